This design comes from an exercise in tuning for small area and a short achievable clock period on the open sky130 flow, not from production work.
The RTL was checked by simulation tests, not by an equivalence proof against the original design.
Order is by start time. A run may have started before the one above it ended, and the first run may already hold edits.
The series may have gaps, and a smaller design here may also do less where the tests do not look.
No activity file was given, so power comes from the tool's default toggle rates.

==> flow/design.v <==
package alu_issue_queue_pkg;
  localparam int unsigned TagWMax = 16;
  localparam logic [5:0] arithAdd  = 6'd1;
  localparam logic [5:0] arithSub  = 6'd2;
  localparam logic [5:0] arithShra = 6'd3;
  localparam logic [5:0] logicAnd  = 6'd4;
  localparam logic [5:0] logicOr   = 6'd5;
  localparam logic [5:0] logicShl  = 6'd6;
  localparam logic [5:0] logicShrl = 6'd7;
  localparam logic [5:0] logicXor  = 6'd8;
  typedef struct packed {
    logic [5:0]                    func;
    logic [4:0]                    c0;
    logic [TagWMax-1:0]            destTag;
    logic [1:0]                    srcReady;
    logic [1:0][TagWMax-1:0]       srcTag;
    logic [1:0][31:0]              srcData;
  } iq_entry_t;
endpackage
module alu_iq_entry_wakeup #(
  parameter int unsigned TAG_W = 6
) (
  input  logic             ready_cur,
  input  logic [TAG_W-1:0] tag_cur,
  input  logic             res_valid,
  input  logic [TAG_W-1:0] res_tag,
  output logic             hit
);
  assign hit = res_valid && !ready_cur && (tag_cur == res_tag);
endmodule
module alu_issue_queue #(
  parameter int unsigned DEPTH = 8,
  parameter int unsigned TAG_W = 6
) (
  input  logic               clk,
  input  logic               reset,
  input  logic               en,
  input  logic               inValid,
  output logic               inReady,
  input  logic [5:0]         inFunc,
  input  logic [4:0]         inC0,
  input  logic [TAG_W-1:0]   inDestTag,
  input  logic [1:0]         inSrcReady,
  input  logic [2*TAG_W-1:0] inSrcTag,
  input  logic [63:0]        inSrcData,
  input  logic               resValid,
  input  logic [TAG_W-1:0]   resTag,
  input  logic [31:0]        resData,
  input  logic               allow,
  input  logic               flush,
  output logic               issueValid,
  output logic [5:0]         funcSelect,
  output logic [31:0]        dataIn0,
  output logic [31:0]        dataIn1,
  output logic [4:0]         c0,
  output logic [TAG_W-1:0]   issueTag
);
  localparam int unsigned N = DEPTH;
  logic [N-1:0]            vld_q;
  logic [N-1:0][1:0]       rdy_q;
  logic [N-1:0][1:0][31:0] dat_q;
  logic [N-1:0][5:0]       fn_q;
  logic [N-1:0][4:0]       k_q;
  logic [N-1:0][TAG_W-1:0] dt_q;
  logic [N-1:0][N-1:0]     older_q;    
  logic                    iv_q;
  logic [5:0]              is_fn_q;
  logic [4:0]              is_k_q;
  logic [TAG_W-1:0]        is_dt_q;
  logic [1:0][31:0]        is_dat_q;
  logic [N-1:0] elig, sel;
  logic         sel_found;
  always_comb begin
    for (int i = 0; i < N; i++) elig[i] = vld_q[i] & rdy_q[i][0] & rdy_q[i][1];
    for (int i = 0; i < N; i++) begin
      logic blocked;
      blocked = 1'b0;
      for (int j = 0; j < N; j++) begin
        if (j < i) blocked = blocked | (elig[j] &  older_q[j][i]);
        if (j > i) blocked = blocked | (elig[j] & ~older_q[i][j]);
      end
      sel[i] = elig[i] & ~blocked;
    end
  end
  assign sel_found = |elig;
  logic [N-1:0] free_1h, ins_w;
  always_comb begin
    logic taken;
    taken = 1'b0;
    for (int i = 0; i < N; i++) begin
      free_1h[i] = ~vld_q[i] & ~taken;
      taken      = taken | ~vld_q[i];
    end
  end
  assign inReady = ~&vld_q;
  assign ins_w   = free_1h & {N{en & inValid}};
  logic [1:0]       new_rdy;
  logic [1:0][31:0] new_dat;
  for (genvar s = 0; s < 2; s++) begin : g_new
    logic hit_in;
    alu_iq_entry_wakeup #(.TAG_W(TAG_W)) u_wk_in (
      .ready_cur (inSrcReady[s]),
      .tag_cur   (inSrcTag[s*TAG_W +: TAG_W]),
      .res_valid (resValid),
      .res_tag   (resTag),
      .hit       (hit_in)
    );
    assign new_rdy[s] = inSrcReady[s] | hit_in;
    always_comb begin
      new_dat[s] = inSrcReady[s] ? inSrcData[s*32 +: 32] : resData;
      if (!new_rdy[s]) new_dat[s][TAG_W-1:0] = inSrcTag[s*TAG_W +: TAG_W];
    end
  end
  logic take;       
  assign take = en & allow;
  for (genvar i = 0; i < N; i++) begin : g_slot
    for (genvar s = 0; s < 2; s++) begin : g_src
      logic hit, wk;
      alu_iq_entry_wakeup #(.TAG_W(TAG_W)) u_wk (
        .ready_cur (rdy_q[i][s]),
        .tag_cur   (dat_q[i][s][TAG_W-1:0]),
        .res_valid (resValid),
        .res_tag   (resTag),
        .hit       (hit)
      );
      assign wk = en & vld_q[i] & hit;
      always_ff @(posedge clk) begin
        if (ins_w[i]) begin
          rdy_q[i][s] <= new_rdy[s];
          dat_q[i][s] <= new_dat[s];
        end else if (wk) begin
          rdy_q[i][s] <= 1'b1;
          dat_q[i][s] <= resData;
        end
      end
    end
    always_ff @(posedge clk) begin
      if (ins_w[i]) begin
        fn_q[i] <= inFunc;
        k_q[i]  <= inC0;
        dt_q[i] <= inDestTag;
      end
    end
    always_ff @(posedge clk) begin
      if (reset) vld_q[i] <= 1'b0;
      else if (en) begin
        if (flush) vld_q[i] <= 1'b0;
        else       vld_q[i] <= (vld_q[i] & ~(allow & sel[i])) | (inValid & free_1h[i]);
      end
    end
    for (genvar j = i + 1; j < N; j++) begin : g_age
      always_ff @(posedge clk) begin
        if (ins_w[j])      older_q[i][j] <= 1'b1;
        else if (ins_w[i]) older_q[i][j] <= 1'b0;
      end
    end
  end
  logic [5:0]       mx_fn;
  logic [4:0]       mx_k;
  logic [TAG_W-1:0] mx_dt;
  logic [1:0][31:0] mx_dat;
  always_comb begin
    mx_fn  = '0;
    mx_k   = '0;
    mx_dt  = '0;
    mx_dat = '0;
    for (int i = 0; i < N; i++) begin
      mx_fn  = mx_fn  | (fn_q[i]  & {6{sel[i]}});
      mx_k   = mx_k   | (k_q[i]   & {5{sel[i]}});
      mx_dt  = mx_dt  | (dt_q[i]  & {TAG_W{sel[i]}});
      mx_dat = mx_dat | (dat_q[i] & {64{sel[i]}});
    end
  end
  always_ff @(posedge clk) begin
    if (reset)     iv_q <= 1'b0;
    else if (en)   iv_q <= ~flush & (allow ? sel_found : iv_q);
  end
  always_ff @(posedge clk) begin
    if (take) begin
      is_fn_q  <= mx_fn;
      is_k_q   <= mx_k;
      is_dt_q  <= mx_dt;
      is_dat_q <= mx_dat;
    end
  end
  assign issueValid = iv_q;
  assign funcSelect = is_fn_q;
  assign c0         = is_k_q;
  assign issueTag   = is_dt_q;
  assign dataIn0    = is_dat_q[0];
  assign dataIn1    = is_dat_q[1];
endmodule
==> flow/run.sh <==
#!/bin/bash
# synth_recipe.tcl (not shown) runs the flow's synth.tcl, then flattens the netlist and writes it again
# the make line also repeats each setting of config.mk as NAME=value (left out here)
make -C /OpenROAD-flow-scripts/flow DESIGN_CONFIG=/design/flow/config.mk WORK_HOME=/design/flow/orfs CLKGATE_MAP_FILE= SYNTH_SCRIPT=/design/flow/synth_recipe.tcl finish
==> flow/config.mk <==
export PLATFORM = sky130hd
export DESIGN_NAME = alu_issue_queue
export DESIGN_NICKNAME = alu_issue_queue
export VERILOG_FILES = /design/flow/design.v
export SDC_FILE = /design/flow/constraint.sdc
export NUM_CORES = 4
export LEC_CHECK = 0
export CAP_MARGIN = 20
export CORE_MARGIN = 2
export CORE_UTILIZATION = 40
export PLACE_DENSITY = 0.6
export SLEW_MARGIN = 20
==> flow/constraint.sdc <==
create_clock -name core_clock -period 5.0 [get_ports {clk}]
set_input_delay 1.0000 -clock core_clock [delete_from_list [all_inputs] [get_ports {clk}]]
set_output_delay 1.0000 -clock core_clock [all_outputs]
set_load 0.01 [all_outputs]
==> results of run 1 <==
through the flow:
step                hold WS (ns)  setup WS (ns)  cells  total power, mW   util
global placement           0.442          0.992   4394             8.31  0.447
floorplan                  0.430         0.0356   3149             7.89      -
detailed placement         0.447          0.941   4395             8.32  0.447
CTS                        0.458           1.30   4552             14.3  0.477
global route               0.470           1.13   4553             14.6  0.477
finish                     0.462           1.07   4554             14.3  0.477
layer usage:
layer | vias to the layer above | track usage | wire (µm)
met1 | 13500 | 0.353 | 48900
met2 | 1677 | 0.424 | 57900
met5 | - | 0 | 20
met4 | 4 | 0.0992 | 4410
li1 | 12100 | - | -
met3 | 256 | 0.0372 | 11900
registers in the layout, summed over array words and instances, names as in the netlist, 5 cells and up:
| name | cells |
|---|---|
| is_fn_q | 6 |
| is_k_q | 5 |
| k_q | 40 |
| is_dt_q | 6 |
| vld_q | 8 |
| older_q | 28 |
| rdy_q | 16 |
| dt_q | 48 |
| dat_q | 512 |
| is_dat_q | 64 |
| fn_q | 48 |
path summary, 6_finish.rpt:
| path | end | slack [ns] | depth (start not counted) |
|---|---|---|---|
| worst max register to register | is_dat_q[36]$_DFFE_PP_ | 1.07 | 6 |
| worst min register to register | older_q[29]$_SDFFE_PP1P_ | 0.46 | 2 |
| worst max-delay path | is_dat_q[36]$_DFFE_PP_ | 1.07 | 6 |
| worst min-delay path | older_q[29]$_SDFFE_PP1P_ | 0.46 | 2 |
kinds of logic after synthesis:
| group | count (synthesis) | share of synthesized area |
|---|---|---|
| AO/OA/AOI/OAI | 830 | 0.145 |
| XOR/XNOR | 108 | 0.0262 |
| buffers and inverters | 527 | 0.0590 |
| flip-flops | 782 | 0.641 |
| multiplexers | 64 | 0.0178 |
| AND/OR/NAND/NOR | 838 | 0.110 |
power groups by stage:
stage / registers, mW / logic, mW / clock network (mW)
floorplan: 7.43 / 0.462 / 0
global placement: 7.43 / 0.885 / 0
detailed placement: 7.43 / 0.891 / 0
CTS: 7.29 / 0.895 / 6.13
global route: 7.29 / 0.971 / 6.39
finish: 7.29 / 0.904 / 6.06
cell type report:
type                       count  share of cell area
multi-input combinational   1840               0.261
timing repair buffer         340              0.0787
clock buffer                 114              0.0535
antenna                        2            0.000117
tap                         1176              0.0344
sequential                   782               0.541
inverter                     257              0.0231
clock inverter                43             0.00893
worst max-delay path: stages, from the launching register on:
cell	delay (ns)
edfxtp_1	0.60
nand3_1	0.42
o22ai_1	0.39
nor4b_4	0.08
buf_4	0.32
a2111oi_0	1.05
nand3_1	0.58
layout by cell type, fill, tap and decap left out, types with 87 or more instances in the layout:
cell type and count:
a21oi_1 452, a22oi_1 162, buf_4 96, clkbuf_16 87, clkdlybuf4s50_1 220, edfxtp_1 745, inv_1 248, nand2_1 114
nand3_1 89, nor2_1 266, nor3_1 244, xnor2_1 90
==> results.sh, run 1 <==
export IMPL_ant_nets=0
export IMPL_period_share=0.785
export IMPL_clock_sinks=782
export IMPL_cts_root_buf="clkbuf_16"
export IMPL_synthTopCellsByCount="edfxtp_1 (745), a21oi_1 (452), nor2_1 (273)"
export IMPL_ctsResizeCount=0
export IMPL_synthFlopType="edfxtp_1"
export IMPL_ys_types=52
export IMPL_htreeDepth=3
export IMPL_synthesis_area_um2=36000
export IMPL_power_frac_comb=0.063
export IMPL_wirelength_um=123000
export IMPL_reg2reg_from="rdy_q[6]$_SDFFCE_PN1P_"
export IMPL_dieArea_um2=92500
export IMPL_power_frac_seq=0.511
export IMPL_io_buffers=222
export IMPL_clk_latency_ns=0.66
export IMPL_hold_violations=0
export IMPL_multi_input_area_um2=11100
export IMPL_internal_power_mw=10.9
export IMPL_netlist_instances=3149
export IMPL_p_clk_frac=0.425
export IMPL_crit_path_max_fanout=50
export IMPL_synth_area_top_cells="edfxtp_1 (62%), a21oi_1 (6.3%), nor3_1 (3.4%)"
export IMPL_synth_net_count=3289
export IMPL_floorplan_initialDensity=0.402
export IMPL_die_height_um=304
export IMPL_worstMarginPinSlew_ns=1.15
export IMPL_track_usage=0.260
export IMPL_period_needed_ns=3.93
export IMPL_dp_hpwl_um=77000
export IMPL_setup_viol=0
export IMPL_rsz0062_at_grt="no"
export IMPL_arrival_ns=4.14
export IMPL_vdd_drop_max_uv=234
export IMPL_fin_nets=3447
export IMPL_power_density_nw_per_um2=333
export IMPL_initialDrtViolationCount=3619
export IMPL_core_um2=89600
export IMPL_synthToLayoutAreaGrowth_pct=18.6
export IMPL_synth_seq_area_share=0.641
export IMPL_numCtsBuffers=86
export IMPL_register_area_um2=23100
export IMPL_synth_avg_cell_area_um2=11.4
export IMPL_finalWeightedCongestion=0.926
export IMPL_fmaxAchievable_mhz=255
export IMPL_rows=110
export IMPL_synth_async_sr_flop_share=0
export IMPL_synth_edf_count=745
export IMPL_drv_slew=0
export IMPL_cap_violations=0
export IMPL_synth_seq_cells=782
export IMPL_startpoint="rdy_q[6]$_SDFFCE_PN1P_"
export IMPL_clock_path_buffers=3
export IMPL_hp_start="older_q[29]$_SDFFE_PP1P_"
export IMPL_clk_pin_slew_worst_paths_ns=0.06
export IMPL_final_area_um2=42800
export IMPL_hold_path_class="reg -> reg"
export IMPL_power_switching_share=0.232
export IMPL_critPathKind="reg -> reg"
export IMPL_io_pins=223
export IMPL_post_drt_wl_per_cell_um=27.0
export IMPL_cp_start_kind="flip-flop"
export IMPL_final_layout_size_suffix_gt1_frac=0.0820
export IMPL_tns_ns=0
export IMPL_antenna_found_initial=4
export IMPL_power_switching_mw=3.31
export IMPL_post_cts_buffers=0
export IMPL_fill_cells=8003
export IMPL_grt_max_degree=67
export IMPL_synth_most_common_cell="edfxtp_1"
export IMPL_holdBufCountCts=0
export IMPL_yosys_area_top_type_share=0.621
export IMPL_synth_warnings=1
export IMPL_die_w_um=304
export IMPL_grt_pass1_wl_um=179000
export IMPL_crit_path_end_kind="flip-flop"
export IMPL_num_vias=27500
export IMPL_vias_per_cell=6.04
export IMPL_grt_pass1_vias=26500
export IMPL_dpl_cell_area_um2=40100
export IMPL_p_leak_nw=15.1
export IMPL_status="no timing/DRC/antenna violations"
export IMPL_slew_headroom=0.211
export IMPL_required_ns=5.22
export IMPL_drtPass1Iterations=8
export IMPL_finClkSkew_ns=0.0239
export IMPL_cts_tree="built"
export IMPL_synth_top_cell_by_area="edfxtp_1"
export IMPL_drc=0
export IMPL_gr_total_overflow=0
==> inputs of run 2 (changes only) <==
--- a/flow/design.v
+++ b/flow/design.v
@@ -124,14 +124,12 @@
         .hit       (hit)
       );
       assign wk = en & vld_q[i] & hit;
+      logic hold;
+      assign hold = ~(ins_w[i] | wk);
       always_ff @(posedge clk) begin
-        if (ins_w[i]) begin
-          rdy_q[i][s] <= new_rdy[s];
-          dat_q[i][s] <= new_dat[s];
-        end else if (wk) begin
-          rdy_q[i][s] <= 1'b1;
-          dat_q[i][s] <= resData;
-        end
+        rdy_q[i][s] <= (ins_w[i] & new_rdy[s]) | wk | (hold & rdy_q[i][s]);
+        dat_q[i][s] <= ({32{ins_w[i]}} & new_dat[s]) | ({32{wk}} & resData) |
+                       ({32{hold}} & dat_q[i][s]);
       end
     end
     always_ff @(posedge clk) begin
@@ -165,23 +163,23 @@
     mx_dt  = '0;
     mx_dat = '0;
     for (int i = 0; i < N; i++) begin
-      mx_fn  = mx_fn  | (fn_q[i]  & {6{sel[i]}});
-      mx_k   = mx_k   | (k_q[i]   & {5{sel[i]}});
-      mx_dt  = mx_dt  | (dt_q[i]  & {TAG_W{sel[i]}});
-      mx_dat = mx_dat | (dat_q[i] & {64{sel[i]}});
+      mx_fn  = mx_fn  | (fn_q[i]  & {6{sel_t[i]}});
+      mx_k   = mx_k   | (k_q[i]   & {5{sel_t[i]}});
+      mx_dt  = mx_dt  | (dt_q[i]  & {TAG_W{sel_t[i]}});
+      mx_dat = mx_dat | (dat_q[i] & {64{sel_t[i]}});
     end
   end
   always_ff @(posedge clk) begin
     if (reset)     iv_q <= 1'b0;
     else if (en)   iv_q <= ~flush & (allow ? sel_found : iv_q);
   end
+  logic [N-1:0] sel_t;
+  assign sel_t = sel & {N{take}};
   always_ff @(posedge clk) begin
-    if (take) begin
-      is_fn_q  <= mx_fn;
-      is_k_q   <= mx_k;
-      is_dt_q  <= mx_dt;
-      is_dat_q <= mx_dat;
-    end
+    is_fn_q  <= mx_fn  | (is_fn_q  & {6{~take}});
+    is_k_q   <= mx_k   | (is_k_q   & {5{~take}});
+    is_dt_q  <= mx_dt  | (is_dt_q  & {TAG_W{~take}});
+    is_dat_q <= mx_dat | (is_dat_q & {64{~take}});
   end
   assign issueValid = iv_q;
   assign funcSelect = is_fn_q;
--- a/flow/config.mk
+++ b/flow/config.mk
@@ -9,4 +9,5 @@
 export CORE_MARGIN = 2
 export CORE_UTILIZATION = 40
 export PLACE_DENSITY = 0.6
+export SETUP_SLACK_MARGIN = 2.0
 export SLEW_MARGIN = 20
==> run 2 against run 1 <==
  * Area after synthesis shrank 3.4%
  * Hold slack worse by 0.013 ns
  * Non-clock buffer count up 56
  * Highest routed layer unchanged
  * Clock power rose by 5.9%
  * Design area decreased by 2.6%
  * Via count rose by 16%
  * Flip-flop and latch count unchanged
  * First-iteration DRC count up 18%
  * Still clean on timing, DRC and antenna
==> results.sh, run 2 <==
export IMPL_setup_viol=0
export IMPL_power_switching_mw=3.49
export IMPL_die_height_um=299
export IMPL_worstMarginPinSlew_ns=1.09
export IMPL_largest_register="dat_q"
export IMPL_clock_path_buffers=3
export IMPL_p_leak_nw=15.7
export IMPL_synth_net_count=3773
export IMPL_rsz0062_at_grt="yes"
export IMPL_synthTopCellsByCount="dfxtp_1 (646), a221o_1 (430), nor2_1 (412)"
export IMPL_grt_max_degree=72
export IMPL_clk_pin_slew_worst_paths_ns=0.06
export IMPL_final_cell_mix="dfxtp_1 (641), a221o_1 (430), nor2_1 (403), inv_1 (255), nor4_1 (254)"
export IMPL_critPathKind="in -> reg"
export IMPL_synth_most_common_cell="dfxtp_1"
export IMPL_cap_violations=0
export IMPL_period_needed_ns=3.03
export IMPL_power_switching_share=0.243
export IMPL_power_density_nw_per_um2=346
export IMPL_yosys_area_top_type_share=0.371
export IMPL_synth_warnings=1
export IMPL_internal_power_mw=10.9
export IMPL_clock_sinks=782
export IMPL_vias_per_cell=6.47
export IMPL_power_frac_seq=0.477
export IMPL_synth_seq_area_share=0.488
export IMPL_final_layout_size_suffix_gt1_frac=0.104
export IMPL_post_drt_wl_per_cell_um=28.0
export IMPL_top_regs="dat_q: 512 flops, is_dat_q: 64 flops"
export IMPL_final_common_cell="dfxtp_1"
export IMPL_synthToLayoutAreaGrowth_pct=19.5
export IMPL_arrival_ns=3.54
export IMPL_ys_types=63
export IMPL_drtPass1Iterations=6
export IMPL_dp_hpwl_um=78800
export IMPL_p_clk_frac=0.446
export IMPL_fin_nets=3846
export IMPL_clk_latency_ns=0.65
export IMPL_crit_path_end_kind="flip-flop"
export IMPL_floorplan_initialDensity=0.403
export IMPL_cts_tree="built"
export IMPL_status="no timing/DRC/antenna violations"
export IMPL_finalWeightedCongestion=0.867
export IMPL_core_um2=86500
export IMPL_grt_pass1_wl_um=204000
export IMPL_crit_path_max_fanout=17
export IMPL_synthesis_area_um2=34800
export IMPL_power_frac_comb=0.077
export IMPL_num_vias=31900
export IMPL_cp_start_kind="input pin"
export IMPL_finClkSkew_ns=0.0231
export IMPL_ant_nets=0
export IMPL_holdBufCountCts=0
export IMPL_netlist_instances=3633
export IMPL_hold_ws_ns=0.449
export IMPL_synth_edf_count=136
export IMPL_vdd_drop_max_uv=233
export IMPL_hold_path_class="reg -> reg"
export IMPL_numCtsBuffers=82
export IMPL_synth_area_top_cells="dfxtp_1 (37%), a221o_1 (12%), edfxtp_1 (12%)"
export IMPL_synth_avg_cell_area_um2=9.59
export IMPL_synth_top_cell_by_area="dfxtp_1"
export IMPL_largest_reg_flops=512
export IMPL_fmaxAchievable_mhz=330
export IMPL_synth_seq_cells=782
export IMPL_synth_async_sr_flop_share=0
export IMPL_grt_pass1_vias=30700
export IMPL_cts_root_buf="clkbuf_16"
export IMPL_synthFlopType="dfxtp_1"
export IMPL_tns_ns=0
export IMPL_slew_headroom=0.273
export IMPL_rows=108
export IMPL_dieArea_um2=89500
export IMPL_required_ns=5.51
export IMPL_antenna_found_initial=3
export IMPL_htreeDepth=3
export IMPL_drv_slew=0
export IMPL_hold_violations=0
export IMPL_die_w_um=299
export IMPL_track_usage=0.296
export IMPL_io_pins=223
export IMPL_place_ws_ns=0.619
export IMPL_initialDrtViolationCount=4254
export IMPL_drc=0
export IMPL_period_share=0.606
export IMPL_wirelength_um=138000
export IMPL_gr_total_overflow=0
export IMPL_io_buffers=222
export IMPL_fin_ws_ns=1.97
-- run 2: cell count changes in the layout (fill, tap and decap cells not counted), moves of 137 or more --
cell	change
nor4_1	+252
nor3_1	-206
nor2_1	+137
dfxtp_1	+604
edfxtp_1	-609
a221o_1	+430
a21oi_1	-446
-- run 2: final timing paths --
check / slack [ns] / from / end / cells after the start
setup / recovery: 1.97 / allow / is_dat_q[14]$_DFF_P_ / 8
hold / removal: 0.45 / k_q[19]$_DFFE_PP_ / is_k_q[4]$_DFF_P_ / 2
setup reg to reg: 1.99 / vld_q[7]$_SDFFE_PP0P_ / is_dat_q[14]$_DFF_P_ / 6
hold reg to reg: 0.45 / k_q[19]$_DFFE_PP_ / is_k_q[4]$_DFF_P_ / 2
-- run 2: area by class of cell --
class	instances	area, µm²
fillers	7992	44800
flip-flops and latches	782	17000
multi-input cells	2183	15500
repair buffers	396	3840
clock buffers	114	2350
well taps	1155	1450
inverters	261	982
clock inverters	36	473
diodes	2	5.00
-- run 2: cell families (layout without fill, tap and decap cells) --
| logic type | count (synthesis) | in the layout | synth area share |
|---|---|---|---|
| and+or+nand+nor | 1153 | 1153 | 0.165 |
| xor gates and xnor gates | 108 | 108 | 0.0272 |
| buffers and inverters | 674 | 807 | 0.0784 |
| AOI/OAI and AO/OA | 864 | 870 | 0.226 |
| DFF | 782 | 782 | 0.488 |
| muxes | 52 | 52 | 0.0149 |
| other | 0 | 2 | 0 |
-- run 2: what timing repair did --
action | in CTS | in global routing
cloned | 5 | 1
pin swaps | 9 | 2
setup buffers | 24 | 3
setup endpoints to repair | 715 | 247
resized for setup | 33 | 23
-- run 2: power by group through the flow --
stage	clock network (mW)	registers (mW)	logic (mW)
3_3_place_gp	0	7.00	1.08
2_1_floorplan	0	6.94	0.678
5_1_grt	6.72	6.90	1.19
6_report	6.42	6.87	1.11
4_1_cts	6.47	6.87	1.09
3_5_place_dp	0	7.00	1.09
-- run 2: per-layer routing --
metal	track usage	vias up	share of wire
met3	0.0604	331	0.10
li1	-	14000	-
met5	0	-	0.00017
met4	0.124	4	0.039
met1	0.398	15700	0.41
met2	0.465	1881	0.45
-- run 2: critical path, stage by stage --
cell and delay (ns):
clkdlybuf4s50_1 0.55, and2_2 0.41, o211ai_4 0.14, buf_4 0.21, buf_4 0.29, nor4_1 0.09, a2111oi_0 0.70, nand3_1 0.14
-- run 2: through the flow --
| stage | power [mW] | cells | cell area, µm² | util |
|---|---|---|---|---|
| floorplan | 7.62 | 3633 | 34900 | - |
| detailed placement | 8.09 | 4743 | 38400 | 0.444 |
| global route | 14.8 | 4927 | 41600 | 0.481 |
| global placement | 8.08 | 4743 | 38400 | 0.444 |
| CTS | 14.4 | 4922 | 41500 | 0.480 |
| finish | 14.4 | 4929 | 41600 | 0.482 |
==> inputs of run 3 (changes only) <==
--- a/flow/design.v
+++ b/flow/design.v
@@ -28,6 +28,30 @@
 );
   assign hit = res_valid && !ready_cur && (tag_cur == res_tag);
 endmodule
+module alu_iq_aoi222 (
+  input  logic [2:0] s,
+  input  logic [2:0] d,
+  output logic       y_n
+);
+  assign y_n = ~|(s & d);
+endmodule
+module alu_iq_nand3 (
+  input  logic [2:0] a,
+  output logic       y
+);
+  assign y = ~&a;
+endmodule
+module alu_iq_sel9 (
+  input  logic [8:0] s,
+  input  logic [8:0] d,
+  output logic       y
+);
+  logic [2:0] t;
+  for (genvar g = 0; g < 3; g++) begin : g_aoi
+    alu_iq_aoi222 u_aoi (.s(s[3*g +: 3]), .d(d[3*g +: 3]), .y_n(t[g]));
+  end
+  alu_iq_nand3 u_nand (.a(t), .y(y));
+endmodule
 module alu_issue_queue #(
   parameter int unsigned DEPTH = 8,
   parameter int unsigned TAG_W = 6
@@ -153,34 +177,30 @@
       end
     end
   end
-  logic [5:0]       mx_fn;
-  logic [4:0]       mx_k;
-  logic [TAG_W-1:0] mx_dt;
-  logic [1:0][31:0] mx_dat;
-  always_comb begin
-    mx_fn  = '0;
-    mx_k   = '0;
-    mx_dt  = '0;
-    mx_dat = '0;
-    for (int i = 0; i < N; i++) begin
-      mx_fn  = mx_fn  | (fn_q[i]  & {6{sel_t[i]}});
-      mx_k   = mx_k   | (k_q[i]   & {5{sel_t[i]}});
-      mx_dt  = mx_dt  | (dt_q[i]  & {TAG_W{sel_t[i]}});
-      mx_dat = mx_dat | (dat_q[i] & {64{sel_t[i]}});
-    end
+  logic [N-1:0] sel_t;
+  assign sel_t = sel & {N{take}};
+  localparam int unsigned IW = 6 + 5 + TAG_W + 64;
+  logic [N-1:0][IW-1:0] slot_w;
+  logic [IW-1:0]        is_q, is_d;
+  for (genvar i = 0; i < N; i++) begin : g_slot_w
+    assign slot_w[i] = {dat_q[i][1], dat_q[i][0], dt_q[i], k_q[i], fn_q[i]};
+  end
+  for (genvar b = 0; b < IW; b++) begin : g_is
+    logic [8:0] d9;
+    for (genvar i = 0; i < N; i++) begin : g_d
+      assign d9[i] = slot_w[i][b];
+    end
+    assign d9[8] = is_q[b];
+    alu_iq_sel9 u_sel (.s({~take, sel_t}), .d(d9), .y(is_d[b]));
   end
   always_ff @(posedge clk) begin
     if (reset)     iv_q <= 1'b0;
     else if (en)   iv_q <= ~flush & (allow ? sel_found : iv_q);
   end
-  logic [N-1:0] sel_t;
-  assign sel_t = sel & {N{take}};
   always_ff @(posedge clk) begin
-    is_fn_q  <= mx_fn  | (is_fn_q  & {6{~take}});
-    is_k_q   <= mx_k   | (is_k_q   & {5{~take}});
-    is_dt_q  <= mx_dt  | (is_dt_q  & {TAG_W{~take}});
-    is_dat_q <= mx_dat | (is_dat_q & {64{~take}});
-  end
+    is_q <= is_d;
+  end
+  assign {is_dat_q[1], is_dat_q[0], is_dt_q, is_k_q, is_fn_q} = is_q;
   assign issueValid = iv_q;
   assign funcSelect = is_fn_q;
   assign c0         = is_k_q;
--- a/flow/config.mk
+++ b/flow/config.mk
@@ -11,3 +11,5 @@
 export PLACE_DENSITY = 0.6
 export SETUP_SLACK_MARGIN = 2.0
 export SLEW_MARGIN = 20
+export SYNTH_HIERARCHICAL = 1
+export SYNTH_MINIMUM_KEEP_SIZE = 0
==> run 3 against run 2 <==
  * Combinational power decreased by 11%
  * Synthesized cell count is 20% lower
  * Critical path depth down 2
  * First-iteration DRC count rose by 24%
  * Clock skew grew 0.0058 ns
  * Cell count shrank 15%
  * Clock-buffer cell count up 5
  * Sequential power rose by 0.9%
  * Total power is 0.78% lower
  * Critical path type unchanged
  * Core utilization increased by 0.66 points
  * Global-route usage rose by 1.0 points
==> results.sh, run 3 <==
export IMPL_crit_path_end_kind="flip-flop"
export IMPL_cts_root_buf="clkbuf_16"
export IMPL_synth_comb_area_leader="compound AO/OA/AOI/OAI gates"
export IMPL_vias_per_cell=6.94
export IMPL_finalWeightedCongestion=0.933
export IMPL_status="no timing/DRC/antenna violations"
export IMPL_drv_slew=0
export IMPL_track_usage=0.306
export IMPL_final_cell_mix="dfxtp_1 (639), nor2_1 (506), a221o_1 (489), a222oi_1 (243), clkdlybuf4s50_1 (213)"
export IMPL_reg2reg_from="vld_q[7]$_SDFFE_PP0P_"
export IMPL_synth_seq_cells=782
export IMPL_grt_pass1_wl_um=190000
export IMPL_slew_headroom=0.375
export IMPL_io_buffers=222
export IMPL_finClkSkew_ns=0.0289
export IMPL_worstMarginPinSlew_ns=0.934
export IMPL_floorplan_initialDensity=0.403
export IMPL_synth_xor_area_frac=0.0298
export IMPL_tns_ns=0
export IMPL_ant_nets=0
export IMPL_grt_max_degree=82
export IMPL_hold_violations=0
export IMPL_largest_register="dat_q"
export IMPL_synthTopCellsByCount="dfxtp_1 (646), nor2_1 (522), a221o_1 (489)"
export IMPL_fmaxAchievable_mhz=343
export IMPL_cts_tree="built"
export IMPL_cap_violations=0
export IMPL_synth_compound_area_frac=0.252
export IMPL_netlist_instances=2909
export IMPL_largest_reg_flops=512
export IMPL_die_w_um=286
export IMPL_dieArea_um2=81500
export IMPL_holdBufCountCts=0
export IMPL_final_core_util=0.488
export IMPL_ys_types=53
export IMPL_cp_start_kind="input pin"
export IMPL_r2r_end="is_q[73]$_DFF_P_"
export IMPL_drc=0
export IMPL_synth_top_cell_by_area="dfxtp_1"
export IMPL_io_pins=223
export IMPL_yosys_area_top_type_share=0.408
export IMPL_synth_area_top_cells="dfxtp_1 (41%), a221o_1 (15%), edfxtp_1 (13%)"
export IMPL_htreeDepth=3
export IMPL_vdd_drop_max_uv=243
export IMPL_synthToLayoutAreaGrowth_pct=21.2
export IMPL_synth_warnings=7
export IMPL_crit_path_max_fanout=39
export IMPL_antenna_found_initial=0
export IMPL_critPathKind="in -> reg"
export IMPL_fill_cells=6908
export IMPL_top_regs="dat_q: 512 flops, is_q: 81 flops"
export IMPL_arrival_ns=3.44
export IMPL_clk_pin_slew_worst_paths_ns=0.06
export IMPL_core_um2=78700
export IMPL_rr_worst_depth=6
export IMPL_place_ws_ns=1.14
export IMPL_fin_nets=3206
export IMPL_p_leak_nw=14.5
export IMPL_die_height_um=286
export IMPL_hold_path_class="reg -> reg"
export IMPL_synthAdderAreaFrac=0
export IMPL_rsz0062_at_grt="no"
export IMPL_synth_edf_count=136
export IMPL_final_layout_size_suffix_gt1_frac=0.113
export IMPL_required_ns=5.52
export IMPL_final_common_cell="dfxtp_1"
export IMPL_synth_mux_area_frac=0.0245
export IMPL_numCtsBuffers=84
export IMPL_setup_viol=0
export IMPL_synth_seq_area_share=0.537
export IMPL_post_drt_wl_per_cell_um=31.0
export IMPL_synth_most_common_cell="dfxtp_1"
export IMPL_synthesis_area_um2=31700
export IMPL_worstHoldPathCells=2
export IMPL_clk_latency_ns=0.65
export IMPL_synth_net_count=3049
export IMPL_power_density_nw_per_um2=372
export IMPL_fin_ws_ns=2.08
export IMPL_synth_avg_cell_area_um2=10.9
export IMPL_hp_start="older_q[30]$_SDFFE_PN1P_"
export IMPL_rows=103
export IMPL_hold_ws_ns=0.460
export IMPL_synthFlopType="dfxtp_1"
export IMPL_initialDrtViolationCount=5294
export IMPL_worstHoldEndpoint="older_q[30]$_SDFFE_PN1P_"
export IMPL_period_share=0.583
export IMPL_drtPass1Iterations=6
export IMPL_synthSimpleGateAreaFrac=0.119
export IMPL_grt_pass1_vias=28400
export IMPL_gr_total_overflow=0
export IMPL_period_needed_ns=2.92
export IMPL_dp_hpwl_um=69400
export IMPL_clock_path_buffers=3
export IMPL_num_vias=29100
export IMPL_r2r_setup_slack_ns=2.41
export IMPL_wirelength_um=130000
export IMPL_clock_sinks=782
export IMPL_synth_async_sr_flop_share=0
==> run 3: cell types whose count changed after synthesis, moves of 32 or more <==
cell	previous run	this run
nand2_1	140	64
nand3_1	160	112
nor4_1	256	2
a22o_1	34	2
o211ai_1	54	4
a221o_1	430	489
a22oi_1	86	24
nor2_1	412	522
buf_2	88	49
clkbuf_1	276	198
inv_1	255	5
a222oi_1	76	243
a2111oi_0	81	0
==> run 3: cell type report <==
cell class                 instances  area (µm²)  area share
clock buffer                     119        2480      0.0644
timing repair buffer             344        3460      0.0900
multi-input combinational       1843       13700       0.358
clock inverter                    36         345     0.00898
inverter                          11        57.6     0.00150
tap                             1050        1310      0.0342
antenna                            1        2.50   0.0000651
sequential                       782       17000       0.443
==> run 3: cells by family after synthesis <==
kind of cell | after synthesis
simple gates | 831
compound gates | 828
flops | 782
buf+inv | 284
xor+xnor | 108
mux | 76
==> run 3: Yosys stat by module (local to each module, per instance), excerpt <==
module           area [µm²]  copies in the design  flip-flops and latches
alu_iq_nand3           5.00                    81                       0
alu_issue_queue       27500                     1                     782
alu_iq_aoi222          10.0                   243                       0
==> run 3: how the worst max path moves through the flow <==
stage / start / to / slack [ns] / cells past startpoint
after CTS: vld_q[5]$_SDFFE_PP0P_ / inReady / 1.81 / 4
final: inValid / dat_q[107]$_DFF_P_ / 2.08 / 6
after detailed placement: resTag[4] / dat_q[419]$_DFF_P_ / 1.14 / 9
after global routing: inSrcTag[3] / dat_q[193]$_DFF_P_ / 2.04 / 8
after global placement: resTag[5] / dat_q[419]$_DFF_P_ / 1.15 / 9
after floorplan: en / is_q[0]$_DFF_P_ / 1.08 / 10
==> run 3: metal layers <==
metal	track usage	wire [µm]	vias to the layer above
li1	-	-	12000
met1	0.399	49600	14300
met2	0.478	57400	2246
met3	0.0693	15800	485
met4	0.154	7140	0
met5	0	0	-
==> run 3: repair_timing <==
action	in CTS	in global routing
pin swaps	1	6
setup buffers	2	25
gates resized for setup	34	24
setup endpoints to repair	175	182
==> run 3: stage by stage <==
step,power [mW],cells,instance area [µm²]
after floorplan,7.57,2909,31800
after global placement,7.94,4003,35100
after detailed placement,7.98,4003,35100
after CTS,14.3,4160,38100
after global routing,14.7,4185,38400
final,14.3,4186,38400
==> run 3: critical path, stage by stage <==
cell and delay [ns]:
clkdlybuf4s50_1 0.52, nand4b_1 0.20, buf_4 0.58, buf_4 0.69, nor2_1 0.10, a221o_1 0.29
==> run 3: power breakdown <==
| part | switching (mW) | internal (mW) |
|---|---|---|
| Sequential | 0.225 | 6.71 |
| Clock | 2.65 | 3.72 |
| Combinational | 0.509 | 0.475 |
==> inputs of run 4 (changes only) <==
--- a/flow/design.v
+++ b/flow/design.v
@@ -80,33 +80,21 @@
   output logic [TAG_W-1:0]   issueTag
 );
   localparam int unsigned N = DEPTH;
-  logic [N-1:0]            vld_q;
-  logic [N-1:0][1:0]       rdy_q;
+  logic [N-1:0]            vld_q, vld_d;
+  logic [N-1:0][1:0]       rdy_q, rdy_d;
   logic [N-1:0][1:0][31:0] dat_q;
   logic [N-1:0][5:0]       fn_q;
   logic [N-1:0][4:0]       k_q;
   logic [N-1:0][TAG_W-1:0] dt_q;
-  logic [N-1:0][N-1:0]     older_q;    
+  logic [N-1:0][N-1:0]     older_q, older_d;    
+  logic [N-1:0]            sel_q, sel_d;
+  logic                    found_q, found_d;
+  logic                    full_q;
   logic                    iv_q;
   logic [5:0]              is_fn_q;
   logic [4:0]              is_k_q;
   logic [TAG_W-1:0]        is_dt_q;
   logic [1:0][31:0]        is_dat_q;
-  logic [N-1:0] elig, sel;
-  logic         sel_found;
-  always_comb begin
-    for (int i = 0; i < N; i++) elig[i] = vld_q[i] & rdy_q[i][0] & rdy_q[i][1];
-    for (int i = 0; i < N; i++) begin
-      logic blocked;
-      blocked = 1'b0;
-      for (int j = 0; j < N; j++) begin
-        if (j < i) blocked = blocked | (elig[j] &  older_q[j][i]);
-        if (j > i) blocked = blocked | (elig[j] & ~older_q[i][j]);
-      end
-      sel[i] = elig[i] & ~blocked;
-    end
-  end
-  assign sel_found = |elig;
   logic [N-1:0] free_1h, ins_w;
   always_comb begin
     logic taken;
@@ -116,7 +104,7 @@
       taken      = taken | ~vld_q[i];
     end
   end
-  assign inReady = ~&vld_q;
+  assign inReady = ~full_q;
   assign ins_w   = free_1h & {N{en & inValid}};
   logic [1:0]       new_rdy;
   logic [1:0][31:0] new_dat;
@@ -150,8 +138,9 @@
       assign wk = en & vld_q[i] & hit;
       logic hold;
       assign hold = ~(ins_w[i] | wk);
+      assign rdy_d[i][s] = (ins_w[i] & new_rdy[s]) | wk | (hold & rdy_q[i][s]);
       always_ff @(posedge clk) begin
-        rdy_q[i][s] <= (ins_w[i] & new_rdy[s]) | wk | (hold & rdy_q[i][s]);
+        rdy_q[i][s] <= rdy_d[i][s];
         dat_q[i][s] <= ({32{ins_w[i]}} & new_dat[s]) | ({32{wk}} & resData) |
                        ({32{hold}} & dat_q[i][s]);
       end
@@ -163,22 +152,47 @@
         dt_q[i] <= inDestTag;
       end
     end
-    always_ff @(posedge clk) begin
-      if (reset) vld_q[i] <= 1'b0;
-      else if (en) begin
-        if (flush) vld_q[i] <= 1'b0;
-        else       vld_q[i] <= (vld_q[i] & ~(allow & sel[i])) | (inValid & free_1h[i]);
-      end
-    end
-    for (genvar j = i + 1; j < N; j++) begin : g_age
-      always_ff @(posedge clk) begin
-        if (ins_w[j])      older_q[i][j] <= 1'b1;
-        else if (ins_w[i]) older_q[i][j] <= 1'b0;
-      end
-    end
+    always_comb begin
+      if (reset)     vld_d[i] = 1'b0;
+      else if (!en)  vld_d[i] = vld_q[i];
+      else if (flush) vld_d[i] = 1'b0;
+      else           vld_d[i] = (vld_q[i] & ~(allow & sel_q[i])) | (inValid & free_1h[i]);
+    end
+    for (genvar j = 0; j < N; j++) begin : g_age
+      if (j > i) begin : g_pair
+        assign older_d[i][j] = ins_w[j] | (~ins_w[i] & older_q[i][j]);
+        always_ff @(posedge clk) older_q[i][j] <= older_d[i][j];
+      end else begin : g_none
+        assign older_d[i][j] = 1'b0;
+      end
+    end
+  end
+  always_ff @(posedge clk) vld_q <= vld_d;
+  logic [N-1:0] elig_d;
+  always_comb begin
+    for (int i = 0; i < N; i++) elig_d[i] = vld_d[i] & rdy_d[i][0] & rdy_d[i][1];
+    for (int i = 0; i < N; i++) begin
+      logic blocked;
+      blocked = 1'b0;
+      for (int j = 0; j < N; j++) begin
+        if (j < i) blocked = blocked | (elig_d[j] &  older_d[j][i]);
+        if (j > i) blocked = blocked | (elig_d[j] & ~older_d[i][j]);
+      end
+      sel_d[i] = elig_d[i] & ~blocked;
+    end
+  end
+  assign found_d = |elig_d;
+  always_ff @(posedge clk) begin
+    sel_q   <= sel_d;
+    found_q <= found_d;
+    full_q  <= &vld_d;
+  end
+  always_ff @(posedge clk) begin
+    if (reset)     iv_q <= 1'b0;
+    else if (en)   iv_q <= ~flush & (allow ? found_q : iv_q);
   end
   logic [N-1:0] sel_t;
-  assign sel_t = sel & {N{take}};
+  assign sel_t = sel_q & {N{take}};
   localparam int unsigned IW = 6 + 5 + TAG_W + 64;
   logic [N-1:0][IW-1:0] slot_w;
   logic [IW-1:0]        is_q, is_d;
@@ -192,10 +206,6 @@
     end
     assign d9[8] = is_q[b];
     alu_iq_sel9 u_sel (.s({~take, sel_t}), .d(d9), .y(is_d[b]));
-  end
-  always_ff @(posedge clk) begin
-    if (reset)     iv_q <= 1'b0;
-    else if (en)   iv_q <= ~flush & (allow ? sel_found : iv_q);
   end
   always_ff @(posedge clk) begin
     is_q <= is_d;
--- a/flow/config.mk
+++ b/flow/config.mk
@@ -9,7 +9,7 @@
 export CORE_MARGIN = 2
 export CORE_UTILIZATION = 40
 export PLACE_DENSITY = 0.6
-export SETUP_SLACK_MARGIN = 2.0
+export SETUP_SLACK_MARGIN = 2.8
 export SLEW_MARGIN = 20
 export SYNTH_HIERARCHICAL = 1
 export SYNTH_MINIMUM_KEEP_SIZE = 0
==> run 4 against run 3 <==
  * Critical path depth increased by 6
  * Via count increased by 11%
  * Hold slack got worse by 0.010 ns
  * Design area increased by 16%
  * First-iteration DRC count increased by 22%
  * Clock power increased by 2%
  * Still clean
  * Highest routed layer is now met5
  * Sequential share of layout area decreased by 5.5 points
  * Combinational power increased by 34%
  * Critical endpoint is now sel_q[3]$_DFF_P_
  * Clock-buffer cell count decreased by 1
==> results.sh, run 4 <==
export IMPL_status="no timing/DRC/antenna violations"
export IMPL_drc=0
export IMPL_period_share=0.563
export IMPL_core_um2=79100
export IMPL_synth_seq_area_share=0.537
export IMPL_critical_path_most_common_cell="buf_12"
export IMPL_antenna_found_initial=12
export IMPL_grt_max_degree=82
export IMPL_largest_reg_flops=512
export IMPL_synth_most_common_cell="dfxtp_1"
export IMPL_clock_path_buffers=3
export IMPL_cp_start_kind="input pin"
export IMPL_synthSimpleGateAreaFrac=0.115
export IMPL_io_buffers=222
export IMPL_cpPeakStageDelay_ns=0.41
export IMPL_synth_mux_area_frac=0.0216
export IMPL_synth_top_cell_by_area="dfxtp_1"
export IMPL_netlist_instances=2949
export IMPL_num_vias=32200
export IMPL_synthFlopType="dfxtp_1"
export IMPL_synthesis_area_um2=32000
export IMPL_ys_types=71
export IMPL_synth_net_count=3089
export IMPL_synthToLayoutAreaGrowth_pct=39.1
export IMPL_final_common_cell="dfxtp_1"
export IMPL_period_needed_ns=2.81
export IMPL_holdBufCountCts=0
export IMPL_final_cell_mix="dfxtp_1 (608), nor2_1 (525), a221o_1 (500), a222oi_1 (245), edfxtp_1 (136)"
export IMPL_fill_cells=6401
export IMPL_dp_hpwl_um=76400
export IMPL_gr_usage_met1=0.458
export IMPL_cts_tree="built"
export IMPL_post_drt_wl_per_cell_um=35.7
export IMPL_grtUsageMet3=0.112
export IMPL_synth_async_sr_flop_share=0
export IMPL_busiest_layer="met2"
export IMPL_cp_cell_sequence="buf_12 > buf_12 > xnor2_2 > nand3b_1 > nor4_4 > nand2_1 > a221oi_2 > o221ai_2 > buf_4 > o22ai_1 > a211o_1 > a2111oi_2"
export IMPL_drv_slew=0
export IMPL_yosys_area_top_type_share=0.410
export IMPL_io_pins=223
export IMPL_final_layout_size_suffix_gt1_frac=0.272
export IMPL_htreeDepth=3
export IMPL_power_density_nw_per_um2=332
export IMPL_initialDrtViolationCount=6441
export IMPL_numCtsBuffers=84
export IMPL_crit_path_max_fanout=6
export IMPL_fmaxAchievable_mhz=356
export IMPL_gr_total_overflow=0
export IMPL_clk_latency_ns=0.66
export IMPL_worstMarginPinSlew_ns=0.941
export IMPL_met2_usage=0.517
export IMPL_wirelength_um=159000
export IMPL_synth_warnings=7
export IMPL_arrival_ns=3.32
export IMPL_synth_comb_area_leader="compound AO/OA/AOI/OAI gates"
export IMPL_grt_pass1_wl_um=216000
export IMPL_rsz0062_at_grt="yes"
export IMPL_hold_violations=0
export IMPL_required_ns=5.50
export IMPL_synth_seq_cells=792
export IMPL_vdd_drop_max_uv=258
export IMPL_floorplan_initialDensity=0.405
export IMPL_vias_per_cell=7.23
export IMPL_fin_nets=3474
export IMPL_clk_pin_slew_worst_paths_ns=0.06
export IMPL_rows=103
export IMPL_crit_path_end_kind="flip-flop"
export IMPL_cap_violations=0
export IMPL_slew_headroom=0.372
export IMPL_track_usage=0.355
export IMPL_setup_viol=0
export IMPL_finClkSkew_ns=0.0383
export IMPL_ant_nets=0
export IMPL_top_regs="dat_q: 512 flops, is_q: 81 flops"
export IMPL_synthTopCellsByCount="dfxtp_1 (656), nor2_1 (563), a221o_1 (500)"
export IMPL_place_ws_ns=0.602
export IMPL_cts_root_buf="clkbuf_16"
export IMPL_largest_register="dat_q"
export IMPL_fin_ws_ns=2.19
export IMPL_synth_avg_cell_area_um2=10.9
export IMPL_synth_edf_count=136
export IMPL_tns_ns=0
export IMPL_finalWeightedCongestion=0.949
export IMPL_crit_family="compound AO/OA/AOI/OAI gates"
export IMPL_hold_path_class="reg -> reg"
export IMPL_die_height_um=287
export IMPL_synth_compound_area_frac=0.261
export IMPL_grt_pass1_vias=31000
export IMPL_drtPass1Iterations=11
export IMPL_synth_xor_area_frac=0.0295
export IMPL_synthAdderAreaFrac=0
export IMPL_clock_sinks=792
export IMPL_dieArea_um2=82400
export IMPL_die_w_um=287
export IMPL_synth_area_top_cells="dfxtp_1 (41%), a221o_1 (16%), edfxtp_1 (13%)"
export IMPL_critPathKind="in -> reg"
export IMPL_crit_path_top_delay_cell="a221oi_2"
export IMPL_p_leak_nw=17.4
export IMPL_crit_buf_inv=3
## run 4: changes by cell type in the layout (fill, tap and decap cells not counted), sizes merged, moves of 26 or more
cell	before	now
buf	124	410
clkdlybuf4s50	213	106
nor2	524	566
a21oi	4	35
nand2	65	39
## run 4: final cells by class
cell class,count,area [µm²],share of cell area
multi-input cells,1876,15900,0.357
repair buffers,556,7030,0.158
flip-flops and latches,792,17300,0.388
diodes,7,17.5,0.000393
clock buffers,118,2410,0.0542
repair inverters,3,21.3,0.000477
inverters,21,148,0.00331
well taps,1050,1310,0.0295
clock inverters,33,383,0.00859
## run 4: logic make-up after synthesis
logic type | after synthesis
AND/OR/NAND/NOR | 817
multiplexers | 69
flip-flops | 792
AO/OA/AOI/OAI | 876
buffers and inverters | 287
XOR/XNOR | 108
## run 4: stage by stage
| stage | instance area (µm²) | hold slack (ns) | std cells | utilization | power [mW] |
|---|---|---|---|---|---|
| floorplan | 33500 | 0.422 | 2949 | - | 7.69 |
| finish | 44600 | 0.450 | 4456 | 0.563 | 14.8 |
| CTS | 42700 | 0.450 | 4382 | 0.540 | 14.6 |
| global route | 44600 | 0.475 | 4453 | 0.563 | 15.1 |
| detailed placement | 36200 | 0.441 | 4051 | 0.457 | 8.13 |
| global placement | 36200 | 0.433 | 4051 | 0.457 | 8.08 |
## run 4: modules after synthesis (local to each module, per instance), excerpt
module           flip-flops and latches  copies in the design  cell area (µm²)  cells inside
alu_iq_aoi222                         0                   243             10.0             1
alu_iq_nand3                          0                    81             5.00             1
alu_issue_queue                     792                     1            27800          2463
## run 4: power breakdown
group	internal [mW]	switching, mW
clock network	3.74	2.74
logic	0.633	0.684
registers	6.77	0.215
## run 4: final timing paths
| kind | depth (start not counted) | startpoint | end | slack (ns) |
|---|---|---|---|---|
| worst max-delay path | 12 | resTag[3] | sel_q[3]$_DFF_P_ | 2.19 |
| worst min-delay path | 2 | found_q$_DFF_P_ | iv_q$_SDFFE_PP0P_ | 0.45 |
| worst max register to register | 7 | vld_q[2]$_DFF_P_ | sel_q[0]$_DFF_P_ | 2.35 |
| worst min register to register | 2 | found_q$_DFF_P_ | iv_q$_SDFFE_PP0P_ | 0.45 |
## run 4: repair_timing
action                                  CTS  global route
cloned                                   51            23
setup buffers                           129            44
gates resized for setup                 840           203
endpoints found under the setup margin  868           621
pin swaps                                81            74
## run 4: tightest hold or removal path, stage by stage, from the launching register on
cell	delay (ns)
dfxtp_1	0.30
nand2_1	0.05
a21oi_1	0.05
## run 4: per-layer routing
layer	wire length (µm)	vias up
met4	12000	10
met2	65800	3037
met1	57000	15700
li1	-	12700
met3	24100	738
met5	57	-
==> inputs of run 5 (changes only) <==
--- a/flow/design.v
+++ b/flow/design.v
@@ -52,6 +52,49 @@
   end
   alu_iq_nand3 u_nand (.a(t), .y(y));
 endmodule
+module alu_iq_elig (
+  input  logic       stay,       
+  input  logic [1:0] rdy,        
+  input  logic [1:0] hit,        
+  input  logic       ins,        
+  input  logic       ins_elig,   
+  output logic       elig
+);
+  assign elig = (stay & (rdy[0] | hit[0]) & (rdy[1] | hit[1])) | (ins & ins_elig);
+endmodule
+module alu_iq_pick #(
+  parameter int unsigned N = 8
+) (
+  input  logic         elig,
+  input  logic [N-2:0] elig_o,    
+  input  logic [N-2:0] older_o,   
+  output logic         sel
+);
+  assign sel = elig & ~|(elig_o & older_o);
+endmodule
+module alu_iq_sel10 (
+  input  logic [9:0] s,
+  input  logic [9:0] d,
+  output logic       y
+);
+  logic [3:0] t;
+  for (genvar g = 0; g < 3; g++) begin : g_aoi
+    alu_iq_aoi222 u_aoi (.s(s[3*g +: 3]), .d(d[3*g +: 3]), .y_n(t[g]));
+  end
+  assign t[3] = ~(s[9] & d[9]);
+  assign y = ~&t;
+endmodule
+module alu_iq_dbit (
+  input  logic ld_new,
+  input  logic v_new,
+  input  logic ld_res,
+  input  logic v_res,
+  input  logic hold,
+  input  logic q,
+  output logic d
+);
+  assign d = (ld_new & v_new) | (ld_res & v_res) | (hold & q);
+endmodule
 module alu_issue_queue #(
   parameter int unsigned DEPTH = 8,
   parameter int unsigned TAG_W = 6
@@ -87,6 +130,9 @@
   logic [N-1:0][4:0]       k_q;
   logic [N-1:0][TAG_W-1:0] dt_q;
   logic [N-1:0][N-1:0]     older_q, older_d;    
+  logic [31:0]             res_q;
+  logic [N-1:0][1:0]       pend_q;
+  always_ff @(posedge clk) res_q <= resData;
   logic [N-1:0]            sel_q, sel_d;
   logic                    found_q, found_d;
   logic                    full_q;
@@ -106,7 +152,7 @@
   end
   assign inReady = ~full_q;
   assign ins_w   = free_1h & {N{en & inValid}};
-  logic [1:0]       new_rdy;
+  logic [1:0]       new_rdy, new_pend;
   logic [1:0][31:0] new_dat;
   for (genvar s = 0; s < 2; s++) begin : g_new
     logic hit_in;
@@ -117,17 +163,20 @@
       .res_tag   (resTag),
       .hit       (hit_in)
     );
-    assign new_rdy[s] = inSrcReady[s] | hit_in;
+    assign new_rdy[s]  = inSrcReady[s] | hit_in;
+    assign new_pend[s] = hit_in;
     always_comb begin
-      new_dat[s] = inSrcReady[s] ? inSrcData[s*32 +: 32] : resData;
-      if (!new_rdy[s]) new_dat[s][TAG_W-1:0] = inSrcTag[s*TAG_W +: TAG_W];
+      new_dat[s] = inSrcData[s*32 +: 32];
+      if (!inSrcReady[s]) new_dat[s][TAG_W-1:0] = inSrcTag[s*TAG_W +: TAG_W];
     end
   end
   logic take;       
   assign take = en & allow;
+  logic [N-1:0][1:0] hit_a;
   for (genvar i = 0; i < N; i++) begin : g_slot
     for (genvar s = 0; s < 2; s++) begin : g_src
       logic hit, wk;
+      assign hit_a[i][s] = hit;
       alu_iq_entry_wakeup #(.TAG_W(TAG_W)) u_wk (
         .ready_cur (rdy_q[i][s]),
         .tag_cur   (dat_q[i][s][TAG_W-1:0]),
@@ -136,13 +185,26 @@
         .hit       (hit)
       );
       assign wk = en & vld_q[i] & hit;
-      logic hold;
-      assign hold = ~(ins_w[i] | wk);
-      assign rdy_d[i][s] = (ins_w[i] & new_rdy[s]) | wk | (hold & rdy_q[i][s]);
+      assign rdy_d[i][s] = ins_w[i] ? new_rdy[s] : (rdy_q[i][s] | wk);
+      always_ff @(posedge clk) begin
+        pend_q[i][s] <= ~reset & ~flush & (wk | (ins_w[i] & new_pend[s]));
+      end
+      logic ld_new, ld_res, hold;
+      assign ld_new = ins_w[i];
+      assign ld_res = pend_q[i][s];
+      assign hold   = ~(ld_new | ld_res);
+      logic [31:0] dat_d;
+      for (genvar b = 0; b < 32; b++) begin : g_b
+        alu_iq_dbit u_dbit (
+          .ld_new (ld_new), .v_new (new_dat[s][b]),
+          .ld_res (ld_res), .v_res (res_q[b]),
+          .hold   (hold),   .q     (dat_q[i][s][b]),
+          .d      (dat_d[b])
+        );
+      end
       always_ff @(posedge clk) begin
         rdy_q[i][s] <= rdy_d[i][s];
-        dat_q[i][s] <= ({32{ins_w[i]}} & new_dat[s]) | ({32{wk}} & resData) |
-                       ({32{hold}} & dat_q[i][s]);
+        dat_q[i][s] <= dat_d;
       end
     end
     always_ff @(posedge clk) begin
@@ -168,18 +230,36 @@
     end
   end
   always_ff @(posedge clk) vld_q <= vld_d;
-  logic [N-1:0] elig_d;
-  always_comb begin
-    for (int i = 0; i < N; i++) elig_d[i] = vld_d[i] & rdy_d[i][0] & rdy_d[i][1];
-    for (int i = 0; i < N; i++) begin
-      logic blocked;
-      blocked = 1'b0;
-      for (int j = 0; j < N; j++) begin
-        if (j < i) blocked = blocked | (elig_d[j] &  older_d[j][i]);
-        if (j > i) blocked = blocked | (elig_d[j] & ~older_d[i][j]);
-      end
-      sel_d[i] = elig_d[i] & ~blocked;
-    end
+  logic [N-1:0] elig_d, stay;
+  logic         ins_ok, new_elig;
+  assign ins_ok   = ~reset & ~flush;
+  assign new_elig = new_rdy[0] & new_rdy[1];
+  for (genvar i = 0; i < N; i++) begin : g_sel
+    assign stay[i] = ~reset & vld_q[i] & ~(en & (flush | (allow & sel_q[i])));
+    alu_iq_elig u_elig (
+      .stay     (stay[i]),
+      .rdy      (rdy_q[i]),
+      .hit      (hit_a[i] & {2{en}}),
+      .ins      (ins_w[i] & ins_ok),
+      .ins_elig (new_elig),
+      .elig     (elig_d[i])
+    );
+    logic [N-2:0] elig_o, older_o;
+    for (genvar j = 0; j < N; j++) begin : g_o
+      if (j < i) begin : g_lo
+        assign elig_o[j]  = elig_d[j];
+        assign older_o[j] = older_d[j][i];
+      end else if (j > i) begin : g_hi
+        assign elig_o[j-1]  = elig_d[j];
+        assign older_o[j-1] = ~older_d[i][j];
+      end
+    end
+    alu_iq_pick #(.N(N)) u_pick (
+      .elig    (elig_d[i]),
+      .elig_o  (elig_o),
+      .older_o (older_o),
+      .sel     (sel_d[i])
+    );
   end
   assign found_d = |elig_d;
   always_ff @(posedge clk) begin
@@ -193,19 +273,39 @@
   end
   logic [N-1:0] sel_t;
   assign sel_t = sel_q & {N{take}};
-  localparam int unsigned IW = 6 + 5 + TAG_W + 64;
-  logic [N-1:0][IW-1:0] slot_w;
+  localparam int unsigned FW = 6 + 5 + TAG_W;
+  localparam int unsigned IW = FW + 64;
+  logic [N-1:0][FW-1:0] slot_f;
   logic [IW-1:0]        is_q, is_d;
-  for (genvar i = 0; i < N; i++) begin : g_slot_w
-    assign slot_w[i] = {dat_q[i][1], dat_q[i][0], dt_q[i], k_q[i], fn_q[i]};
-  end
-  for (genvar b = 0; b < IW; b++) begin : g_is
+  for (genvar i = 0; i < N; i++) begin : g_slot_f
+    assign slot_f[i] = {dt_q[i], k_q[i], fn_q[i]};
+  end
+  for (genvar b = 0; b < FW; b++) begin : g_isf
     logic [8:0] d9;
     for (genvar i = 0; i < N; i++) begin : g_d
-      assign d9[i] = slot_w[i][b];
+      assign d9[i] = slot_f[i][b];
     end
     assign d9[8] = is_q[b];
     alu_iq_sel9 u_sel (.s({~take, sel_t}), .d(d9), .y(is_d[b]));
+  end
+  for (genvar s = 0; s < 2; s++) begin : g_isd
+    logic         byp;
+    logic [N-1:0] sel_s;
+    logic [N-1:0] pend_s;
+    for (genvar i = 0; i < N; i++) begin : g_p
+      assign pend_s[i] = pend_q[i][s];
+    end
+    assign byp   = |(sel_q & pend_s);
+    assign sel_s = sel_t & {N{~byp}};
+    for (genvar b = 0; b < 32; b++) begin : g_b
+      logic [9:0] d10;
+      for (genvar i = 0; i < N; i++) begin : g_d
+        assign d10[i] = dat_q[i][s][b];
+      end
+      assign d10[8] = res_q[b];
+      assign d10[9] = is_q[FW + 32*s + b];
+      alu_iq_sel10 u_sel (.s({~take, take & byp, sel_s}), .d(d10), .y(is_d[FW + 32*s + b]));
+    end
   end
   always_ff @(posedge clk) begin
     is_q <= is_d;
==> run 5 against run 4 <==
  * Maximum frequency is 21% higher
  * Global-route usage is 1.9 points lower
  * Register-to-register slack better by 0.42 ns
  * First-iteration DRC count up 30%
  * Critical path type unchanged
  * Still clean
  * Wire length down 8.3%
==> results.sh, run 5 <==
export IMPL_status="no timing/DRC/antenna violations"
export IMPL_crit_path_max_fanout=8
export IMPL_holdBufCountCts=0
export IMPL_register_area_um2=18400
export IMPL_startpoint="inSrcReady[1]"
export IMPL_r2r_end="is_q[26]$_DFF_P_"
export IMPL_power_density_nw_per_um2=348
export IMPL_cp_start_kind="input pin"
export IMPL_hold_path_class="reg -> reg"
export IMPL_cts_root_buf="clkbuf_16"
export IMPL_numCtsBuffers=89
export IMPL_crit_path_top_delay_cell="nand3b_1"
export IMPL_synth_most_common_cell="a222oi_1"
export IMPL_required_ns=5.55
export IMPL_crit_path_end_kind="flip-flop"
export IMPL_final_cell_mix="a222oi_1 (755), dfxtp_1 (622), inv_1 (547), buf_4 (164), edfxtp_1 (136)"
export IMPL_r2r_setup_slack_ns=2.77
export IMPL_slew_headroom=0.243
export IMPL_clock_sinks=840
export IMPL_final_core_util=0.529
export IMPL_synthTopCellsByCount="a222oi_1 (755), dfxtp_1 (704), inv_1 (559)"
export IMPL_die_w_um=289
export IMPL_grt_pass1_wl_um=209000
export IMPL_cts_tree="built"
export IMPL_p_leak_nw=19.2
export IMPL_synth_warnings=7
export IMPL_grt_max_degree=48
export IMPL_ys_types=50
export IMPL_finalPower_mw=14.8
export IMPL_num_vias=31800
export IMPL_reg2reg_from="sel_q[3]$_DFF_P_"
export IMPL_critPathKind="in -> reg"
export IMPL_crit_family="simple AND/OR/NAND/NOR gates"
export IMPL_largest_register="dat_q"
export IMPL_gr_total_overflow=0
export IMPL_track_usage=0.336
export IMPL_initialDrtViolationCount=8373
export IMPL_floorplan_initialDensity=0.403
export IMPL_busiest_layer="met2"
export IMPL_finClkSkew_ns=0.0255
export IMPL_synth_net_count=3000
export IMPL_synth_seq_cells=840
export IMPL_arrival_ns=2.88
export IMPL_grtUsageMet3=0.0950
export IMPL_synth_avg_cell_area_um2=11.3
export IMPL_synthToLayoutAreaGrowth_pct=31.2
export IMPL_largest_reg_flops=512
export IMPL_cp_cell_sequence="clkbuf_4 > nand3b_1 > nor4_4 > buf_4 > nor2_4 > nor2_4 > buf_12 > nand2_2 > nand2_4 > a22oi_1 > and4_1"
export IMPL_hold_violations=0
export IMPL_critical_path_most_common_cell="nor2_4"
export IMPL_final_layout_size_suffix_gt1_frac=0.225
export IMPL_dieArea_um2=83300
export IMPL_clock_path_buffers=3
export IMPL_top_regs="dat_q: 512 flops, is_q: 81 flops"
export IMPL_synth_area_top_cells="dfxtp_1 (43%), a222oi_1 (23%), edfxtp_1 (13%)"
export IMPL_dpl_cell_area_um2=36500
export IMPL_yosys_area_top_type_share=0.435
export IMPL_clk_pin_slew_worst_paths_ns=0.05
export IMPL_io_buffers=222
export IMPL_clk_latency_ns=0.67
export IMPL_io_pins=223
export IMPL_netlist_instances=2860
export IMPL_fin_nets=3521
export IMPL_rsz0062_at_grt="yes"
export IMPL_period_needed_ns=2.33
export IMPL_synthFlopType="dfxtp_1"
export IMPL_multi_input_area_um2=13100
export IMPL_finalWeightedCongestion=0.923
export IMPL_hold_ws_ns=0.442
export IMPL_synth_async_sr_flop_share=0
export IMPL_drtPass1Iterations=17
export IMPL_final_common_cell="a222oi_1"
export IMPL_crit_buf_inv=3
export IMPL_rows=104
export IMPL_ant_nets=0
export IMPL_setup_viol=0
export IMPL_vias_per_cell=7.03
export IMPL_grt_pass1_vias=31500
export IMPL_cpPeakStageDelay_ns=0.30
export IMPL_fill_cells=6898
export IMPL_crit_cells=11
export IMPL_die_height_um=289
export IMPL_post_drt_wl_per_cell_um=32.3
export IMPL_met2_usage=0.515
export IMPL_vdd_drop_max_uv=262
export IMPL_tns_ns=0
export IMPL_worstHoldPathCells=2
export IMPL_drc=0
export IMPL_final_area_um2=42500
export IMPL_synthesis_area_um2=32400
export IMPL_synth_top_cell_by_area="dfxtp_1"
export IMPL_core_um2=80400
export IMPL_crit_end="sel_q[7]$_DFF_P_"
export IMPL_worstMarginPinSlew_ns=1.13
export IMPL_drv_slew=0
export IMPL_synth_seq_area_share=0.561
export IMPL_period_share=0.465
export IMPL_dp_hpwl_um=74800
export IMPL_fmaxAchievable_mhz=430
export IMPL_antenna_found_initial=5
export IMPL_htreeDepth=3
export IMPL_cap_violations=0
export IMPL_wirelength_um=146000
export IMPL_gr_usage_met1=0.419
export IMPL_rr_worst_depth=7
export IMPL_synth_edf_count=136
## run 5: logic make-up (layout without fill, tap and decap cells)
family                    Yosys count  after routing  share of synthesized area
AOI/OAI and AO/OA                 874            874                      0.262
xor gates and xnor gates          108            108                     0.0292
buffers and inverters             626           1189                     0.0779
DFF                               840            840                      0.561
muxes                              12             12                    0.00417
other                               0              4                          0
and+or+nand+nor                   400            430                     0.0662
## run 5: area by class of cell
| type | count | area share |
|---|---|---|
| Timing Repair inverter | 8 | 0.00168 |
| Sequential cell | 840 | 0.432 |
| Clock inverter | 30 | 0.00739 |
| Tap cell | 1060 | 0.0312 |
| Clock buffer | 133 | 0.0594 |
| Multi-Input combinational cell | 1424 | 0.308 |
| Inverter | 563 | 0.0524 |
| Antenna cell | 4 | 0.000235 |
| Timing Repair Buffer | 455 | 0.108 |
## run 5: layer usage
| metal | share of wire | wire length (µm) |
|---|---|---|
| met4 | 0.068 | 9910 |
| met5 | 0.000075 | 11 |
| met2 | 0.44 | 63500 |
| met1 | 0.35 | 51000 |
| met3 | 0.15 | 21300 |
## run 5: what timing repair did
| item | 4_1_cts | 5_1_grt |
|---|---|---|
| pin swaps | 107 | 46 |
| gates resized for setup | 711 | 66 |
| cloned | 48 | 1 |
| setup buffers | 126 | 31 |
| endpoints found under the setup margin | 883 | 334 |
## run 5: per-stage QoR
step	cells	setup WS, ns
floorplan	2860	1.69
global placement	4142	0.846
detailed placement	4142	0.759
CTS	4479	2.69
global route	4516	2.58
finish	4517	2.67
## run 5: worst min path at each step
stage | startpoint | to
global route | found_q$_DFF_P_ | iv_q$_SDFFE_PP0P_
floorplan | found_q$_DFF_P_ | iv_q$_SDFFE_PP0P_
global placement | found_q$_DFF_P_ | iv_q$_SDFFE_PP0P_
finish | found_q$_DFF_P_ | iv_q$_SDFFE_PP0P_
CTS | found_q$_DFF_P_ | iv_q$_SDFFE_PP0P_
detailed placement | found_q$_DFF_P_ | iv_q$_SDFFE_PP0P_
## run 5: power breakdown
part | total (mW) | switching, mW | leakage (nW) | internal (mW)
registers | 7.39 | 0.272 | 7.00 | 7.12
clock network | 6.50 | 2.83 | 1.38 | 3.67
logic | 0.925 | 0.473 | 10.8 | 0.452
total | 14.8 | 3.58 | 19.2 | 11.2
## run 5: per-module statistics from Yosys (local to each module, per instance), a selection
module | cell area (µm²) | flops+latches | times used
alu_iq_aoi222 | 10.0 | 0 | 243
alu_iq_dbit | 13.8 | 0 | 512
alu_iq_elig | 22.5 | 0 | 8
alu_iq_nand3 | 5.00 | 0 | 17
alu_iq_sel10 | 10.0 | 0 | 64
alu_issue_queue | 20300 | 840 | 1
## run 5: worst register-to-register path, delay by kind of cell (launching register included)
| family | cells | cell delay, ns |
|---|---|---|
| AOI/OAI and AO/OA | 2 | 0.39 |
| buffers and inverters | 2 | 0.32 |
| DFF | 1 | 0.38 |
| and+or+nand+nor | 3 | 1.09 |
==> inputs of run 6 (changes only) <==
--- a/flow/config.mk
+++ b/flow/config.mk
@@ -8,8 +8,11 @@
 export CAP_MARGIN = 20
 export CORE_MARGIN = 2
 export CORE_UTILIZATION = 40
+export CTS_CLUSTER_DIAMETER = 90
+export CTS_CLUSTER_SIZE = 26
 export PLACE_DENSITY = 0.6
 export SETUP_SLACK_MARGIN = 2.8
 export SLEW_MARGIN = 20
 export SYNTH_HIERARCHICAL = 1
 export SYNTH_MINIMUM_KEEP_SIZE = 0
+export TNS_END_PERCENT = 10
==> run 6 against run 5 <==
  * Synthesized cell count did not move
  * Flip-flop and latch count is the same
  * Area after synthesis unchanged
==> results.sh, run 6 <==
export IMPL_status="no timing/DRC/antenna violations"
export IMPL_initialDrtViolationCount=8403
export IMPL_p_leak_nw=18.6
export IMPL_wirelength_um=142000
export IMPL_busiest_layer="met2"
export IMPL_crit_buf_inv=3
export IMPL_cpPeakStageDelay_ns=0.30
export IMPL_crit_path_max_fanout=5
export IMPL_grt_pass1_vias=30000
export IMPL_cp_start_kind="input pin"
export IMPL_synth_mux_area_frac=0.00417
export IMPL_arrival_ns=2.89
export IMPL_ys_types=50
export IMPL_synthAdderAreaFrac=0
export IMPL_dp_cells=4166
export IMPL_worstMarginPinSlew_ns=0.983
export IMPL_r2r_end="dat_q[439]$_DFF_P_"
export IMPL_synth_edf_count=136
export IMPL_fin_ws_ns=2.61
export IMPL_synth_net_count=3000
export IMPL_clock_path_buffers=3
export IMPL_vias_per_cell=7.03
export IMPL_final_common_cell="a222oi_1"
export IMPL_top_regs="dat_q: 512 flops, is_q: 81 flops"
export IMPL_required_ns=5.50
export IMPL_synthTopCellsByCount="a222oi_1 (755), dfxtp_1 (704), inv_1 (559)"
export IMPL_stdcell_count=4362
export IMPL_yosys_area_top_type_share=0.435
export IMPL_drv_slew=0
export IMPL_crit_path_end_kind="flip-flop"
export IMPL_r2r_setup_slack_ns=2.67
export IMPL_io_buffers=222
export IMPL_synth_most_common_cell="a222oi_1"
export IMPL_synth_async_sr_flop_share=0
export IMPL_finalWeightedCongestion=0.936
export IMPL_grt_pass1_wl_um=199000
export IMPL_numCtsBuffers=41
export IMPL_num_vias=30700
export IMPL_drc=0
export IMPL_cap_violations=0
export IMPL_io_pins=223
export IMPL_synthToLayoutAreaGrowth_pct=25.5
export IMPL_crit_cells=12
export IMPL_final_core_util=0.506
export IMPL_htreeDepth=2
export IMPL_final_layout_size_suffix_gt1_frac=0.162
export IMPL_rows=104
export IMPL_fmaxAchievable_mhz=418
export IMPL_rsz0062_at_grt="yes"
export IMPL_synth_seq_area_share=0.561
export IMPL_hold_ws_ns=0.480
export IMPL_critPathKind="in -> reg"
export IMPL_place_ws_ns=0.694
export IMPL_rr_worst_depth=8
export IMPL_cts_root_buf="clkbuf_16"
export IMPL_floorplan_initialDensity=0.403
export IMPL_grtUsageMet3=0.0649
export IMPL_final_cell_mix="a222oi_1 (755), dfxtp_1 (660), inv_1 (555), edfxtp_1 (136), nand2_1 (118)"
export IMPL_synthSimpleGateAreaFrac=0.0662
export IMPL_synthesis_area_um2=32400
export IMPL_clock_sinks=840
export IMPL_dieArea_um2=83300
export IMPL_ant_nets=0
export IMPL_drtPass1Iterations=15
export IMPL_clk_pin_slew_worst_paths_ns=0.09
export IMPL_synth_compound_area_frac=0.262
export IMPL_largest_register="dat_q"
export IMPL_crit_path_top_delay_cell="nor4_4"
export IMPL_crit_end="sel_q[0]$_DFF_P_"
export IMPL_met2_usage=0.512
export IMPL_cts_tree="built"
export IMPL_startpoint="resTag[1]"
export IMPL_cp_cell_sequence="buf_4 > bufbuf_16 > xor2_2 > nor4_4 > nor2_4 > nor2_4 > buf_6 > nand2_4 > nand2_4 > a22o_1 > a221oi_2 > and4_1"
export IMPL_synth_comb_area_leader="compound AO/OA/AOI/OAI gates"
export IMPL_crit_family="simple AND/OR/NAND/NOR gates"
export IMPL_slew_headroom=0.344
export IMPL_die_height_um=289
export IMPL_grt_max_degree=47
export IMPL_antenna_found_initial=7
export IMPL_die_w_um=289
export IMPL_gr_total_overflow=0
export IMPL_synth_xor_area_frac=0.0292
export IMPL_synth_top_cell_by_area="dfxtp_1"
export IMPL_period_needed_ns=2.39
export IMPL_post_drt_wl_per_cell_um=32.7
export IMPL_setup_viol=0
export IMPL_gr_usage_met1=0.408
export IMPL_synth_avg_cell_area_um2=11.3
export IMPL_netlist_instances=2860
export IMPL_track_usage=0.319
export IMPL_vdd_drop_max_uv=252
export IMPL_synthFlopType="dfxtp_1"
export IMPL_hold_violations=0
export IMPL_synth_area_top_cells="dfxtp_1 (43%), a222oi_1 (23%), edfxtp_1 (13%)"
export IMPL_clk_latency_ns=0.63
export IMPL_core_um2=80400
export IMPL_hold_path_class="reg -> reg"
export IMPL_dp_hpwl_um=75200
export IMPL_period_share=0.479
export IMPL_largest_reg_flops=512
export IMPL_finClkSkew_ns=0.0418
export IMPL_synth_seq_cells=840
export IMPL_tns_ns=0
export IMPL_power_density_nw_per_um2=301
export IMPL_synth_warnings=7
export IMPL_fin_nets=3421
export IMPL_reg2reg_from="vld_q[2]$_DFF_P_"
## run 6: cell counts after synthesis
No cell type changed its count.
## run 6: per-layer routing
layer	routed length [µm]	part of all wire
met5	50	0.00035
met4	8380	0.059
met3	19000	0.13
met2	64100	0.45
met1	50900	0.36
## run 6: tightest hold or removal path: cells and delay by family (launching register included)
kind,cells,cell delay [ns]
flip-flops,1,0.33
AND/OR/NAND/NOR,2,0.12
## run 6: repair_timing
| action | in CTS | in global routing |
|---|---|---|
| cloned | 36 | 14 |
| setup endpoints to repair | 882 | 542 |
| setup buffers | 57 | 25 |
| hold buffers | 0 | 0 |
| pin swaps | 112 | 55 |
| resized for setup | 475 | 109 |
## run 6: power by group
part	internal, mW	switching [mW]	total (mW)
logic	0.445	0.474	0.919
registers	7.12	0.271	7.39
clock network	1.62	2.33	3.95
## run 6: cell families after synthesis
logic type,Yosys count
AO/OA/AOI/OAI,874
flip-flops,840
buffers and inverters,626
AND/OR/NAND/NOR,400
XOR/XNOR,108
multiplexers,12
## run 6: per-module statistics from Yosys, one instance, submodules excluded, excerpt
module | area, µm² | cells inside
alu_iq_sel10 | 10.0 | 2
alu_iq_dbit | 13.8 | 2
alu_iq_nand3 | 5.00 | 1
alu_iq_elig | 22.5 | 3
alu_issue_queue | 20300 | 1222
alu_iq_aoi222 | 10.0 | 1
## run 6: worst min path at each step
stage                     depth (start not counted)                from  slack (ns)                 end
after CTS                                         2   k_q[24]$_DFFE_PP_        0.48    is_q[10]$_DFF_P_
after floorplan                                   2     found_q$_DFF_P_        0.42   iv_q$_SDFFE_PP0P_
final                                             2    is_q[48]$_DFF_P_        0.48    is_q[48]$_DFF_P_
after global routing                              2  dat_q[125]$_DFF_P_        0.51  dat_q[125]$_DFF_P_
after global placement                            2  dt_q[27]$_DFFE_PP_        0.45    is_q[14]$_DFF_P_
after detailed placement                          2    is_q[33]$_DFF_P_        0.46    is_q[33]$_DFF_P_
## run 6: stage by stage
stage	area [µm²]	total power, mW
finish	40700	12.3
global route	40700	12.6
CTS	39800	12.3
detailed placement	36400	8.31
global placement	36400	8.26
floorplan	32500	7.87
## run 6: cell type report
cell class / count / area (µm²)
Sequential cell: 840 / 18300
Tap cell: 1060 / 1330
Timing Repair inverter: 3 / 22.5
Clock buffer: 53 / 1100
Multi-Input combinational cell: 1407 / 12800
Timing Repair Buffer: 425 / 4880
Fill cell: 7080 / 39700
Clock inverter: 9 / 133
Antenna cell: 2 / 5.00
Inverter: 563 / 2190
==> inputs of run 7 (changes only) <==
==> flow/flow/run.sh (new file) <==
#!/bin/bash
# The standard layout, except that the port buffers are the smallest buffer
# cell instead of the one buffer_ports picks by default. The standard flow's log
# goes to standard.log in the work folder.
set -euo pipefail
export BUFFER_PORTS_ARGS="-buffer_cell sky130_fd_sc_hd__buf_1"
bash standard.sh > standard.log 2>&1
==> flow/standard.sh (new file) <==
#!/bin/bash
# synth_recipe.tcl (not shown) runs the flow's synth.tcl, then flattens the netlist and writes it again
# the make line also repeats each setting of config.mk as NAME=value (left out here)
make -C /OpenROAD-flow-scripts/flow DESIGN_CONFIG=/design/flow/config.mk WORK_HOME=/design/flow/orfs CLKGATE_MAP_FILE= SYNTH_SCRIPT=/design/flow/synth_recipe.tcl "${@:-finish}"
removed: flow/run.sh
==> run 7 against run 6 <==
  * Hold slack lost 0.037 ns
  * Critical path depth fell by 2
  * Sequential power hardly changed
==> results.sh, run 7 <==
export IMPL_register_area_um2=18200
export IMPL_final_cell_mix="a222oi_1 (755), dfxtp_1 (674), inv_1 (549), buf_1 (204), edfxtp_1 (136)"
export IMPL_numCtsBuffers=40
export IMPL_synth_edf_count=136
export IMPL_finClkSkew_ns=0.0465
export IMPL_vias_per_cell=6.85
export IMPL_crit_path_max_fanout=16
export IMPL_io_pins=223
export IMPL_dp_hpwl_um=72700
export IMPL_stdcell_count=4375
export IMPL_ys_types=50
export IMPL_place_ws_ns=0.994
export IMPL_dieArea_um2=83300
export IMPL_largest_register="dat_q"
export IMPL_core_um2=80400
export IMPL_arrival_ns=2.94
export IMPL_startpoint="resTag[5]"
export IMPL_synth_seq_cells=840
export IMPL_cp_start_kind="input pin"
export IMPL_required_ns=5.52
export IMPL_wirelength_um=136000
export IMPL_grt_pass1_wl_um=191000
export IMPL_p_leak_nw=17.4
export IMPL_fin_nets=3433
export IMPL_yosys_area_top_type_share=0.435
export IMPL_antenna_found_initial=8
export IMPL_final_area_um2=39200
export IMPL_clock_path_buffers=3
export IMPL_vdd_drop_max_uv=237
export IMPL_grt_max_degree=74
export IMPL_synth_seq_area_share=0.561
export IMPL_drc=0
export IMPL_floorplan_initialDensity=0.403
export IMPL_clock_sinks=840
export IMPL_finalWeightedCongestion=0.937
export IMPL_initialDrtViolationCount=7698
export IMPL_power_density_nw_per_um2=309
export IMPL_gr_total_overflow=0
export IMPL_clk_pin_slew_worst_paths_ns=0.10
export IMPL_hold_ws_ns=0.444
export IMPL_multi_input_area_um2=12800
export IMPL_largest_reg_flops=512
export IMPL_slew_headroom=0.266
export IMPL_synth_area_top_cells="dfxtp_1 (43%), a222oi_1 (23%), edfxtp_1 (13%)"
export IMPL_hold_violations=0
export IMPL_fin_ws_ns=2.58
export IMPL_reg2reg_from="sel_q[7]$_DFF_P_"
export IMPL_hold_path_class="in -> reg"
export IMPL_synthToLayoutAreaGrowth_pct=20.9
export IMPL_hp_start="resData[0]"
export IMPL_setup_viol=0
export IMPL_synth_async_sr_flop_share=0
export IMPL_status="no timing/DRC/antenna violations"
export IMPL_post_drt_wl_per_cell_um=31.0
export IMPL_synthTopCellsByCount="a222oi_1 (755), dfxtp_1 (704), inv_1 (559)"
export IMPL_period_needed_ns=2.42
export IMPL_ant_nets=0
export IMPL_cap_violations=0
export IMPL_final_common_cell="a222oi_1"
export IMPL_fmaxAchievable_mhz=413
export IMPL_cts_root_buf="clkbuf_16"
export IMPL_critPathKind="in -> reg"
export IMPL_io_buffers=222
export IMPL_holdBufCountCts=0
export IMPL_synth_net_count=3000
export IMPL_synth_avg_cell_area_um2=11.3
export IMPL_period_share=0.485
export IMPL_crit_path_end_kind="flip-flop"
export IMPL_tns_ns=0
export IMPL_dpl_cell_area_um2=35000
export IMPL_synthFlopType="dfxtp_1"
export IMPL_die_height_um=289
export IMPL_synthesis_area_um2=32400
export IMPL_grt_pass1_vias=27800
export IMPL_die_w_um=289
export IMPL_fill_cells=7302
export IMPL_top_regs="dat_q: 512 flops, is_q: 81 flops"
export IMPL_rsz0062_at_grt="yes"
export IMPL_netlist_instances=2860
export IMPL_synth_top_cell_by_area="dfxtp_1"
export IMPL_worstMarginPinSlew_ns=1.10
export IMPL_dp_cells=4143
export IMPL_htreeDepth=2
export IMPL_num_vias=30000
export IMPL_track_usage=0.306
export IMPL_final_layout_size_suffix_gt1_frac=0.152
export IMPL_cts_tree="built"
export IMPL_clk_latency_ns=0.65
export IMPL_synth_warnings=7
export IMPL_rows=104
export IMPL_drv_slew=0
export IMPL_synth_most_common_cell="a222oi_1"
export IMPL_drtPass1Iterations=14
-- run 7: path summary, 6_finish.rpt --
kind                 endpoint  slack, ns  cells past startpoint
max          sel_q[1]$_DFF_P_       2.58                     10
min          res_q[0]$_DFF_P_       0.44                      1
max reg2reg  is_q[28]$_DFF_P_       2.59                      8
min reg2reg   is_q[6]$_DFF_P_       0.47                      2
-- run 7: power by group --
| part | internal [mW] | switching [mW] | total (mW) |
|---|---|---|---|
| combinational | 0.346 | 0.435 | 0.781 |
| sequential | 7.12 | 0.258 | 7.38 |
| clock | 1.64 | 2.31 | 3.95 |
| total | 9.11 | 3.00 | 12.1 |
-- run 7: layout make-up --
cell class	count	area share
flip-flops and latches	840	0.465
multi-input cells	1422	0.328
repair buffers	424	0.0842
inverters	563	0.0569
well taps	1060	0.0338
clock buffers	50	0.0278
clock inverters	10	0.00335
repair inverters	2	0.000447
diodes	4	0.000255
-- run 7: critical path: stages --
cell and delay [ns]:
buf_4 0.15, buf_12 0.16, xnor2_2 0.19, nand3_2 0.15, nor4_4 0.39, and2_4 0.24, o221ai_4 0.17, nand2_4 0.16
a22oi_1 0.10, and4_1 0.20
-- run 7: timing repair --
action | 4_1_cts | 5_1_grt
resized for setup | 215 | 75
pin swaps | 82 | 52
setup buffers | 98 | 36
endpoints found under the setup margin | 814 | 603
endpoints found under the hold margin | 0 | 0
gates cloned | 27 | 7
-- run 7: layer usage --
metal	wire, µm	global-route usage
met1	50000	0.408
met2	60500	0.478
met3	19000	0.0741
met4	6070	0.126
met5	46	0
-- run 7: logic make-up (layout without fill, tap and decap cells) --
group / count (synthesis) / count (layout) / synth area share
AO/OA/AOI/OAI: 874 / 874 / 0.262
flip-flops: 840 / 840 / 0.561
AND/OR/NAND/NOR: 400 / 428 / 0.0662
XOR/XNOR: 108 / 108 / 0.0292
multiplexers: 12 / 12 / 0.00417
other: 0 / 4 / 0
buffers and inverters: 626 / 1049 / 0.0779
-- run 7: per-module statistics from Yosys, one instance, submodules excluded, a selection --
module | copies in the design | area [µm²] | flops+latches
alu_iq_elig | 8 | 22.5 | 0
alu_iq_sel10 | 64 | 10.0 | 0
alu_issue_queue | 1 | 20300 | 840
alu_iq_nand3 | 17 | 5.00 | 0
alu_iq_aoi222 | 243 | 10.0 | 0
alu_iq_dbit | 512 | 13.8 | 0
-- run 7: through the flow --
stage                      util  power, mW
after floorplan               -       7.87
after global placement    0.435       8.20
after detailed placement  0.436       8.22
after CTS                 0.477       12.1
after global routing      0.487       12.5
final                     0.487       12.1
==> inputs of run 8 (changes only) <==
--- a/flow/config.mk
+++ b/flow/config.mk
@@ -15,4 +15,4 @@
 export SLEW_MARGIN = 20
 export SYNTH_HIERARCHICAL = 1
 export SYNTH_MINIMUM_KEEP_SIZE = 0
-export TNS_END_PERCENT = 10
+export TNS_END_PERCENT = 0
==> run 8 against run 7 <==
  * Synthesized cell count unchanged
  * Still clean
  * Cell count down 1.6%
  * Sequential share of layout area up 1.6 points
  * Highest routed layer unchanged
  * Via count down 2.1%
  * Design area down 3.4%
  * Worst setup slack worse by 0.14 ns
  * Wire length down 4.2%
  * Critical path type is now reg -> reg
  * Maximum frequency down 5.5%
  * Flip-flop and latch count unchanged
==> results.sh, run 8 <==
export IMPL_power_density_nw_per_um2=321
export IMPL_io_pins=223
export IMPL_crit_path_top_delay_cell="dfxtp_1"
export IMPL_cp_cell_sequence="a22oi_1 > nand4_1 > buf_12 > buf_4 > buf_4 > nor2_4 > buf_4 > buf_12 > a222oi_1 > nand4_1"
export IMPL_synthesis_area_um2=32400
export IMPL_worstMarginPinSlew_ns=1.19
export IMPL_cp_start_kind="flip-flop"
export IMPL_post_drt_wl_per_cell_um=30.2
export IMPL_top_regs="dat_q: 512 flops, is_q: 81 flops"
export IMPL_io_buffers=222
export IMPL_cts_root_buf="clkbuf_16"
export IMPL_slew_headroom=0.203
export IMPL_clock_path_buffers=3
export IMPL_final_layout_size_suffix_gt1_frac=0.119
export IMPL_clk_latency_ns=0.64
export IMPL_dieArea_um2=83300
export IMPL_floorplan_initialDensity=0.403
export IMPL_yosys_area_top_type_share=0.435
export IMPL_grt_pass1_vias=27200
export IMPL_wirelength_um=130000
export IMPL_synthToLayoutAreaGrowth_pct=16.8
export IMPL_drv_slew=0
export IMPL_crit_path_end_kind="flip-flop"
export IMPL_rsz0062_at_grt="yes"
export IMPL_synth_net_count=3000
export IMPL_required_ns=5.49
export IMPL_fin_ws_ns=2.44
export IMPL_hold_path_class="in -> reg"
export IMPL_synth_warnings=7
export IMPL_core_um2=80400
export IMPL_initialDrtViolationCount=7950
export IMPL_synth_avg_cell_area_um2=11.3
export IMPL_status="no timing/DRC/antenna violations"
export IMPL_drc=0
export IMPL_crit_path_max_fanout=17
export IMPL_synthFlopType="dfxtp_1"
export IMPL_antenna_found_initial=12
export IMPL_clk_pin_slew_worst_paths_ns=0.10
export IMPL_place_ws_ns=1.10
export IMPL_fill_cells=7477
export IMPL_die_height_um=289
export IMPL_period_share=0.513
export IMPL_grt_max_degree=71
export IMPL_cpPeakStageDelay_ns=0.54
export IMPL_largest_reg_flops=512
export IMPL_rows=104
export IMPL_final_cell_mix="a222oi_1 (755), dfxtp_1 (683), inv_1 (552), buf_1 (215), edfxtp_1 (136)"
export IMPL_htreeDepth=2
export IMPL_synth_area_top_cells="dfxtp_1 (43%), a222oi_1 (23%), edfxtp_1 (13%)"
export IMPL_numCtsBuffers=41
export IMPL_drtPass1Iterations=13
export IMPL_cap_violations=0
export IMPL_synth_seq_area_share=0.561
export IMPL_synthTopCellsByCount="a222oi_1 (755), dfxtp_1 (704), inv_1 (559)"
export IMPL_arrival_ns=3.05
export IMPL_tns_ns=0
export IMPL_dp_cells=4146
export IMPL_hold_violations=0
export IMPL_ys_types=50
export IMPL_largest_register="dat_q"
export IMPL_num_vias=29400
export IMPL_critPathKind="reg -> reg"
export IMPL_synth_top_cell_by_area="dfxtp_1"
export IMPL_cts_tree="built"
export IMPL_critical_path_most_common_cell="buf_4"
export IMPL_synth_edf_count=136
export IMPL_final_common_cell="a222oi_1"
export IMPL_ant_nets=0
export IMPL_stdcell_count=4304
export IMPL_synth_most_common_cell="a222oi_1"
export IMPL_holdBufCountCts=0
export IMPL_synth_seq_cells=840
export IMPL_dp_hpwl_um=72000
export IMPL_netlist_instances=2860
export IMPL_die_w_um=289
export IMPL_vdd_drop_max_uv=260
export IMPL_clock_sinks=840
export IMPL_track_usage=0.299
export IMPL_gr_total_overflow=0
export IMPL_vias_per_cell=6.82
export IMPL_period_needed_ns=2.56
export IMPL_fin_nets=3359
export IMPL_grt_pass1_wl_um=187000
export IMPL_finClkSkew_ns=0.0342
export IMPL_finalWeightedCongestion=0.879
export IMPL_setup_viol=0
export IMPL_synth_async_sr_flop_share=0
export IMPL_p_leak_nw=16.8
export IMPL_fmaxAchievable_mhz=390
-- run 8: cell counts after synthesis --
No cell type changed its count.
-- run 8: path summary, 6_finish.rpt --
| kind | start | end | slack [ns] | cells past startpoint |
|---|---|---|---|---|
| max | sel_q[2]$_DFF_P_ | is_q[75]$_DFF_P_ | 2.44 | 10 |
| min | resData[22] | res_q[22]$_DFF_P_ | 0.45 | 1 |
| max reg2reg | sel_q[2]$_DFF_P_ | is_q[75]$_DFF_P_ | 2.44 | 10 |
| min reg2reg | found_q$_DFF_P_ | iv_q$_SDFFE_PP0P_ | 0.45 | 2 |
-- run 8: area by class of cell --
type,count,area (µm²),area share
repair inverters,3,22.5,0.000595
clock buffers,50,1110,0.0294
inverters,563,2190,0.0580
well taps,1060,1330,0.0350
flip-flops and latches,840,18200,0.481
diodes,4,10.0,0.000264
clock inverters,14,183,0.00483
repair buffers,362,2440,0.0645
multi-input cells,1408,12300,0.326
-- run 8: cells by family (layout without fill, tap and decap cells) --
logic type / Yosys count / in the layout / synth area share
AOI/OAI and AO/OA: 874 / 874 / 0.262
and+or+nand+nor: 400 / 414 / 0.0662
xor gates and xnor gates: 108 / 108 / 0.0292
muxes: 12 / 12 / 0.00417
other: 0 / 4 / 0
DFF: 840 / 840 / 0.561
buffers and inverters: 626 / 992 / 0.0779
-- run 8: routing by layer --
| metal | routed length, µm | global-route usage | vias to the layer above | part of all wire |
|---|---|---|---|---|
| met5 | 111 | 0 | - | 0.00085 |
| met4 | 5620 | 0.116 | 18 | 0.043 |
| met3 | 17200 | 0.0581 | 329 | 0.13 |
| met2 | 57100 | 0.464 | 2199 | 0.44 |
| met1 | 49900 | 0.412 | 14400 | 0.38 |
| li1 | - | - | 12400 | - |
-- run 8: stage by stage --
stage	hold slack, ns	cell area, µm²	util	power [mW]
final	0.452	37900	0.471	12.2
after global routing	0.436	37800	0.471	12.5
after CTS	0.431	37700	0.469	12.2
after detailed placement	0.436	35000	0.435	8.20
after global placement	0.436	35000	0.435	8.18
after floorplan	0.417	32500	-	7.87
-- run 8: worst max-delay path, delay by kind of cell (launching register included) --
family          cells  cell delay, ns
compound gates      2            0.69
simple gates        3            0.39
flops               1            0.54
buf+inv             5            0.79
-- run 8: modules after synthesis, one instance, submodules excluded, excerpt --
| module | cells inside | cell area (µm²) | flip-flops and latches |
|---|---|---|---|
| alu_iq_dbit | 2 | 13.8 | 0 |
| alu_iq_aoi222 | 1 | 10.0 | 0 |
| alu_issue_queue | 1222 | 20300 | 840 |
| alu_iq_elig | 3 | 22.5 | 0 |
| alu_iq_sel10 | 2 | 10.0 | 0 |
| alu_iq_nand3 | 1 | 5.00 | 0 |
-- run 8: power breakdown --
group | internal (mW) | switching, mW
sequential | 7.12 | 0.247
combinational | 0.321 | 0.406
clock | 1.74 | 2.33
-- run 8: what timing repair did --
action	in CTS	in global routing
setup buffers	68	3
resized for setup	114	26
setup endpoints to repair	792	710
gates cloned	18	1
pin swaps	36	15
==> inputs of run 9 (changes only) <==
--- a/flow/design.v
+++ b/flow/design.v
@@ -95,6 +95,25 @@
 );
   assign d = (ld_new & v_new) | (ld_res & v_res) | (hold & q);
 endmodule
+module alu_iq_dbyte (
+  input  logic       ld_new,
+  input  logic [7:0] v_new,
+  input  logic       ld_res,
+  input  logic [7:0] v_res,
+  input  logic [7:0] q,
+  output logic [7:0] d
+);
+  logic hold;
+  assign hold = ~(ld_new | ld_res);
+  for (genvar b = 0; b < 8; b++) begin : g_b
+    alu_iq_dbit u_dbit (
+      .ld_new (ld_new), .v_new (v_new[b]),
+      .ld_res (ld_res), .v_res (v_res[b]),
+      .hold   (hold),   .q     (q[b]),
+      .d      (d[b])
+    );
+  end
+endmodule
 module alu_issue_queue #(
   parameter int unsigned DEPTH = 8,
   parameter int unsigned TAG_W = 6
@@ -185,21 +204,17 @@
         .hit       (hit)
       );
       assign wk = en & vld_q[i] & hit;
-      assign rdy_d[i][s] = ins_w[i] ? new_rdy[s] : (rdy_q[i][s] | wk);
+      assign rdy_d[i][s] = free_1h[i] ? new_rdy[s] : (rdy_q[i][s] | wk);
       always_ff @(posedge clk) begin
         pend_q[i][s] <= ~reset & ~flush & (wk | (ins_w[i] & new_pend[s]));
       end
-      logic ld_new, ld_res, hold;
-      assign ld_new = ins_w[i];
-      assign ld_res = pend_q[i][s];
-      assign hold   = ~(ld_new | ld_res);
       logic [31:0] dat_d;
-      for (genvar b = 0; b < 32; b++) begin : g_b
-        alu_iq_dbit u_dbit (
-          .ld_new (ld_new), .v_new (new_dat[s][b]),
-          .ld_res (ld_res), .v_res (res_q[b]),
-          .hold   (hold),   .q     (dat_q[i][s][b]),
-          .d      (dat_d[b])
+      for (genvar g = 0; g < 4; g++) begin : g_byte
+        alu_iq_dbyte u_dbyte (
+          .ld_new (free_1h[i]),   .v_new (new_dat[s][8*g +: 8]),
+          .ld_res (pend_q[i][s]), .v_res (res_q[8*g +: 8]),
+          .q      (dat_q[i][s][8*g +: 8]),
+          .d      (dat_d[8*g +: 8])
         );
       end
       always_ff @(posedge clk) begin
@@ -208,7 +223,7 @@
       end
     end
     always_ff @(posedge clk) begin
-      if (ins_w[i]) begin
+      if (free_1h[i]) begin
         fn_q[i] <= inFunc;
         k_q[i]  <= inC0;
         dt_q[i] <= inDestTag;
--- a/flow/config.mk
+++ b/flow/config.mk
@@ -12,7 +12,7 @@
 export CTS_CLUSTER_SIZE = 26
 export PLACE_DENSITY = 0.6
 export SETUP_SLACK_MARGIN = 2.8
-export SLEW_MARGIN = 20
+export SLEW_MARGIN = 70
 export SYNTH_HIERARCHICAL = 1
 export SYNTH_MINIMUM_KEEP_SIZE = 0
-export TNS_END_PERCENT = 0
+export TNS_END_PERCENT = 10
==> run 9 against run 8 <==
  * Design area is 2.9% higher
  * Global-route usage is 0.63 points lower
  * Synthesized cell count is 1.7% higher
  * First-iteration DRC count is 1.6% lower
  * Critical path depth is 9 lower
  * Flip-flop and latch count stayed put
  * Sequential share of layout area is 1.0 points lower
  * Combinational power is 8.4% higher
  * Non-clock buffer count is 3 higher
  * Area after synthesis is 0.53% higher
  * Via count is 0.27% higher
==> results.sh, run 9 <==
export IMPL_status="no timing/DRC/antenna violations"
export IMPL_worstHoldEndpoint="res_q[30]$_DFF_P_"
export IMPL_antenna_found_initial=14
export IMPL_wirelength_um=129000
export IMPL_synth_xor_area_frac=0.0290
export IMPL_htreeDepth=2
export IMPL_drtPass1Iterations=14
export IMPL_clock_path_buffers=3
export IMPL_synth_seq_cells=840
export IMPL_synth_top_cell_by_area="dfxtp_1"
export IMPL_vdd_drop_max_uv=238
export IMPL_synth_avg_cell_area_um2=11.2
export IMPL_hp_start="resData[30]"
export IMPL_required_ns=4.00
export IMPL_dp_hpwl_um=76900
export IMPL_gr_total_overflow=0
export IMPL_synthSimpleGateAreaFrac=0.0739
export IMPL_track_usage=0.293
export IMPL_period_share=0.461
export IMPL_synth_comb_area_leader="compound AO/OA/AOI/OAI gates"
export IMPL_setup_viol=0
export IMPL_die_w_um=289
export IMPL_period_needed_ns=2.31
export IMPL_synth_area_top_cells="dfxtp_1 (43%), a222oi_1 (23%), edfxtp_1 (13%)"
export IMPL_netlist_instances=2910
export IMPL_crit_path_max_fanout=2
export IMPL_yosys_area_top_type_share=0.432
export IMPL_drv_slew=0
export IMPL_cp_start_kind="flip-flop"
export IMPL_initialDrtViolationCount=7824
export IMPL_crit_path_end_kind="output pin"
export IMPL_synth_seq_area_share=0.558
export IMPL_clk_pin_slew_worst_paths_ns=0.10
export IMPL_floorplan_initialDensity=0.405
export IMPL_tns_ns=0
export IMPL_rsz0062_at_grt="yes"
export IMPL_synth_mux_area_frac=0.00415
export IMPL_rr_worst_depth=9
export IMPL_io_buffers=222
export IMPL_finalPower_mw=12.1
export IMPL_num_vias=29400
export IMPL_multi_input_area_um2=13100
export IMPL_crit_buf_inv=1
export IMPL_rows=104
export IMPL_hold_path_class="in -> reg"
export IMPL_worstMarginPinSlew_ns=0.460
export IMPL_synth_most_common_cell="a222oi_1"
export IMPL_vias_per_cell=6.75
export IMPL_synthesis_area_um2=32600
export IMPL_final_common_cell="a222oi_1"
export IMPL_p_leak_nw=17.1
export IMPL_clk_latency_ns=0.62
export IMPL_reg2reg_from="vld_q[3]$_DFF_P_"
export IMPL_cts_root_buf="clkbuf_16"
export IMPL_r2r_setup_slack_ns=2.76
export IMPL_cp_cell_sequence="buf_1"
export IMPL_synth_edf_count=136
export IMPL_crit_path_top_delay_cell="dfxtp_1"
export IMPL_cts_tree="built"
export IMPL_synth_net_count=3050
export IMPL_grt_max_degree=50
export IMPL_synth_warnings=7
export IMPL_power_density_nw_per_um2=311
export IMPL_numCtsBuffers=41
export IMPL_largest_register="dat_q"
export IMPL_ys_types=46
export IMPL_arrival_ns=1.31
export IMPL_synthToLayoutAreaGrowth_pct=19.6
export IMPL_die_height_um=289
export IMPL_slew_headroom=0.693
export IMPL_final_cell_mix="a222oi_1 (756), dfxtp_1 (639), inv_1 (543), buf_1 (193), edfxtp_1 (136)"
export IMPL_core_um2=80500
export IMPL_crit_family="flip-flops"
export IMPL_synth_compound_area_frac=0.260
export IMPL_worstHoldPathCells=1
export IMPL_synthTopCellsByCount="a222oi_1 (756), dfxtp_1 (704), inv_1 (556)"
export IMPL_fill_cells=7346
export IMPL_finalWeightedCongestion=0.980
export IMPL_final_core_util=0.484
export IMPL_finClkSkew_ns=0.0459
export IMPL_cap_violations=0
export IMPL_top_regs="dat_q: 512 flops, is_q: 81 flops"
export IMPL_grt_pass1_vias=28000
export IMPL_drc=0
export IMPL_ant_nets=0
export IMPL_io_pins=223
export IMPL_fin_nets=3407
export IMPL_synth_async_sr_flop_share=0
export IMPL_final_layout_size_suffix_gt1_frac=0.159
export IMPL_register_area_um2=18300
export IMPL_cpPeakStageDelay_ns=0.35
export IMPL_clock_sinks=840
export IMPL_synthFlopType="dfxtp_1"
export IMPL_synthAdderAreaFrac=0
export IMPL_dieArea_um2=83800
export IMPL_critPathKind="reg -> out"
export IMPL_r2r_end="dat_q[319]$_DFF_P_"
export IMPL_grt_pass1_wl_um=185000
export IMPL_fmaxAchievable_mhz=434
export IMPL_post_drt_wl_per_cell_um=29.5
export IMPL_largest_reg_flops=512
export IMPL_hold_violations=0
run 9: cell count changes after synthesis, moves of 4 or more:
| cell | before | now |
|---|---|---|
| nor2_1 | 63 | 114 |
| o21ai_0 | 11 | 20 |
| a22oi_1 | 26 | 22 |
| nand3_1 | 37 | 45 |
| a21oi_1 | 31 | 35 |
| o211ai_1 | 2 | 6 |
| a211oi_1 | 10 | 0 |
| nor3b_1 | 5 | 0 |
run 9: metal layers:
| layer | track usage | part of all wire | vias up |
|---|---|---|---|
| met5 | 0 | 0.00068 | - |
| met4 | 0.117 | 0.037 | 14 |
| met3 | 0.0648 | 0.13 | 332 |
| met2 | 0.461 | 0.45 | 2144 |
| met1 | 0.390 | 0.38 | 14300 |
| li1 | - | - | 12700 |
run 9: how the worst max path moves through the flow:
stage / endpoint / cells after the start / from / slack [ns]
finish: dataIn0[0] / 1 / is_q[17]$_DFF_P_ / 2.69
global route: sel_q[1]$_DFF_P_ / 12 / inSrcReady[0] / 2.65
CTS: is_q[49]$_DFF_P_ / 9 / sel_q[7]$_DFF_P_ / 2.71
detailed placement: sel_q[4]$_DFF_P_ / 10 / resTag[0] / 1.71
global placement: sel_q[3]$_DFF_P_ / 10 / en / 1.41
floorplan: sel_q[0]$_DFF_P_ / 10 / vld_q[0]$_DFF_P_ / 2.31
run 9: per-stage QoR:
| stage | setup slack (ns) | std cells | cell area, µm² | hold WS [ns] |
|---|---|---|---|---|
| 6_report | 2.69 | 4359 | 39000 | 0.456 |
| 5_1_grt | 2.65 | 4357 | 39000 | 0.432 |
| 4_1_cts | 2.71 | 4334 | 38500 | 0.432 |
| 3_5_place_dp | 1.71 | 4238 | 36400 | 0.452 |
| 3_3_place_gp | 1.41 | 4200 | 35200 | 0.453 |
| 2_1_floorplan | 2.31 | 2910 | 32800 | 0.437 |
run 9: layout make-up:
class,instances,share of cell area
Antenna cell,7,0.000450
Clock buffer,57,0.0284
Clock inverter,11,0.00356
Inverter,556,0.0546
Multi-Input combinational cell,1463,0.336
Sequential cell,840,0.471
Tap cell,1060,0.0340
Timing Repair Buffer,365,0.0721
run 9: where the power goes:
group	leakage [nW]	total, mW	internal (mW)	switching, mW
clock	0.604	3.96	1.66	2.31
sequential	7.02	7.38	7.12	0.266
combinational	9.50	0.788	0.343	0.445
run 9: logic make-up (layout without fill, tap and decap cells):
| logic type | Yosys count | in the layout |
|---|---|---|
| other cells | 0 | 7 |
| flops | 840 | 840 |
| mux | 12 | 12 |
| compound gates | 876 | 876 |
| xor+xnor | 108 | 108 |
| simple gates | 461 | 467 |
| buf+inv | 613 | 989 |
run 9: timing repair:
action / 4_1_cts / 5_1_grt
gates resized for setup: 123 / 33
hold buffers: 0 / 0
hold endpoints to repair: 0 / 0
setup buffers: 15 / 13
endpoints found under the setup margin: 417 / 364
pin swaps: 36 / 22
cloned: 13 / 4
run 9: modules after synthesis, one instance, submodules excluded, a selection:
module | flip-flops and latches | copies in the design | cell area (µm²)
alu_iq_dbit | 0 | 512 | 13.8
alu_iq_aoi222 | 0 | 243 | 10.0
alu_iq_dbyte | 0 | 64 | 3.75
alu_iq_sel10 | 0 | 64 | 10.0
alu_iq_nand3 | 0 | 17 | 5.00
alu_iq_elig | 0 | 8 | 22.5
alu_issue_queue | 840 | 1 | 20200
==> inputs of run 10 (changes only) <==
--- a/flow/design.v
+++ b/flow/design.v
@@ -171,6 +171,8 @@
   end
   assign inReady = ~full_q;
   assign ins_w   = free_1h & {N{en & inValid}};
+  logic res_v;
+  assign res_v = resValid & en;
   logic [1:0]       new_rdy, new_pend;
   logic [1:0][31:0] new_dat;
   for (genvar s = 0; s < 2; s++) begin : g_new
@@ -178,7 +180,7 @@
     alu_iq_entry_wakeup #(.TAG_W(TAG_W)) u_wk_in (
       .ready_cur (inSrcReady[s]),
       .tag_cur   (inSrcTag[s*TAG_W +: TAG_W]),
-      .res_valid (resValid),
+      .res_valid (res_v),
       .res_tag   (resTag),
       .hit       (hit_in)
     );
@@ -199,11 +201,11 @@
       alu_iq_entry_wakeup #(.TAG_W(TAG_W)) u_wk (
         .ready_cur (rdy_q[i][s]),
         .tag_cur   (dat_q[i][s][TAG_W-1:0]),
-        .res_valid (resValid),
+        .res_valid (res_v),
         .res_tag   (resTag),
         .hit       (hit)
       );
-      assign wk = en & vld_q[i] & hit;
+      assign wk = vld_q[i] & hit;
       assign rdy_d[i][s] = free_1h[i] ? new_rdy[s] : (rdy_q[i][s] | wk);
       always_ff @(posedge clk) begin
         pend_q[i][s] <= ~reset & ~flush & (wk | (ins_w[i] & new_pend[s]));
@@ -254,7 +256,7 @@
     alu_iq_elig u_elig (
       .stay     (stay[i]),
       .rdy      (rdy_q[i]),
-      .hit      (hit_a[i] & {2{en}}),
+      .hit      (hit_a[i]),
       .ins      (ins_w[i] & ins_ok),
       .ins_elig (new_elig),
       .elig     (elig_d[i])
@@ -311,7 +313,7 @@
       assign pend_s[i] = pend_q[i][s];
     end
     assign byp   = |(sel_q & pend_s);
-    assign sel_s = sel_t & {N{~byp}};
+    assign sel_s = sel_t & ~pend_s;
     for (genvar b = 0; b < 32; b++) begin : g_b
       logic [9:0] d10;
       for (genvar i = 0; i < N; i++) begin : g_d
==> run 10 against run 9 <==
  * Register-to-register slack worse by 0.03 ns
  * Cell count is 1.4% higher
  * Synthesized cell count is 0.48% lower
  * Die area is 0.39% lower
  * Via count hardly changed
  * Critical path depth is 11 higher
  * Worst setup slack worse by 0.076 ns
  * Maximum frequency is 3.2% lower
  * Area after synthesis is 0.39% lower
  * Largest power group unchanged
  * Clock power is 2% higher
  * Sequential share of layout area is 1.1 points lower
==> results.sh, run 10 <==
export IMPL_status="no timing/DRC/antenna violations"
export IMPL_synth_avg_cell_area_um2=11.2
export IMPL_final_area_um2=39800
export IMPL_dp_cells=4255
export IMPL_num_vias=29500
export IMPL_synth_edf_count=136
export IMPL_setup_viol=0
export IMPL_io_buffers=222
export IMPL_gr_total_overflow=0
export IMPL_period_needed_ns=2.38
export IMPL_slew_headroom=0.661
export IMPL_dpl_cell_area_um2=36400
export IMPL_drv_slew=0
export IMPL_antenna_found_initial=14
export IMPL_finClkSkew_ns=0.0308
export IMPL_fmaxAchievable_mhz=420
export IMPL_cts_root_buf="clkbuf_16"
export IMPL_clk_latency_ns=0.62
export IMPL_core_um2=80400
export IMPL_die_height_um=289
export IMPL_reg2reg_from="vld_q[3]$_DFF_P_"
export IMPL_dp_hpwl_um=78500
export IMPL_post_drt_wl_per_cell_um=27.8
export IMPL_finalWeightedCongestion=0.942
export IMPL_p_leak_nw=17.5
export IMPL_fill_cells=7289
export IMPL_synth_warnings=7
export IMPL_worstMarginPinSlew_ns=0.508
export IMPL_ys_types=48
export IMPL_dieArea_um2=83400
export IMPL_numCtsBuffers=41
export IMPL_period_share=0.476
export IMPL_synthToLayoutAreaGrowth_pct=22.5
export IMPL_synthesis_area_um2=32500
export IMPL_hold_path_class="in -> reg"
export IMPL_largest_reg_flops=512
export IMPL_cts_tree="built"
export IMPL_io_pins=223
export IMPL_rsz0062_at_grt="yes"
export IMPL_clk_pin_slew_worst_paths_ns=0.11
export IMPL_rows=104
export IMPL_worstHoldEndpoint="res_q[22]$_DFF_P_"
export IMPL_top_regs="dat_q: 512 flops, is_q: 81 flops"
export IMPL_critPathKind="in -> reg"
export IMPL_drtPass1Iterations=14
export IMPL_clock_path_buffers=3
export IMPL_synth_net_count=3036
export IMPL_fin_nets=3466
export IMPL_synth_async_sr_flop_share=0
export IMPL_synthTopCellsByCount="a222oi_1 (755), dfxtp_1 (704), inv_1 (558)"
export IMPL_clock_sinks=840
export IMPL_grt_max_degree=65
export IMPL_synth_seq_cells=840
export IMPL_die_w_um=289
export IMPL_r2r_setup_slack_ns=2.73
export IMPL_required_ns=5.56
export IMPL_cap_violations=0
export IMPL_register_area_um2=18300
export IMPL_grt_pass1_vias=27400
export IMPL_track_usage=0.276
export IMPL_ant_nets=0
export IMPL_htreeDepth=2
export IMPL_crit_path_max_fanout=5
export IMPL_multi_input_area_um2=13300
export IMPL_vias_per_cell=6.67
export IMPL_cp_start_kind="input pin"
export IMPL_hp_start="resData[22]"
export IMPL_vdd_drop_max_uv=194
export IMPL_final_cell_mix="a222oi_1 (755), dfxtp_1 (647), inv_1 (545), buf_1 (205), edfxtp_1 (136)"
export IMPL_yosys_area_top_type_share=0.434
export IMPL_hold_violations=0
export IMPL_synth_area_top_cells="dfxtp_1 (43%), a222oi_1 (23%), edfxtp_1 (13%)"
export IMPL_final_layout_size_suffix_gt1_frac=0.173
export IMPL_worstHoldPathCells=1
export IMPL_netlist_instances=2896
export IMPL_r2r_end="dat_q[219]$_DFF_P_"
export IMPL_synth_top_cell_by_area="dfxtp_1"
export IMPL_tns_ns=0
export IMPL_grt_pass1_wl_um=177000
export IMPL_drc=0
export IMPL_place_ws_ns=1.22
export IMPL_wirelength_um=123000
export IMPL_largest_register="dat_q"
export IMPL_floorplan_initialDensity=0.404
export IMPL_fin_ws_ns=2.62
export IMPL_final_common_cell="a222oi_1"
export IMPL_synthFlopType="dfxtp_1"
export IMPL_initialDrtViolationCount=7172
export IMPL_rr_worst_depth=9
export IMPL_crit_path_end_kind="flip-flop"
export IMPL_arrival_ns=2.94
export IMPL_finalPower_mw=12.2
export IMPL_power_density_nw_per_um2=307
export IMPL_stdcell_count=4419
export IMPL_synth_seq_area_share=0.560
export IMPL_synth_most_common_cell="a222oi_1"
## run 10: changes by cell type in the layout (fill, tap and decap cells not counted), moves of 10 or more
cell	change
buf_4	+54
dfxtp_4	-16
nor4_4	+16
nor4_2	-15
buf_6	+13
buf_1	+12
and2_4	-11
buf_2	-10
o21ai_0	-10
## run 10: layout make-up
| cell class | count | share of cell area |
|---|---|---|
| clock buffers | 55 | 0.0282 |
| multi-input cells | 1444 | 0.335 |
| repair buffers | 437 | 0.0839 |
| well taps | 1060 | 0.0333 |
| flip-flops and latches | 840 | 0.460 |
| inverters | 562 | 0.0546 |
| clock inverters | 13 | 0.00491 |
| diodes | 8 | 0.000503 |
## run 10: Yosys stat by module (local to each module, per instance), a selection
module           copies in the design  area, µm²  cells
alu_iq_aoi222                     243       10.0      1
alu_iq_dbit                       512       13.8      2
alu_iq_dbyte                       64       3.75      1
alu_iq_elig                         8       22.5      3
alu_iq_nand3                       17       5.00      1
alu_iq_sel10                       64       10.0      2
alu_issue_queue                     1      20100   1194
## run 10: what timing repair did
| item | 4_1_cts | 5_1_grt |
|---|---|---|
| setup buffers | 45 | 22 |
| hold buffers | 0 | 0 |
| endpoints found under the setup margin | 418 | 291 |
| pin swaps | 63 | 27 |
| resized for setup | 119 | 80 |
| cloned | 10 | 7 |
| hold endpoints to repair | 0 | 0 |
## run 10: logic make-up (layout without fill, tap and decap cells)
logic type	after synthesis	count (layout)	synth area share
AOI/OAI and AO/OA	871	871	0.260
xor gates and xnor gates	108	108	0.0291
buffers and inverters	619	1067	0.0762
DFF	840	840	0.560
muxes	13	13	0.00447
other	0	8	0
and+or+nand+nor	445	452	0.0697
## run 10: critical path, stage by stage
cell and delay [ns]:
buf_8 0.10, buf_8 0.12, bufbuf_16 0.27, xnor2_4 0.14, nand3_4 0.09, nor4_4 0.04, buf_4 0.16, o221ai_4 0.28
nand2_4 0.11, a22o_1 0.25, a221oi_2 0.16, and4_1 0.21
## run 10: layer usage
metal,vias to the layer above,track usage,wire length [µm]
li1,12800,-,-
met4,14,0.0990,4210
met3,288,0.0566,15500
met5,-,0,101
met1,14400,0.371,47100
met2,2026,0.442,55800
## run 10: metrics by stage
step	util	hold slack [ns]
2_1_floorplan	-	0.437
3_3_place_gp	0.436	0.457
3_5_place_dp	0.453	0.460
4_1_cts	0.482	0.436
5_1_grt	0.495	0.439
6_report	0.495	0.463
## run 10: power breakdown
part,internal [mW],switching (mW)
combinational,0.358,0.454
clock,1.76,2.28
sequential,7.12,0.242
total,9.25,2.98
## run 10: how the worst max path moves through the flow
stage	to	cells after the start	slack, ns	from
finish	sel_q[2]$_DFF_P_	12	2.62	resTag[4]
global route	sel_q[2]$_DFF_P_	13	2.56	resTag[4]
CTS	sel_q[0]$_DFF_P_	13	2.70	resTag[0]
detailed placement	sel_q[1]$_DFF_P_	13	1.22	resTag[0]
global placement	sel_q[3]$_DFF_P_	13	1.11	resTag[0]
floorplan	is_q[49]$_DFF_P_	6	1.72	en

-- re-timing with driven ports --
The results above use ideal ports. As a check the final layouts listed here were re-extracted and re-timed, cells and wires unchanged. Step 1 (the two cells are an assumption about what drives the block):
set clk [get_ports {clk}]
set_driving_cell -lib_cell sky130_fd_sc_hd__clkbuf_16 $clk
set_driving_cell -lib_cell sky130_fd_sc_hd__buf_2 [delete_from_list [all_inputs] $clk]
Step 2, shift: input delay + t, output delay - t, t = (earliest + latest rising clock arrival at the registers) / 2. This alone moves slack from input paths to output paths. Three values: ideal, step 1, step 2; two values: the first two.
run	shift t [ns]	setup WS [ns]	hold WS [ns]	clock arrival spread, ns
run 1	0.722	1.073 / 1.073 / 0.910	0.462 / 0.462 / 0.462	0.025 / 0.025
run 2	0.706	1.969 / 1.978 / 1.273	0.449 / 0.449 / 0.449	0.025 / 0.025
run 3	0.703	2.084 / 2.126 / 1.423	0.460 / 0.460 / 0.460	0.030 / 0.030
run 4	0.716	2.187 / 2.212 / 1.495	0.450 / 0.450 / 0.450	0.042 / 0.043
run 5	0.724	2.673 / 2.670 / 1.946	0.442 / 0.442 / 0.442	0.028 / 0.027
run 6	0.679	2.606 / 2.618 / 1.939	0.480 / 0.480 / 0.480	0.042 / 0.042
run 7	0.693	2.577 / 2.591 / 1.911	0.444 / 0.400 / 0.472	0.047 / 0.047
run 8	0.688	2.436 / 2.436 / 1.853	0.452 / 0.407 / 0.452	0.036 / 0.036
run 9	0.672	2.695 / 2.626 / 2.018	0.456 / 0.410 / 0.460	0.056 / 0.056
run 10	0.672	2.618 / 2.624 / 1.967	0.463 / 0.418 / 0.483	0.034 / 0.034
After both steps every run listed still meets setup and hold. The setup slack of run 5, which loses most, moves by -0.003 ns with the drivers and by -0.727 ns with both steps.
